From an optimization exercise on the open Yosys and OpenROAD flow, aimed at small area; shortcuts taken in it are not production practice. At most, simulation tests tie the RTL to the original design; equivalence was not proved. The runs stand in the order in which they began. Some may have run side by side, so a run need not build on the results above it, and the first need not be the original design. The series may have gaps, and a smaller design here may also do less where the tests do not look. Only the layout flow was run in runs 1 and 3; the RTL was not checked for function there. No activity file was given, so power comes from the tool's default toggle rates.

[design/flow/run.sh]
#!/bin/bash
# synth_recipe.tcl (not shown) runs the flow's synth.tcl, then flattens the netlist and writes it again
# the make line also repeats each setting of config.mk as NAME=value (left out here)
make -C /OpenROAD-flow-scripts/flow DESIGN_CONFIG=/design/flow/config.mk WORK_HOME=/design/flow/orfs CLKGATE_MAP_FILE= SYNTH_SCRIPT=/design/flow/synth_recipe.tcl finish
[design/flow/design.v]
`default_nettype none
package synth_pkg;
    localparam int FREQ_W = 16;
    localparam int ACC_W  = 24;
    localparam int REG_W  = 8;
    localparam int VIDX_W = 2;
    localparam logic [2:0] REG_FREQ_LO = 3'd0;
    localparam logic [2:0] REG_FREQ_HI = 3'd1;
    localparam logic [2:0] REG_PW      = 3'd2;
    localparam logic [2:0] REG_AD      = 3'd4;
    localparam logic [2:0] REG_SR      = 3'd5;
    localparam logic [2:0] REG_WAVE    = 3'd6;
    localparam int WAVE_GATE  = 0;
    localparam int WAVE_TRI   = 4;
    localparam int WAVE_SAW   = 5;
    localparam int WAVE_PULSE = 6;
    typedef enum logic [2:0] {
        IDLE,
        ATTACK,
        DECAY,
        SUSTAIN,
        RELEASE
    } env_state_t;
endpackage
`default_nettype wire
`timescale 1ns/1ps
`default_nettype none
module spi_voice_regs #(
    parameter int NUM_VOICES = 4
) (
    input  wire logic                         clk,
    input  wire logic                         rst_n,
    input  wire logic                         spi_clk,
    input  wire logic                         spi_cs_n,
    input  wire logic                         spi_mosi,
    output logic [NUM_VOICES-1:0][synth_pkg::FREQ_W-1:0] freq,
    output logic [NUM_VOICES-1:0][synth_pkg::REG_W-1:0] pw,
    output logic [NUM_VOICES-1:0][synth_pkg::REG_W-1:0] attack,
    output logic [NUM_VOICES-1:0][synth_pkg::REG_W-1:0] sustain,
    output logic [NUM_VOICES-1:0][synth_pkg::REG_W-1:0] wave
);
    logic sclk_s1;
    logic sclk_s2;
    logic sclk_s3;
    logic cs_n_s1;
    logic cs_n_s2;
    logic mosi_s1;
    logic mosi_s2;
    always_ff @(posedge clk or negedge rst_n) begin
        if (!rst_n) begin
            sclk_s1 <= 1'b0;
            sclk_s2 <= 1'b0;
            sclk_s3 <= 1'b0;
            cs_n_s1 <= 1'b1;
            cs_n_s2 <= 1'b1;
            mosi_s1 <= 1'b0;
            mosi_s2 <= 1'b0;
        end else begin
            sclk_s1 <= spi_clk;
            sclk_s2 <= sclk_s1;
            sclk_s3 <= sclk_s2;
            cs_n_s1 <= spi_cs_n;
            cs_n_s2 <= cs_n_s1;
            mosi_s1 <= spi_mosi;
            mosi_s2 <= mosi_s1;
        end
    end
    logic sclk_rise;
    logic cs_active;
    assign sclk_rise = sclk_s2 && !sclk_s3;
    assign cs_active = !cs_n_s2;
    logic [14:0]       rx_shift;
    logic [3:0]        bit_cnt;
    logic [15:0]       frame;
    logic              frame_done;
    logic [2:0]        addr;
    logic [synth_pkg::VIDX_W-1:0] vidx;
    logic [synth_pkg::REG_W-1:0]  data;
    always_ff @(posedge clk or negedge rst_n) begin
        if (!rst_n) begin
            rx_shift <= '0;
            bit_cnt  <= '0;
        end else if (!cs_active) begin
            rx_shift <= '0;
            bit_cnt  <= '0;
        end else if (sclk_rise) begin
            rx_shift <= {rx_shift[13:0], mosi_s2};
            bit_cnt  <= bit_cnt + 4'd1;
        end
    end
    assign frame      = {rx_shift, mosi_s2};
    assign frame_done = cs_active && sclk_rise && (bit_cnt == 4'd15);
    assign addr = frame[15:13];
    assign vidx = frame[12:11];
    assign data = frame[synth_pkg::REG_W-1:0];
    always_ff @(posedge clk or negedge rst_n) begin
        if (!rst_n) begin
            for (int v = 0; v < NUM_VOICES; v++) begin
                freq[v]    <= '0;
                pw[v]      <= '0;
                attack[v]  <= '0;
                sustain[v] <= '0;
                wave[v]    <= '0;
            end
        end else if (frame_done) begin
            for (int v = 0; v < NUM_VOICES; v++) begin
                if (vidx == synth_pkg::VIDX_W'(v)) begin
                    case (addr)
                        synth_pkg::REG_FREQ_LO: freq[v][synth_pkg::REG_W-1:0]      <= data;
                        synth_pkg::REG_FREQ_HI: freq[v][synth_pkg::FREQ_W-1:synth_pkg::REG_W] <= data;
                        synth_pkg::REG_PW:      pw[v]                   <= data;
                        synth_pkg::REG_AD:      attack[v]               <= data;
                        synth_pkg::REG_SR:      sustain[v]              <= data;
                        synth_pkg::REG_WAVE:    wave[v]                 <= data;
                        default: ;
                    endcase
                end
            end
        end
    end
endmodule
`default_nettype wire
`timescale 1ns/1ps
`default_nettype none
module sid_voice (
    input  wire logic                         clk,
    input  wire logic                         rst_n,
    input  wire logic                         sample_tick,
    input  wire logic [synth_pkg::FREQ_W-1:0] freq,
    input  wire logic [synth_pkg::REG_W-1:0]  pw,
    input  wire logic [synth_pkg::REG_W-1:0]  attack,
    input  wire logic [synth_pkg::REG_W-1:0]  sustain,
    input  wire logic [synth_pkg::REG_W-1:0]  wave,
    output logic      [synth_pkg::REG_W-1:0]  level
);
    logic [synth_pkg::ACC_W-1:0] phase;
    always_ff @(posedge clk or negedge rst_n) begin
        if (!rst_n) begin
            phase <= '0;
        end else if (sample_tick) begin
            phase <= phase + synth_pkg::ACC_W'(freq);
        end
    end
    logic [synth_pkg::REG_W-1:0] p;
    logic [synth_pkg::REG_W-1:0] saw_val;
    logic [synth_pkg::REG_W-1:0] tri_val;
    logic [synth_pkg::REG_W-1:0] pulse_val;
    logic [synth_pkg::REG_W-1:0] wave_val;
    logic             any_sel;
    assign p         = phase[synth_pkg::ACC_W-1 -: synth_pkg::REG_W];
    assign saw_val   = p;
    assign tri_val   = {p[synth_pkg::REG_W-2:0], 1'b0} ^ {synth_pkg::REG_W{p[synth_pkg::REG_W-1]}};
    assign pulse_val = (p < pw) ? '1 : '0;
    assign any_sel   = wave[synth_pkg::WAVE_SAW] | wave[synth_pkg::WAVE_TRI] | wave[synth_pkg::WAVE_PULSE];
    always_comb begin
        wave_val = '1;
        if (wave[synth_pkg::WAVE_SAW]) begin
            wave_val = wave_val & saw_val;
        end
        if (wave[synth_pkg::WAVE_TRI]) begin
            wave_val = wave_val & tri_val;
        end
        if (wave[synth_pkg::WAVE_PULSE]) begin
            wave_val = wave_val & pulse_val;
        end
        if (!any_sel) begin
            wave_val = '0;
        end
    end
    synth_pkg::env_state_t       env_state;
    synth_pkg::env_state_t       gated_state;
    synth_pkg::env_state_t       nxt_state;
    logic [synth_pkg::REG_W-1:0] env_val;
    logic [synth_pkg::REG_W-1:0] nxt_env;
    logic             gate;
    logic [synth_pkg::REG_W-1:0] atk_step;
    logic [synth_pkg::REG_W-1:0] dec_step;
    logic [synth_pkg::REG_W-1:0] rel_step;
    logic [synth_pkg::REG_W-1:0] sus_level;
    logic [synth_pkg::REG_W:0]   atk_sum;
    logic [synth_pkg::REG_W:0]   dec_floor;
    assign gate      = wave[synth_pkg::WAVE_GATE];
    assign atk_step  = synth_pkg::REG_W'(attack[3:0]) + synth_pkg::REG_W'(1);
    assign dec_step  = synth_pkg::REG_W'(attack[7:4]) + synth_pkg::REG_W'(1);
    assign rel_step  = synth_pkg::REG_W'(sustain[7:4]) + synth_pkg::REG_W'(1);
    assign sus_level = {sustain[3:0], sustain[3:0]};
    assign atk_sum   = (synth_pkg::REG_W+1)'(env_val) + (synth_pkg::REG_W+1)'(atk_step);
    assign dec_floor = (synth_pkg::REG_W+1)'(sus_level) + (synth_pkg::REG_W+1)'(dec_step);
    always_comb begin
        gated_state = env_state;
        if (gate && (env_state == synth_pkg::IDLE || env_state == synth_pkg::RELEASE)) begin
            gated_state = synth_pkg::ATTACK;
        end else if (!gate && (env_state == synth_pkg::ATTACK || env_state == synth_pkg::DECAY ||
                               env_state == synth_pkg::SUSTAIN)) begin
            gated_state = synth_pkg::RELEASE;
        end
        nxt_state = gated_state;
        nxt_env   = env_val;
        case (gated_state)
            synth_pkg::ATTACK: begin
                if (atk_sum >= (synth_pkg::REG_W+1)'(2**synth_pkg::REG_W - 1)) begin
                    nxt_env   = '1;
                    nxt_state = synth_pkg::DECAY;
                end else begin
                    nxt_env = atk_sum[synth_pkg::REG_W-1:0];
                end
            end
            synth_pkg::DECAY: begin
                if ((synth_pkg::REG_W+1)'(env_val) <= dec_floor) begin
                    nxt_env   = sus_level;
                    nxt_state = synth_pkg::SUSTAIN;
                end else begin
                    nxt_env = env_val - dec_step;
                end
            end
            synth_pkg::RELEASE: begin
                if (env_val <= rel_step) begin
                    nxt_env   = '0;
                    nxt_state = synth_pkg::IDLE;
                end else begin
                    nxt_env = env_val - rel_step;
                end
            end
            default: ;
        endcase
    end
    always_ff @(posedge clk or negedge rst_n) begin
        if (!rst_n) begin
            env_state <= synth_pkg::IDLE;
            env_val   <= '0;
        end else if (sample_tick) begin
            env_state <= nxt_state;
            env_val   <= nxt_env;
        end
    end
    logic                 tick_d1;
    logic [2*synth_pkg::REG_W-1:0]   product;
    assign product = wave_val * env_val;
    always_ff @(posedge clk or negedge rst_n) begin
        if (!rst_n) begin
            tick_d1 <= 1'b0;
            level   <= '0;
        end else begin
            tick_d1 <= sample_tick;
            if (tick_d1) begin
                level <= product[2*synth_pkg::REG_W-1:synth_pkg::REG_W];
            end
        end
    end
endmodule
`default_nettype wire
`timescale 1ns/1ps
`default_nettype none
module voice_mixer #(
    parameter int NUM_VOICES = 4,
    parameter int SAMPLE_DIV = 256,
    parameter int MIX_W      = 10
) (
    input  wire logic                        clk,
    input  wire logic                        rst_n,
    input  wire logic [NUM_VOICES-1:0][synth_pkg::REG_W-1:0] level,
    output logic                             sample_tick,
    output logic      [MIX_W-1:0]            sample,
    output logic                             sample_valid
);
    localparam int CNT_W = $clog2(SAMPLE_DIV);
    logic [CNT_W-1:0] div_cnt;
    always_ff @(posedge clk or negedge rst_n) begin
        if (!rst_n) begin
            div_cnt     <= '0;
            sample_tick <= 1'b0;
        end else if (div_cnt == CNT_W'(SAMPLE_DIV - 1)) begin
            div_cnt     <= '0;
            sample_tick <= 1'b1;
        end else begin
            div_cnt     <= div_cnt + CNT_W'(1);
            sample_tick <= 1'b0;
        end
    end
    logic             tick_d1;
    logic             tick_d2;
    logic [MIX_W-1:0] level_sum;
    always_comb begin
        level_sum = '0;
        for (int i = 0; i < NUM_VOICES; i++) begin
            level_sum = level_sum + MIX_W'(level[i]);
        end
    end
    always_ff @(posedge clk or negedge rst_n) begin
        if (!rst_n) begin
            tick_d1      <= 1'b0;
            tick_d2      <= 1'b0;
            sample_valid <= 1'b0;
            sample       <= '0;
        end else begin
            tick_d1      <= sample_tick;
            tick_d2      <= tick_d1;
            sample_valid <= tick_d2;
            if (tick_d2) begin
                sample <= level_sum;
            end
        end
    end
endmodule
`default_nettype wire
`timescale 1ns/1ps
`default_nettype none
module sid_synth_top #(
    parameter  int NUM_VOICES = 4,
    parameter  int SAMPLE_DIV = 256,
    localparam int MIX_W      = synth_pkg::REG_W + 2
) (
    input  wire logic             clk,
    input  wire logic             rst_n,
    input  wire logic             spi_clk,
    input  wire logic             spi_cs_n,
    input  wire logic             spi_mosi,
    output logic      [MIX_W-1:0] sample,
    output logic                  sample_valid
);
    logic [NUM_VOICES-1:0][synth_pkg::FREQ_W-1:0] freq;
    logic [NUM_VOICES-1:0][synth_pkg::REG_W-1:0] pw;
    logic [NUM_VOICES-1:0][synth_pkg::REG_W-1:0] attack;
    logic [NUM_VOICES-1:0][synth_pkg::REG_W-1:0] sustain;
    logic [NUM_VOICES-1:0][synth_pkg::REG_W-1:0] wave;
    logic [NUM_VOICES-1:0][synth_pkg::REG_W-1:0] level;
    logic              sample_tick;
    spi_voice_regs #(
        .NUM_VOICES (NUM_VOICES)
    ) u_regs (
        .clk      (clk),
        .rst_n    (rst_n),
        .spi_clk  (spi_clk),
        .spi_cs_n (spi_cs_n),
        .spi_mosi (spi_mosi),
        .freq     (freq),
        .pw       (pw),
        .attack   (attack),
        .sustain  (sustain),
        .wave     (wave)
    );
    for (genvar v = 0; v < NUM_VOICES; v++) begin : g_voice
        sid_voice u_voice (
            .clk         (clk),
            .rst_n       (rst_n),
            .sample_tick (sample_tick),
            .freq        (freq[v]),
            .pw          (pw[v]),
            .attack      (attack[v]),
            .sustain     (sustain[v]),
            .wave        (wave[v]),
            .level       (level[v])
        );
    end
    voice_mixer #(
        .NUM_VOICES (NUM_VOICES),
        .SAMPLE_DIV (SAMPLE_DIV),
        .MIX_W      (MIX_W)
    ) u_mixer (
        .clk          (clk),
        .rst_n        (rst_n),
        .level        (level),
        .sample_tick  (sample_tick),
        .sample       (sample),
        .sample_valid (sample_valid)
    );
endmodule
`default_nettype wire
[design/flow/config.mk]
export PLATFORM = sky130hd
export DESIGN_NAME = sid_synth_top
export DESIGN_NICKNAME = sid_synth_top
export VERILOG_FILES = /design/flow/design.v
export SDC_FILE = /design/flow/constraint.sdc
export NUM_CORES = 4
export LEC_CHECK = 0
export CAP_MARGIN = 20
export CORE_MARGIN = 2
export CORE_UTILIZATION = 40
export SLEW_MARGIN = 20
[design/flow/constraint.sdc]
create_clock -name core_clock -period 8.0 [get_ports {clk}]
set_input_delay 1.6000 -clock core_clock [delete_from_list [all_inputs] [get_ports {clk}]]
set_output_delay 1.6000 -clock core_clock [all_outputs]
set_load 0.01 [all_outputs]
==> results of run 1 <==
stage by stage:
step	setup slack, ns	instance area [um2]	std cells	utilization, %	hold slack (ns)
after floorplan	2.04	34300	3592	-	0.331
after global placement	1.45	35700	4672	42.0	0.346
after detailed placement	1.40	35700	4672	42.0	0.350
after CTS	1.38	37500	4761	44.0	0.359
after global routing	0.821	37500	4762	44.0	0.365
final	1.34	37500	4763	44.0	0.358
cell families (layout without fill, tap and decap cells):
logic type | after synthesis | count (layout) | share of synthesized area, %
flops | 396 | 396 | 28.9
simple gates | 967 | 967 | 14.5
buf+inv | 500 | 526 | 5.51
other cells | 0 | 1 | 0
xor+xnor | 220 | 220 | 5.61
fa+ha+maj | 536 | 536 | 23.3
mux | 224 | 224 | 7.32
compound gates | 749 | 749 | 14.9
worst min path at each step:
stage | startpoint | to | slack [ns] | cells after the start
after floorplan | u_regs.mosi_s1$_DFF_PN0_ | u_regs.mosi_s2$_DFF_PN0_ | 0.33 | 0
after global placement | u_regs.sclk_s1$_DFF_PN0_ | u_regs.sclk_s2$_DFF_PN0_ | 0.35 | 0
after detailed placement | u_regs.cs_n_s1$_DFF_PN1_ | u_regs.cs_n_s2$_DFF_PN1_ | 0.35 | 0
after CTS | u_regs.cs_n_s1$_DFF_PN1_ | u_regs.cs_n_s2$_DFF_PN1_ | 0.36 | 0
after global routing | u_regs.cs_n_s1$_DFF_PN1_ | u_regs.cs_n_s2$_DFF_PN1_ | 0.36 | 0
final | u_regs.cs_n_s1$_DFF_PN1_ | u_regs.cs_n_s2$_DFF_PN1_ | 0.36 | 0
worst max-delay path, stage by stage (launching register included):
cell and delay (ns):
dfrtp_1 0.67, ha_1 0.33, o21ai_0 0.09, o21ai_0 0.10
a21oi_1 0.20, nor2_2 0.14, a221oi_1 0.77, and2_1 0.26
fa_1 0.44, fa_1 0.52, fa_1 0.50, inv_1 0.05
fa_1 0.47, inv_1 0.05, ha_1 0.34, and4_1 0.21
a221o_1 0.35, a21oi_1 0.17, o21ai_2 0.11, a211oi_2 0.40
xnor2_1 0.11, mux2_2 0.27
flip-flops by register name, indices dropped and copies added, names as in the netlist, 12 cells and up:
register and cells:
u_regs.freq 64, g_voice.u_voice.level 32, g_voice.u_voice.env_state 12, u_regs.sustain 32
u_regs.rx_shift 15, g_voice.u_voice.phase 96, u_regs.pw 32, g_voice.u_voice.env_val 32
u_regs.attack 32, u_regs.wave 16
layout make-up:
type	instances	area (um2)
fillers	8277	47700
multi-input cells	2696	22500
flip-flops and latches	396	9920
inverters	394	1480
well taps	1144	1430
clock buffers	68	1420
repair buffers	43	388
clock inverters	21	325
diodes	1	2.50
layer usage:
layer	track usage (%)	vias up	wire (um)
li1	-	12499	-
met1	25.8	12498	38900
met2	30.8	417	37800
met3	2.06	92	2860
met4	3.58	0	1290
met5	0	-	0
placed cells by master, fill, tap and decap left out, types with 75 or more instances in the layout:
| cell | n |
|---|---|
| dfrtp_1 | 392 |
| fa_1 | 170 |
| xnor2_1 | 169 |
| a21oi_1 | 153 |
| nand2_1 | 227 |
| o21ai_0 | 159 |
| nor2_1 | 178 |
| mux2_2 | 216 |
| ha_1 | 366 |
| inv_1 | 390 |
| and2_1 | 196 |
| nand3_1 | 75 |
==> results.cfg, run 1 <==
[outcome]
status = finished clean

[critical_path]
critical_path.endpoint = g_voice[1].u_voice.level[5]$_DFFE_PN0P_
start_kind = flip-flop
timing.reg2reg.setup_slack_ns = 1.34
worstPathArrival_ns = 7.14
endpoint_kind = flip-flop
worstRegToRegCells = 21
cp_max_fo = 12
r2r-start = g_voice[1].u_voice.phase[23]$_DFFE_PN0P_
worstSetupStartpoint = g_voice[1].u_voice.phase[23]$_DFFE_PN0P_
criticalPathCategory = reg -> reg
crit_required_ns = 8.47
rr_endpoint = g_voice[1].u_voice.level[5]$_DFFE_PN0P_

[logic_synthesis]
yosys-top-cells-area = dfrtp_1 (29%), ha_1 (13%), fa_1 (9.9%)
synthArstFlopShare_pct = 100
synth-main-ff-cell = dfrtp_1
synth_top_cell_by_area = dfrtp_1
post_synth.cell_area_avg_um2 = 9.56
yosysTopAreaCellShare_pct = 28.7
yosysSeqAreaShare_pct = 28.9
syn_nets = 4133
synth-edff-count = 0
synth_cell_types = 91
syn_area_mm2 = 0.0343
synth.most_common_cell = dfrtp_1
synthCells = 3592
ys_warn_count = 3
synth-seq-cells = 396
synth_common_cells = dfrtp_1 (394), inv_1 (390), ha_1 (366), nand2_1 (227), mux2_2 (216)

[drt]
dr.pass1.iters = 5
drt-total-wl_mm = 80.8
routedWlPerCell_um = 17.0
num_vias = 25506
detail-route-antenna-nets = 0
viasPerCell = 5.36
drt-initial-drc-count = 1551
drc_errors = 0

[placement]
dp_hpwl_mm = 58.9
port_buffers = 15
gp_routability_congestion = 0.866

[timing]
relSlewSlack_pct = 26.2
fin_worst_skew_ns = 0.0293
layout_min_cycle_time_ns = 6.66
fin_tns_setup_ns = 0
fin_crit_sh_pct = 83.3
finalHoldViolCount = 0
rsz0062_at_grt = no
final-max-slew-violation-count = 0
worst_slew_pin_slew_ns = 1.10
setup_viol = 0
fmax_mhz = 150

[clocking]
post-cts-setup-buffers = 0
clock_tree.root_cell = clkbuf_16
numCtsBuffers = 49
cts_hold_buf = 0
cts_resized = 0
cts_sinks = 396
cts_tree = built
clockBufferDepth = 3
clkTransAtPathRegs_ns = 0.06
htree_num_levels = 2
clk_latency_ns = 0.60

[hold_path]
min_path_type = reg -> reg

[die]
num_io_pins = 16
die_h_um = 297
rows = 107
core-area_mm2 = 0.0851
die_w_um = 297
die_area_mm2 = 0.0882
start_util_pct = 40.3

[run]
cap_violations = 0

[layout]
syn2layout_area_growth_pct = 9.24
nets = 4121
drive_above_1_share_pct = 10.0

[global_route]
gr-total-overflow = 0
first_global_vias = 25057
grt_max_degree = 172
grt_pass1_wl_mm = 134
antenna_found_initial = 0
track_usage_pct = 18.4
Power of run 1 is not shown: the default activity estimate is doubtful for this run.
==> run 2, diff against run 1 <==
==> design/flow/design.v (replaced) <==
`default_nettype none
package synth_pkg;
    localparam int FREQ_W = 16;
    localparam int ACC_W  = 24;
    localparam int REG_W  = 8;
    localparam logic [2:0] REG_FREQ_LO = 3'd0;
    localparam logic [2:0] REG_FREQ_HI = 3'd1;
    localparam logic [2:0] REG_PW      = 3'd2;
    localparam logic [2:0] REG_AD      = 3'd4;
    localparam logic [2:0] REG_SR      = 3'd5;
    localparam logic [2:0] REG_WAVE    = 3'd6;
    localparam int W_GATE  = 0;
    localparam int W_TRI   = 1;
    localparam int W_SAW   = 2;
    localparam int W_PULSE = 3;
    localparam logic [2:0] IDLE    = 3'd0;
    localparam logic [2:0] ATTACK  = 3'd1;
    localparam logic [2:0] DECAY   = 3'd2;
    localparam logic [2:0] SUSTAIN = 3'd3;
    localparam logic [2:0] RELEASE = 3'd4;
endpackage
`default_nettype wire
`timescale 1ns/1ps
`default_nettype none
module spi_voice_regs #(
    parameter int NUM_VOICES = 4
) (
    input  wire logic                  clk,
    input  wire logic                  rst_n,
    input  wire logic                  spi_clk,
    input  wire logic                  spi_cs_n,
    input  wire logic                  spi_mosi,
    output logic [NUM_VOICES-1:0][15:0] freq,
    output logic [NUM_VOICES-1:0][7:0]  pw,
    output logic [NUM_VOICES-1:0][7:0]  attack,
    output logic [NUM_VOICES-1:0][7:0]  sustain,
    output logic [NUM_VOICES-1:0][3:0]  wave
);
    logic sclk_s1, sclk_s2, sclk_s3;
    logic cs_n_s1, cs_n_s2;
    logic mosi_s1, mosi_s2;
    always_ff @(posedge clk or negedge rst_n) begin
        if (!rst_n) begin
            sclk_s1 <= 1'b0;
            cs_n_s1 <= 1'b1;
            cs_n_s2 <= 1'b1;
        end else begin
            sclk_s1 <= spi_clk;
            cs_n_s1 <= spi_cs_n;
            cs_n_s2 <= cs_n_s1;
        end
    end
    always_ff @(posedge clk) begin
        sclk_s2 <= sclk_s1;
        sclk_s3 <= sclk_s2;
        mosi_s1 <= spi_mosi;
        mosi_s2 <= mosi_s1;
    end
    logic cs_active;
    logic bit_edge;
    assign cs_active = !cs_n_s2;
    assign bit_edge  = cs_active && sclk_s2 && !sclk_s3;
    logic [3:0]  bit_cnt;
    logic [11:0] rx;
    logic        frame_done;
    always_ff @(posedge clk) begin
        if (!cs_active) begin
            bit_cnt <= '0;
        end else if (bit_edge) begin
            bit_cnt <= bit_cnt + 4'd1;
        end
        if (bit_edge && !(bit_cnt[3:2] == 2'b01 && bit_cnt[1:0] != 2'b00)) begin
            rx <= {rx[10:0], mosi_s2};
        end
    end
    assign frame_done = bit_edge && (bit_cnt == 4'd15);
    logic [2:0] addr;
    logic [1:0] vidx;
    logic [7:0] data;
    assign addr = rx[11:9];
    assign vidx = rx[8:7];
    assign data = {rx[6:0], mosi_s2};
    always_ff @(posedge clk or negedge rst_n) begin
        if (!rst_n) begin
            freq    <= '0;
            pw      <= '0;
            attack  <= '0;
            sustain <= '0;
            wave    <= '0;
        end else if (frame_done) begin
            for (int v = 0; v < NUM_VOICES; v++) begin
                if (vidx == 2'(v)) begin
                    case (addr)
                        synth_pkg::REG_FREQ_LO: freq[v][7:0]  <= data;
                        synth_pkg::REG_FREQ_HI: freq[v][15:8] <= data;
                        synth_pkg::REG_PW:      pw[v]         <= data;
                        synth_pkg::REG_AD:      attack[v]     <= data;
                        synth_pkg::REG_SR:      sustain[v]    <= data;
                        synth_pkg::REG_WAVE:    wave[v]       <= {data[6], data[5], data[4], data[0]};
                        default: ;
                    endcase
                end
            end
        end
    end
endmodule
`default_nettype wire
`timescale 1ns/1ps
`default_nettype none
module sid_voice (
    input  wire logic        clk,
    input  wire logic        rst_n,
    input  wire logic        step_en,
    input  wire logic [15:0] freq,
    input  wire logic [7:0]  pw,
    input  wire logic [7:0]  attack,
    input  wire logic [7:0]  sustain,
    input  wire logic [3:0]  wave,
    output logic      [7:0]  p,
    output logic      [7:0]  env,
    output logic      [2:0]  sel
);
    logic [23:0] phase;
    logic [23:0] phase_nxt;
    always_comb begin
        logic c;
        logic f;
        c = 1'b0;
        for (int i = 0; i < 24; i++) begin
            f = (i < 16) ? (freq[i % 16] & step_en) : 1'b0;
            phase_nxt[i] = phase[i] ^ f ^ c;
            c = (phase[i] & f) | (c & (phase[i] ^ f));
        end
    end
    always_ff @(posedge clk or negedge rst_n) begin
        if (!rst_n) begin
            phase <= '0;
        end else begin
            phase <= phase_nxt;
        end
    end
    assign p = phase[23:16];
    logic saw;
    logic trg;
    logic pls;
    assign saw = wave[synth_pkg::W_SAW];
    assign trg = wave[synth_pkg::W_TRI];
    assign pls = wave[synth_pkg::W_PULSE];
    assign sel = {(saw | trg | pls) & (!pls | (p < pw)), saw, trg};
    logic [2:0] st;
    logic [2:0] gs;
    logic [2:0] st_nxt;
    logic       gate;
    logic       atk;
    logic       dec;
    logic       rel;
    logic [3:0] nib;
    logic [7:0] op;
    logic [8:0] sum;
    logic [3:0] tn;
    logic [7:0] tcmp;
    logic [7:0] xcmp;
    logic       le;
    logic       hit;
    logic [7:0] env_nxt;
    assign gate = wave[synth_pkg::W_GATE];
    always_comb begin
        gs = st;
        if (gate && (st == synth_pkg::IDLE || st == synth_pkg::RELEASE)) begin
            gs = synth_pkg::ATTACK;
        end else if (!gate && (st == synth_pkg::ATTACK || st == synth_pkg::DECAY ||
                               st == synth_pkg::SUSTAIN)) begin
            gs = synth_pkg::RELEASE;
        end
    end
    assign atk = step_en && (gs == synth_pkg::ATTACK);
    assign dec = step_en && (gs == synth_pkg::DECAY);
    assign rel = step_en && (gs == synth_pkg::RELEASE);
    assign nib = atk ? attack[3:0] : (dec ? ~attack[7:4] : (rel ? ~sustain[7:4] : 4'd0));
    assign op  = {{4{dec | rel}}, nib};
    always_comb begin
        logic c;
        c = atk;
        for (int i = 0; i < 8; i++) begin
            sum[i] = env[i] ^ op[i] ^ c;
            c = (env[i] & op[i]) | (c & (env[i] ^ op[i]));
        end
        sum[8] = c;
    end
    assign tn   = sustain[3:0] & {4{dec}};
    assign tcmp = {tn, tn};
    assign xcmp = sum[7:0] ^ {8{atk}};
    assign le   = xcmp <= tcmp;
    assign hit  = (atk & (sum[8] | le)) | ((dec | rel) & (!sum[8] | le));
    assign env_nxt = hit ? (tcmp | {8{atk}}) : sum[7:0];
    always_comb begin
        st_nxt = st;
        if (step_en) begin
            st_nxt = gs;
            if (hit) begin
                if (atk)      st_nxt = synth_pkg::DECAY;
                else if (dec) st_nxt = synth_pkg::SUSTAIN;
                else          st_nxt = synth_pkg::IDLE;
            end
        end
    end
    always_ff @(posedge clk or negedge rst_n) begin
        if (!rst_n) begin
            st  <= synth_pkg::IDLE;
            env <= '0;
        end else begin
            st  <= st_nxt;
            env <= env_nxt;
        end
    end
endmodule
module sid_level (
    input  wire logic [7:0] p,
    input  wire logic [7:0] env,
    input  wire logic [2:0] sel,
    output logic      [7:0] level
);
    logic [7:0] tri_val;
    logic [7:0] w;
    logic [7:0] e;
    assign tri_val = {p[6:0], 1'b0} ^ {8{p[7]}};
    assign w = (sel[1] ? p : 8'hFF) & (sel[0] ? tri_val : 8'hFF);
    assign e = env & {8{sel[2]}};
    logic [15:0] acc;
    always_comb begin
        logic       c;
        logic [7:0] pp;
        logic       a;
        acc = '0;
        for (int i = 0; i < 8; i++) begin
            pp = w & {8{e[i]}};
            c  = 1'b0;
            for (int j = 0; j < 8; j++) begin
                a = acc[i + j];
                acc[i + j] = a ^ pp[j] ^ c;
                c = (a & pp[j]) | (c & (a ^ pp[j]));
            end
            acc[i + 8] = c;
        end
    end
    assign level = acc[15:8];
endmodule
`default_nettype wire
`timescale 1ns/1ps
`default_nettype none
module voice_mixer #(
    parameter int NUM_VOICES = 4
) (
    input  wire logic                        clk,
    input  wire logic                        rst_n,
    input  wire logic [NUM_VOICES-1:0][7:0]  p,
    input  wire logic [NUM_VOICES-1:0][7:0]  env,
    input  wire logic [NUM_VOICES-1:0][2:0]  sel,
    output logic                             step_en,
    output logic      [9:0]                  sample,
    output logic                             sample_valid
);
    logic [7:0] div_cnt;
    logic       armed;
    always_ff @(posedge clk or negedge rst_n) begin
        if (!rst_n) begin
            div_cnt <= '0;
            armed   <= 1'b0;
        end else begin
            div_cnt <= div_cnt + 8'd1;
            if (div_cnt == 8'hFF) begin
                armed <= 1'b1;
            end
        end
    end
    logic second;
    logic sum_en;
    assign step_en      = armed && (div_cnt == 8'd0);
    assign sum_en       = armed && (div_cnt == 8'd2);
    assign sample_valid = armed && (div_cnt == 8'd3);
    assign second       = div_cnt[1];
    logic [2:0] sel2_q;
    logic [2:0] sel3_q;
    logic [8:0] sum01;
    logic [7:0] la;
    logic [7:0] lb;
    logic [8:0] lab;
    logic [9:0] total;
    sid_level u_la (
        .p     (second ? p[2] : p[0]),
        .env   (second ? env[2] : env[0]),
        .sel   (second ? sel2_q : sel[0]),
        .level (la)
    );
    sid_level u_lb (
        .p     (second ? p[3] : p[1]),
        .env   (second ? env[3] : env[1]),
        .sel   (second ? sel3_q : sel[1]),
        .level (lb)
    );
    always_comb begin
        logic c;
        c = 1'b0;
        for (int i = 0; i < 8; i++) begin
            lab[i] = la[i] ^ lb[i] ^ c;
            c = (la[i] & lb[i]) | (c & (la[i] ^ lb[i]));
        end
        lab[8] = c;
        c = 1'b0;
        for (int i = 0; i < 9; i++) begin
            total[i] = lab[i] ^ sum01[i] ^ c;
            c = (lab[i] & sum01[i]) | (c & (lab[i] ^ sum01[i]));
        end
        total[9] = c;
    end
    always_ff @(posedge clk) begin
        sel2_q <= sel[2];
        sel3_q <= sel[3];
        sum01  <= lab;
    end
    always_ff @(posedge clk or negedge rst_n) begin
        if (!rst_n) begin
            sample <= '0;
        end else if (sum_en) begin
            sample <= total;
        end
    end
endmodule
`default_nettype wire
`timescale 1ns/1ps
`default_nettype none
module sid_synth_top #(
    parameter  int NUM_VOICES = 4,
    localparam int MIX_W      = 10
) (
    input  wire logic             clk,
    input  wire logic             rst_n,
    input  wire logic             spi_clk,
    input  wire logic             spi_cs_n,
    input  wire logic             spi_mosi,
    output logic      [MIX_W-1:0] sample,
    output logic                  sample_valid
);
    logic [NUM_VOICES-1:0][15:0] freq;
    logic [NUM_VOICES-1:0][7:0]  pw;
    logic [NUM_VOICES-1:0][7:0]  attack;
    logic [NUM_VOICES-1:0][7:0]  sustain;
    logic [NUM_VOICES-1:0][3:0]  wave;
    logic [NUM_VOICES-1:0][7:0]  p;
    logic [NUM_VOICES-1:0][7:0]  env;
    logic [NUM_VOICES-1:0][2:0]  sel;
    logic                        step_en;
    spi_voice_regs #(
        .NUM_VOICES (NUM_VOICES)
    ) u_regs (
        .clk      (clk),
        .rst_n    (rst_n),
        .spi_clk  (spi_clk),
        .spi_cs_n (spi_cs_n),
        .spi_mosi (spi_mosi),
        .freq     (freq),
        .pw       (pw),
        .attack   (attack),
        .sustain  (sustain),
        .wave     (wave)
    );
    for (genvar v = 0; v < NUM_VOICES; v++) begin : g_voice
        sid_voice u_voice (
            .clk     (clk),
            .rst_n   (rst_n),
            .step_en (step_en),
            .freq    (freq[v]),
            .pw      (pw[v]),
            .attack  (attack[v]),
            .sustain (sustain[v]),
            .wave    (wave[v]),
            .p       (p[v]),
            .env     (env[v]),
            .sel     (sel[v])
        );
    end
    voice_mixer #(
        .NUM_VOICES (NUM_VOICES)
    ) u_mixer (
        .clk          (clk),
        .rst_n        (rst_n),
        .p            (p),
        .env          (env),
        .sel          (sel),
        .step_en      (step_en),
        .sample       (sample),
        .sample_valid (sample_valid)
    );
endmodule
`default_nettype wire
==> run 2 against run 1 <==
The layout now fails its checks (negative setup slack); register-to-register slack got worse by 5.4 ns; count of clock-buffer cells in the layout decreased by 4; cell area shrank 28%; final cell count shrank 42%; hold slack got worse by 0.025 ns; synthesized area shrank 36%; critical path depth grew 17; sequential share of layout area up 7.9 points; die area decreased by 35%; via count fell by 45%.
==> results.cfg, run 2 <==
[outcome]
status = complete, but fails checks
violations = negative setup slack

[clocking]
clk_latency_ns = 0.57
cts_sinks = 373
cts_hold_buf = 0
clockBufferDepth = 3
clock_tree.root_cell = clkbuf_16
cts_tree = built
htree_num_levels = 2
numCtsBuffers = 43
clkTransAtPathRegs_ns = 0.06

[logic_synthesis]
synth_cell_types = 71
synth.most_common_cell = dfrtp_1
synthAdderAreaFrac_pct = 24.2
yosysTopAreaCellShare_pct = 38.2
yosysSeqAreaShare_pct = 42.2
synthCells = 1825
synth_compound_area_share_pct = 6.76
post_synth.cell_area_avg_um2 = 12.1
synth_comb_area_leader = adder cells
synthMuxAreaShare_pct = 9.77
synth_xor_area_share_pct = 2.51
synth-seq-cells = 373
syn_nets = 2134
yosys-top-cells-area = dfrtp_1 (38%), fa_1 (18%), mux2_2 (8.9%)
synth-main-ff-cell = dfrtp_1
ys_warn_count = 4
synth-simple-area-share_pct = 11.1
syn_area_mm2 = 0.0220
synth-edff-count = 12
synth_top_cell_by_area = dfrtp_1
synth_common_cells = dfrtp_1 (336), fa_1 (203), mux2_2 (174), inv_1 (147), nor2_1 (147)
synthArstFlopShare_pct = 90.6

[global_route]
gr-total-overflow = 0
grt_pass1_wl_mm = 78.8
antenna_found_initial = 0
grt_max_degree = 187
track_usage_pct = 17.3
first_global_vias = 15125

[placement]
dp_hpwl_mm = 33.9
port_buffers = 15
gp_routability_congestion = 0.860

[timing]
fmax_mhz = 82.8
final-max-slew-violation-count = 0
worst_slew_pin_slew_ns = 1.04
setup_viol = 32
fin_worst_skew_ns = 0.0281
rsz0062_at_grt = yes
fin_crit_sh_pct = 151
setup_slack_ns = -4.08
layout_min_cycle_time_ns = 12.08
relSlewSlack_pct = 30.4
finalHoldViolCount = 0

[critical_path]
endpoint_kind = flip-flop
worstPathArrival_ns = 12.52
cp_max_fo = 2
worstSetupStartpoint = u_regs.pw[9]$_DFFE_PN0P_
path_common_cell = fa_2
crit_required_ns = 8.44
slowest_stage = fa_2
r2r-start = u_regs.pw[9]$_DFFE_PN0P_
start_kind = flip-flop
slowest_delay_ns = 0.58
criticalPathCategory = reg -> reg

[drt]
drc_errors = 0
routedWlPerCell_um = 17.1
dr.pass1.iters = 5
drt-total-wl_mm = 47.4
drt-initial-drc-count = 605
detail-route-antenna-nets = 0
num_vias = 13965
viasPerCell = 5.04

[layout]
post-route-util_pct = 49.9
largest_reg_flops = 96
nets = 2349
layout_common_cells = dfrtp_1 (335), buf_4 (190), mux2_2 (173)
syn2layout_area_growth_pct = 22.7
regMostFlops = g_voice.u_voice.phase
num_antenna_cells = 0
drive_above_1_share_pct = 36.4
top_regs = g_voice.u_voice.phase (96), u_regs.freq (64)
final_common_cell = dfrtp_1

[die]
die_h_um = 239
num_io_pins = 16
rows = 85
start_util_pct = 40.6
core-area_mm2 = 0.0541
die_w_um = 239
die_area_mm2 = 0.0569

[power_and_ir_drop]
power_uw = 3960
vdd_drop_max_mv = 0.142
leakagePower_uw = 0.0125
p_per_area_mw_per_mm2 = 147

[run]
cap_violations = 0

[hold_path]
worstHoldStart = u_regs.mosi_s1$_DFF_P_
min_path_type = reg -> reg
run 2: changes by cell type after synthesis, sizes merged, moves of 42 or more:
cell,delta
clkbuf,-42
a21oi,-109
nor3,-42
ha,-265
nand3,-52
a21o,-44
and2,-128
nand2,-131
xnor2,-119
dfrtp,-58
nor2b,-49
o21ai,-121
inv,-244
run 2: layout make-up:
class,count,area [um2]
Fill cell,4687,27100
Multi-Input combinational cell,1249,12900
Inverter,149,572
Clock buffer,64,1240
Timing Repair Buffer,224,1890
Sequential cell,373,9290
Tap cell,696,871
Clock inverter,16,193
run 2: cell families after synthesis:
group | count (synthesis)
and+or+nand+nor | 477
muxes | 192
xor gates and xnor gates | 63
buffers and inverters | 203
AOI/OAI and AO/OA | 213
adders and majority gates | 304
DFF | 373
run 2: layer usage:
layer / up-vias / GRT usage (%) / part of all wire [%]
li1: 6556 / - / -
met3: 66 / 2.21 / 2.6
met4: 0 / 4.77 / 2.2
met5: - / 0 / 0
met2: 159 / 29.3 / 50
met1: 7184 / 23.5 / 46
run 2: through the flow:
| stage | setup TNS [ns] | setup WS, ns | instance area, um2 | hold WS, ns | std cells |
|---|---|---|---|---|---|
| floorplan | -44.22 | -4.17 | 22800 | 0.310 | 1825 |
| global route | -58.58 | -4.46 | 27000 | 0.345 | 2771 |
| global placement | -50.61 | -4.26 | 24900 | 0.313 | 2657 |
| finish | -47.33 | -4.08 | 27000 | 0.333 | 2771 |
| CTS | -48.78 | -4.15 | 26500 | 0.335 | 2743 |
| detailed placement | -53.33 | -4.40 | 24900 | 0.321 | 2657 |
run 2: repair_timing:
action,4_1_cts,5_1_grt
gates resized for setup,55,57
setup buffers,6,25
hold endpoints to repair,0,0
setup endpoints to repair,55,77
pin swaps,58,31
cloned,0,2
run 2: path summary, 6_finish.rpt:
check	end	depth (start not counted)	slack [ns]
worst max-delay path	u_mixer.sample[8]$_DFFE_PN0P_	38	-4.08
worst min-delay path	u_regs.mosi_s2$_DFF_P_	0	0.33
worst max register to register	u_mixer.sample[8]$_DFFE_PN0P_	38	-4.08
worst min register to register	u_regs.mosi_s2$_DFF_P_	0	0.33
max in group asynchronous	u_mixer.sample[0]$_DFFE_PN0P_	3	5.47
min in group asynchronous	u_regs.sclk_s1$_DFF_PN0_	1	1.04
run 2: power breakdown:
group          internal (uW)  switching (uW)
clock network           1210             792
registers               1900            6.41
logic                   8.73            46.4
run 2: critical path, delay by kind of cell (launching register included):
| kind | cells | cell delay [ns] |
|---|---|---|
| AO/OA/AOI/OAI | 4 | 0.73 |
| buffers and inverters | 8 | 0.49 |
| multiplexers | 1 | 0.26 |
| flip-flops | 1 | 0.35 |
| AND/OR/NAND/NOR | 2 | 0.68 |
| adder cells (fa/ha/maj) | 23 | 9.43 |
==> run 3, diff against run 2 <==
==> design/flow/design.v (replaced) <==
`default_nettype none
package synth_pkg;
    localparam int FREQ_W = 16;
    localparam int ACC_W  = 24;
    localparam int REG_W  = 8;
    localparam logic [2:0] REG_FREQ_LO = 3'd0;
    localparam logic [2:0] REG_FREQ_HI = 3'd1;
    localparam logic [2:0] REG_PW      = 3'd2;
    localparam logic [2:0] REG_AD      = 3'd4;
    localparam logic [2:0] REG_SR      = 3'd5;
    localparam logic [2:0] REG_WAVE    = 3'd6;
    localparam int W_GATE  = 0;
    localparam int W_TRI   = 1;
    localparam int W_SAW   = 2;
    localparam int W_PULSE = 3;
    localparam logic [2:0] IDLE    = 3'd0;
    localparam logic [2:0] ATTACK  = 3'd1;
    localparam logic [2:0] DECAY   = 3'd2;
    localparam logic [2:0] SUSTAIN = 3'd3;
    localparam logic [2:0] RELEASE = 3'd4;
endpackage
`default_nettype wire
`timescale 1ns/1ps
`default_nettype none
module spi_voice_regs #(
    parameter int NUM_VOICES = 4
) (
    input  wire logic                  clk,
    input  wire logic                  rst_n,
    input  wire logic                  spi_clk,
    input  wire logic                  spi_cs_n,
    input  wire logic                  spi_mosi,
    output logic [NUM_VOICES-1:0][15:0] freq,
    output logic [NUM_VOICES-1:0][7:0]  pw,
    output logic [NUM_VOICES-1:0][7:0]  attack,
    output logic [NUM_VOICES-1:0][7:0]  sustain,
    output logic [NUM_VOICES-1:0][3:0]  wave,
    output logic [NUM_VOICES-1:0][15:0] freq_nx,
    output logic [NUM_VOICES-1:0][7:0]  pw_nx,
    output logic [NUM_VOICES-1:0][7:0]  attack_nx,
    output logic [NUM_VOICES-1:0][7:0]  sustain_nx,
    output logic [NUM_VOICES-1:0][3:0]  wave_nx
);
    logic sclk_s1, sclk_s2, sclk_s3;
    logic cs_n_s1, cs_n_s2;
    logic mosi_s1, mosi_s2;
    always_ff @(posedge clk or negedge rst_n) begin
        if (!rst_n) begin
            sclk_s1 <= 1'b0;
            cs_n_s1 <= 1'b1;
            cs_n_s2 <= 1'b1;
        end else begin
            sclk_s1 <= spi_clk;
            cs_n_s1 <= spi_cs_n;
            cs_n_s2 <= cs_n_s1;
        end
    end
    always_ff @(posedge clk) begin
        sclk_s2 <= sclk_s1;
        sclk_s3 <= sclk_s2;
        mosi_s1 <= spi_mosi;
        mosi_s2 <= mosi_s1;
    end
    logic cs_active;
    logic bit_edge;
    assign cs_active = !cs_n_s2;
    assign bit_edge  = cs_active && sclk_s2 && !sclk_s3;
    logic [3:0]  bit_cnt;
    logic [11:0] rx;
    logic        frame_done;
    always_ff @(posedge clk) begin
        if (!cs_active) begin
            bit_cnt <= '0;
        end else if (bit_edge) begin
            bit_cnt <= bit_cnt + 4'd1;
        end
        if (bit_edge && !(bit_cnt[3:2] == 2'b01 && bit_cnt[1:0] != 2'b00)) begin
            rx <= {rx[10:0], mosi_s2};
        end
    end
    assign frame_done = bit_edge && (bit_cnt == 4'd15);
    logic [2:0] addr;
    logic [1:0] vidx;
    logic [7:0] data;
    assign addr = rx[11:9];
    assign vidx = rx[8:7];
    assign data = {rx[6:0], mosi_s2};
    always_comb begin
        freq_nx    = freq;
        pw_nx      = pw;
        attack_nx  = attack;
        sustain_nx = sustain;
        wave_nx    = wave;
        if (frame_done) begin
            for (int v = 0; v < NUM_VOICES; v++) begin
                if (vidx == 2'(v)) begin
                    case (addr)
                        synth_pkg::REG_FREQ_LO: freq_nx[v][7:0]  = data;
                        synth_pkg::REG_FREQ_HI: freq_nx[v][15:8] = data;
                        synth_pkg::REG_PW:      pw_nx[v]         = data;
                        synth_pkg::REG_AD:      attack_nx[v]     = data;
                        synth_pkg::REG_SR:      sustain_nx[v]    = data;
                        synth_pkg::REG_WAVE:    wave_nx[v]       = {data[6], data[5], data[4], data[0]};
                        default: ;
                    endcase
                end
            end
        end
    end
    always_ff @(posedge clk or negedge rst_n) begin
        if (!rst_n) begin
            freq    <= '0;
            pw      <= '0;
            attack  <= '0;
            sustain <= '0;
            wave    <= '0;
        end else begin
            freq    <= freq_nx;
            pw      <= pw_nx;
            attack  <= attack_nx;
            sustain <= sustain_nx;
            wave    <= wave_nx;
        end
    end
endmodule
`default_nettype wire
`timescale 1ns/1ps
`default_nettype none
module sid_voice (
    input  wire logic        clk,
    input  wire logic        rst_n,
    input  wire logic        step_a,
    input  wire logic        step_b,
    input  wire logic [15:0] freq_a,
    input  wire logic [15:0] freq_b,
    input  wire logic [7:0]  pw_a,
    input  wire logic [7:0]  pw_b,
    input  wire logic [7:0]  attack_a,
    input  wire logic [7:0]  attack_b,
    input  wire logic [7:0]  sustain_a,
    input  wire logic [7:0]  sustain_b,
    input  wire logic [3:0]  wave_a,
    input  wire logic [3:0]  wave_b,
    output logic      [7:0]  lvl_s,
    output logic      [7:0]  lvl_c,
    output logic             lvl_c8
);
    logic [23:0] phase_a, phase_b;
    logic [2:0]  st_a, st_b;
    logic [7:0]  env_a, env_b;
    logic [15:0] f;
    logic [23:0] phase_nxt;
    assign f = (freq_a & {16{step_a}}) | (freq_b & {16{step_b}});
    always_comb begin
        logic c;
        logic fi;
        c = 1'b0;
        for (int i = 0; i < 24; i++) begin
            fi = (i < 16) ? f[i % 16] : 1'b0;
            phase_nxt[i] = phase_a[i] ^ fi ^ c;
            c = (phase_a[i] & fi) | (c & (phase_a[i] ^ fi));
        end
    end
    logic       step;
    logic [7:0] attack;
    logic [7:0] sustain;
    logic       gate;
    logic [2:0] st_nxt;
    logic [7:0] env_nxt;
    assign step    = step_a | step_b;
    assign attack  = step_a ? attack_a : attack_b;
    assign sustain = step_a ? sustain_a : sustain_b;
    assign gate    = step_a ? wave_a[synth_pkg::W_GATE] : wave_b[synth_pkg::W_GATE];
    sid_env u_env (
        .step    (step),
        .attack  (attack),
        .sustain (sustain),
        .gate    (gate),
        .st      (st_a),
        .env     (env_a),
        .st_nxt  (st_nxt),
        .env_nxt (env_nxt)
    );
    always_ff @(posedge clk or negedge rst_n) begin
        if (!rst_n) begin
            phase_a <= '0;
            phase_b <= '0;
            st_a    <= synth_pkg::IDLE;
            st_b    <= synth_pkg::IDLE;
            env_a   <= '0;
            env_b   <= '0;
        end else begin
            phase_a <= phase_b;
            phase_b <= phase_nxt;
            st_a    <= st_b;
            st_b    <= st_nxt;
            env_a   <= env_b;
            env_b   <= env_nxt;
        end
    end
    logic [7:0] pw;
    logic [3:0] wave;
    logic [7:0] p;
    logic       lt;
    logic       on;
    logic [7:0] tri_val;
    logic [7:0] w;
    assign pw   = step_b ? pw_a : pw_b;
    assign wave = step_b ? wave_a : wave_b;
    assign p    = phase_b[23:16];
    always_comb begin
        logic l;
        l = 1'b0;
        for (int i = 0; i < 8; i++) begin
            l = (~p[i] & pw[i]) | (~p[i] & l) | (pw[i] & l);
        end
        lt = l;
    end
    assign on      = (wave[synth_pkg::W_SAW] | wave[synth_pkg::W_TRI] | wave[synth_pkg::W_PULSE]) &
                     (!wave[synth_pkg::W_PULSE] | lt);
    assign tri_val = {p[6:0], 1'b0} ^ {8{p[7]}};
    assign w       = (wave[synth_pkg::W_SAW] ? p : 8'hFF) & (wave[synth_pkg::W_TRI] ? tri_val : 8'hFF) &
                     {8{on}};
    logic [7:0] hi_s;
    logic [7:0] hi_c;
    logic       c8;
    sid_mul_cs u_mul (
        .w    (w),
        .e    (env_b),
        .hi_s (hi_s),
        .hi_c (hi_c),
        .c8   (c8)
    );
    always_ff @(posedge clk) begin
        lvl_s  <= hi_s;
        lvl_c  <= hi_c;
        lvl_c8 <= c8;
    end
endmodule
module sid_env (
    input  wire logic       step,
    input  wire logic [7:0] attack,
    input  wire logic [7:0] sustain,
    input  wire logic       gate,
    input  wire logic [2:0] st,
    input  wire logic [7:0] env,
    output logic      [2:0] st_nxt,
    output logic      [7:0] env_nxt
);
    logic [2:0] gs;
    logic       atk;
    logic       dec;
    logic       rel;
    logic [3:0] nib;
    logic [7:0] op;
    logic [8:0] sum;
    logic [3:0] tn;
    logic [7:0] tcmp;
    logic [7:0] xcmp;
    logic       le;
    logic       hit;
    always_comb begin
        gs = st;
        if (gate && (st == synth_pkg::IDLE || st == synth_pkg::RELEASE)) begin
            gs = synth_pkg::ATTACK;
        end else if (!gate && (st == synth_pkg::ATTACK || st == synth_pkg::DECAY ||
                               st == synth_pkg::SUSTAIN)) begin
            gs = synth_pkg::RELEASE;
        end
    end
    assign atk = step && (gs == synth_pkg::ATTACK);
    assign dec = step && (gs == synth_pkg::DECAY);
    assign rel = step && (gs == synth_pkg::RELEASE);
    assign nib = atk ? attack[3:0] : (dec ? ~attack[7:4] : (rel ? ~sustain[7:4] : 4'd0));
    assign op  = {{4{dec | rel}}, nib};
    always_comb begin
        logic c;
        c = atk;
        for (int i = 0; i < 8; i++) begin
            sum[i] = env[i] ^ op[i] ^ c;
            c = (env[i] & op[i]) | (c & (env[i] ^ op[i]));
        end
        sum[8] = c;
    end
    assign tn   = sustain[3:0] & {4{dec}};
    assign tcmp = {tn, tn};
    assign xcmp = sum[7:0] ^ {8{atk}};
    always_comb begin
        logic g;
        g = 1'b1;
        for (int i = 0; i < 8; i++) begin
            g = (~xcmp[i] & tcmp[i]) | (~xcmp[i] & g) | (tcmp[i] & g);
        end
        le = g;
    end
    assign hit = (atk & (sum[8] | le)) | ((dec | rel) & (!sum[8] | le));
    assign env_nxt = hit ? (tcmp | {8{atk}}) : sum[7:0];
    always_comb begin
        st_nxt = st;
        if (step) begin
            st_nxt = gs;
            if (hit) begin
                if (atk)      st_nxt = synth_pkg::DECAY;
                else if (dec) st_nxt = synth_pkg::SUSTAIN;
                else          st_nxt = synth_pkg::IDLE;
            end
        end
    end
endmodule
`default_nettype wire
`timescale 1ns/1ps
`default_nettype none
module voice_mixer (
    input  wire logic            clk,
    input  wire logic            rst_n,
    input  wire logic [1:0][7:0] lvl_s,
    input  wire logic [1:0][7:0] lvl_c,
    input  wire logic [1:0]      lvl_c8,
    output logic                 step_a,
    output logic                 step_b,
    output logic      [9:0]      sample,
    output logic                 sample_valid
);
    logic [7:0] div_cnt;
    logic       armed;
    always_ff @(posedge clk or negedge rst_n) begin
        if (!rst_n) begin
            div_cnt <= '0;
            armed   <= 1'b0;
        end else begin
            div_cnt <= div_cnt + 8'd1;
            if (div_cnt == 8'hFF) begin
                armed <= 1'b1;
            end
        end
    end
    logic sum_en;
    assign step_a       = (div_cnt == 8'hFF);
    assign step_b       = (div_cnt == 8'd0);
    assign sum_en       = (div_cnt == 8'd2);
    assign sample_valid = armed && (div_cnt == 8'd3);
    logic [8:0] sum_q;
    logic [9:0] total;
    sid_sum_cs u_sum (
        .q     (sum_q & {9{sum_en}}),
        .s0    (lvl_s[0]),
        .k0    (lvl_c[0]),
        .c0    (lvl_c8[0]),
        .s1    (lvl_s[1]),
        .k1    (lvl_c[1]),
        .c1    (lvl_c8[1]),
        .total (total)
    );
    always_ff @(posedge clk) begin
        sum_q <= total[8:0];
    end
    always_ff @(posedge clk or negedge rst_n) begin
        if (!rst_n) begin
            sample <= '0;
        end else if (sum_en) begin
            sample <= total;
        end
    end
endmodule
module sid_mul_cs (
    input  wire logic [7:0] w,
    input  wire logic [7:0] e,
    output logic      [7:0] hi_s,
    output logic      [7:0] hi_c,
    output logic            c8
);
    logic [7:0][7:0] pp;
    for (genvar i = 0; i < 8; i++) begin : g_pp
        assign pp[i] = w & {8{e[i]}};
    end
    logic t1, t2, t3, t4, t5, t6, t7, t8, t9, t10, t11, t12, t13, t14, t15, t16, t17, t18, t19, t20, t21, t22, t23, t24, t25, t26, t27, t28, t29, t30, t31, t32, t33, t34, t35, t36, t37, t38, t39, t40, t41, t42, t43, t44, t45, t46, t47, t48, t49, t50, t51, t52, t53, t54, t55, t56, t57, t58, t59, t60, t61, t62, t63, t64, t65, t66, t67, t68, t69, t70, t71, t72, t73, t74, t75, t76, t77, t78, t79, t80, t81, t82, t83, t84, t85, t86, t87, t88, t89, t90, t91;
    assign t1 = pp[0][6] ^ pp[1][5];
    assign t2 = pp[0][6] & pp[1][5];
    assign t3 = pp[0][7] ^ pp[1][6] ^ pp[2][5];
    assign t4 = (pp[0][7] & pp[1][6]) | (pp[0][7] & pp[2][5]) | (pp[1][6] & pp[2][5]);
    assign t5 = pp[3][4] ^ pp[4][3];
    assign t6 = pp[3][4] & pp[4][3];
    assign t7 = pp[1][7] ^ pp[2][6] ^ pp[3][5];
    assign t8 = (pp[1][7] & pp[2][6]) | (pp[1][7] & pp[3][5]) | (pp[2][6] & pp[3][5]);
    assign t9 = pp[4][4] ^ pp[5][3];
    assign t10 = pp[4][4] & pp[5][3];
    assign t11 = pp[2][7] ^ pp[3][6] ^ pp[4][5];
    assign t12 = (pp[2][7] & pp[3][6]) | (pp[2][7] & pp[4][5]) | (pp[3][6] & pp[4][5]);
    assign t13 = pp[0][4] ^ pp[1][3];
    assign t14 = pp[0][4] & pp[1][3];
    assign t15 = pp[0][5] ^ pp[1][4] ^ pp[2][3];
    assign t16 = (pp[0][5] & pp[1][4]) | (pp[0][5] & pp[2][3]) | (pp[1][4] & pp[2][3]);
    assign t17 = pp[3][2] ^ pp[4][1];
    assign t18 = pp[3][2] & pp[4][1];
    assign t19 = t1 ^ pp[2][4] ^ pp[3][3];
    assign t20 = (t1 & pp[2][4]) | (t1 & pp[3][3]) | (pp[2][4] & pp[3][3]);
    assign t21 = pp[4][2] ^ pp[5][1] ^ pp[6][0];
    assign t22 = (pp[4][2] & pp[5][1]) | (pp[4][2] & pp[6][0]) | (pp[5][1] & pp[6][0]);
    assign t23 = t2 ^ t3 ^ t5;
    assign t24 = (t2 & t3) | (t2 & t5) | (t3 & t5);
    assign t25 = pp[5][2] ^ pp[6][1] ^ pp[7][0];
    assign t26 = (pp[5][2] & pp[6][1]) | (pp[5][2] & pp[7][0]) | (pp[6][1] & pp[7][0]);
    assign t27 = t4 ^ t6 ^ t7;
    assign t28 = (t4 & t6) | (t4 & t7) | (t6 & t7);
    assign t29 = t9 ^ pp[6][2] ^ pp[7][1];
    assign t30 = (t9 & pp[6][2]) | (t9 & pp[7][1]) | (pp[6][2] & pp[7][1]);
    assign t31 = t8 ^ t10 ^ t11;
    assign t32 = (t8 & t10) | (t8 & t11) | (t10 & t11);
    assign t33 = pp[5][4] ^ pp[6][3] ^ pp[7][2];
    assign t34 = (pp[5][4] & pp[6][3]) | (pp[5][4] & pp[7][2]) | (pp[6][3] & pp[7][2]);
    assign t35 = t12 ^ pp[3][7] ^ pp[4][6];
    assign t36 = (t12 & pp[3][7]) | (t12 & pp[4][6]) | (pp[3][7] & pp[4][6]);
    assign t37 = pp[5][5] ^ pp[6][4] ^ pp[7][3];
    assign t38 = (pp[5][5] & pp[6][4]) | (pp[5][5] & pp[7][3]) | (pp[6][4] & pp[7][3]);
    assign t39 = pp[4][7] ^ pp[5][6] ^ pp[6][5];
    assign t40 = (pp[4][7] & pp[5][6]) | (pp[4][7] & pp[6][5]) | (pp[5][6] & pp[6][5]);
    assign t41 = pp[0][3] ^ pp[1][2];
    assign t42 = pp[0][3] & pp[1][2];
    assign t43 = t13 ^ pp[2][2] ^ pp[3][1];
    assign t44 = (t13 & pp[2][2]) | (t13 & pp[3][1]) | (pp[2][2] & pp[3][1]);
    assign t45 = t14 ^ t15 ^ t17;
    assign t46 = (t14 & t15) | (t14 & t17) | (t15 & t17);
    assign t47 = t16 ^ t18 ^ t19;
    assign t48 = (t16 & t18) | (t16 & t19) | (t18 & t19);
    assign t49 = t20 ^ t22 ^ t23;
    assign t50 = (t20 & t22) | (t20 & t23) | (t22 & t23);
    assign t51 = t24 ^ t26 ^ t27;
    assign t52 = (t24 & t26) | (t24 & t27) | (t26 & t27);
    assign t53 = t28 ^ t30 ^ t31;
    assign t54 = (t28 & t30) | (t28 & t31) | (t30 & t31);
    assign t55 = t32 ^ t34 ^ t35;
    assign t56 = (t32 & t34) | (t32 & t35) | (t34 & t35);
    assign t57 = t36 ^ t38 ^ t39;
    assign t58 = (t36 & t38) | (t36 & t39) | (t38 & t39);
    assign t59 = t40 ^ pp[5][7] ^ pp[6][6];
    assign t60 = (t40 & pp[5][7]) | (t40 & pp[6][6]) | (pp[5][7] & pp[6][6]);
    assign t61 = pp[0][2] ^ pp[1][1];
    assign t62 = pp[0][2] & pp[1][1];
    assign t63 = t41 ^ pp[2][1] ^ pp[3][0];
    assign t64 = (t41 & pp[2][1]) | (t41 & pp[3][0]) | (pp[2][1] & pp[3][0]);
    assign t65 = t42 ^ t43 ^ pp[4][0];
    assign t66 = (t42 & t43) | (t42 & pp[4][0]) | (t43 & pp[4][0]);
    assign t67 = t44 ^ t45 ^ pp[5][0];
    assign t68 = (t44 & t45) | (t44 & pp[5][0]) | (t45 & pp[5][0]);
    assign t69 = t46 ^ t47 ^ t21;
    assign t70 = (t46 & t47) | (t46 & t21) | (t47 & t21);
    assign t71 = t48 ^ t49 ^ t25;
    assign t72 = (t48 & t49) | (t48 & t25) | (t49 & t25);
    assign t73 = t50 ^ t51 ^ t29;
    assign t74 = (t50 & t51) | (t50 & t29) | (t51 & t29);
    assign t75 = t52 ^ t53 ^ t33;
    assign t76 = (t52 & t53) | (t52 & t33) | (t53 & t33);
    assign t77 = t54 ^ t55 ^ t37;
    assign t78 = (t54 & t55) | (t54 & t37) | (t55 & t37);
    assign t79 = t56 ^ t57 ^ pp[7][4];
    assign t80 = (t56 & t57) | (t56 & pp[7][4]) | (t57 & pp[7][4]);
    assign t81 = t58 ^ t59 ^ pp[7][5];
    assign t82 = (t58 & t59) | (t58 & pp[7][5]) | (t59 & pp[7][5]);
    assign t83 = t60 ^ pp[6][7] ^ pp[7][6];
    assign t84 = (t60 & pp[6][7]) | (t60 & pp[7][6]) | (pp[6][7] & pp[7][6]);
    assign t85 = pp[0][1] & pp[1][0];
    assign t86 = (t61 & pp[2][0]) | (t61 & t85) | (pp[2][0] & t85);
    assign t87 = (t62 & t63) | (t62 & t86) | (t63 & t86);
    assign t88 = (t64 & t65) | (t64 & t87) | (t65 & t87);
    assign t89 = (t66 & t67) | (t66 & t88) | (t67 & t88);
    assign t90 = (t68 & t69) | (t68 & t89) | (t69 & t89);
    assign t91 = (t70 & t71) | (t70 & t90) | (t71 & t90);
    assign hi_s = {1'b0, t84, t82, t80, t78, t76, t74, t72};
    assign hi_c = {1'b0, pp[7][7], t83, t81, t79, t77, t75, t73};
    assign c8 = t91;
endmodule
module sid_sum_cs (
    input  wire logic [8:0] q,
    input  wire logic [7:0] s0,
    input  wire logic [7:0] k0,
    input  wire logic       c0,
    input  wire logic [7:0] s1,
    input  wire logic [7:0] k1,
    input  wire logic       c1,
    output logic      [9:0] total
);
    logic t1, t2, t3, t4, t5, t6, t7, t8, t9, t10, t11, t12, t13, t14, t15, t16, t17, t18, t19, t20, t21, t22, t23, t24, t25, t26, t27, t28, t29, t30, t31, t32, t33, t34, t35, t36, t37, t38, t39, t40, t41, t42, t43, t44, t45, t46, t47, t48, t49, t50, t51, t52, t53, t54, t55, t56, t57, t58, t59, t60, t61, t62, t63, t64, t65, t66, t67, t68, t69, t70, t71, t72, t73, t74, t75, t76, t77, t78, t79, t80, t81, t82, t83, t84, t85, t86, t87, t88;
    assign t1 = q[0] ^ s0[0];
    assign t2 = q[0] & s0[0];
    assign t3 = t1 ^ k0[0] ^ s1[0];
    assign t4 = (t1 & k0[0]) | (t1 & s1[0]) | (k0[0] & s1[0]);
    assign t5 = t2 ^ q[1] ^ s0[1];
    assign t6 = (t2 & q[1]) | (t2 & s0[1]) | (q[1] & s0[1]);
    assign t7 = k0[1] ^ s1[1];
    assign t8 = k0[1] & s1[1];
    assign t9 = q[2] ^ s0[2] ^ k0[2];
    assign t10 = (q[2] & s0[2]) | (q[2] & k0[2]) | (s0[2] & k0[2]);
    assign t11 = s1[2] ^ k1[2];
    assign t12 = s1[2] & k1[2];
    assign t13 = q[3] ^ s0[3] ^ k0[3];
    assign t14 = (q[3] & s0[3]) | (q[3] & k0[3]) | (s0[3] & k0[3]);
    assign t15 = s1[3] ^ k1[3];
    assign t16 = s1[3] & k1[3];
    assign t17 = q[4] ^ s0[4] ^ k0[4];
    assign t18 = (q[4] & s0[4]) | (q[4] & k0[4]) | (s0[4] & k0[4]);
    assign t19 = s1[4] ^ k1[4];
    assign t20 = s1[4] & k1[4];
    assign t21 = q[5] ^ s0[5] ^ k0[5];
    assign t22 = (q[5] & s0[5]) | (q[5] & k0[5]) | (s0[5] & k0[5]);
    assign t23 = s1[5] ^ k1[5];
    assign t24 = s1[5] & k1[5];
    assign t25 = q[6] ^ s0[6] ^ k0[6];
    assign t26 = (q[6] & s0[6]) | (q[6] & k0[6]) | (s0[6] & k0[6]);
    assign t27 = s1[6] ^ k1[6];
    assign t28 = s1[6] & k1[6];
    assign t29 = q[7] ^ s0[7] ^ k0[7];
    assign t30 = (q[7] & s0[7]) | (q[7] & k0[7]) | (s0[7] & k0[7]);
    assign t31 = s1[7] ^ k1[7];
    assign t32 = s1[7] & k1[7];
    assign t33 = t3 ^ k1[0];
    assign t34 = t3 & k1[0];
    assign t35 = t4 ^ t5 ^ t7;
    assign t36 = (t4 & t5) | (t4 & t7) | (t5 & t7);
    assign t37 = t6 ^ t8 ^ t9;
    assign t38 = (t6 & t8) | (t6 & t9) | (t8 & t9);
    assign t39 = t10 ^ t12 ^ t13;
    assign t40 = (t10 & t12) | (t10 & t13) | (t12 & t13);
    assign t41 = t14 ^ t16 ^ t17;
    assign t42 = (t14 & t16) | (t14 & t17) | (t16 & t17);
    assign t43 = t18 ^ t20 ^ t21;
    assign t44 = (t18 & t20) | (t18 & t21) | (t20 & t21);
    assign t45 = t22 ^ t24 ^ t25;
    assign t46 = (t22 & t24) | (t22 & t25) | (t24 & t25);
    assign t47 = t26 ^ t28 ^ t29;
    assign t48 = (t26 & t28) | (t26 & t29) | (t28 & t29);
    assign t49 = t30 ^ t32;
    assign t50 = t30 & t32;
    assign t51 = t33 ^ c0;
    assign t52 = t33 & c0;
    assign t53 = t34 ^ t35 ^ k1[1];
    assign t54 = (t34 & t35) | (t34 & k1[1]) | (t35 & k1[1]);
    assign t55 = t36 ^ t37 ^ t11;
    assign t56 = (t36 & t37) | (t36 & t11) | (t37 & t11);
    assign t57 = t38 ^ t39 ^ t15;
    assign t58 = (t38 & t39) | (t38 & t15) | (t39 & t15);
    assign t59 = t40 ^ t41 ^ t19;
    assign t60 = (t40 & t41) | (t40 & t19) | (t41 & t19);
    assign t61 = t42 ^ t43 ^ t23;
    assign t62 = (t42 & t43) | (t42 & t23) | (t43 & t23);
    assign t63 = t44 ^ t45 ^ t27;
    assign t64 = (t44 & t45) | (t44 & t27) | (t45 & t27);
    assign t65 = t46 ^ t47 ^ t31;
    assign t66 = (t46 & t47) | (t46 & t31) | (t47 & t31);
    assign t67 = t48 ^ t49 ^ q[8];
    assign t68 = (t48 & t49) | (t48 & q[8]) | (t49 & q[8]);
    assign t69 = t51 ^ c1;
    assign t70 = t51 & c1;
    assign t71 = t52 ^ t53 ^ t70;
    assign t72 = (t52 & t53) | (t52 & t70) | (t53 & t70);
    assign t73 = t54 ^ t55 ^ t72;
    assign t74 = (t54 & t55) | (t54 & t72) | (t55 & t72);
    assign t75 = t56 ^ t57 ^ t74;
    assign t76 = (t56 & t57) | (t56 & t74) | (t57 & t74);
    assign t77 = t58 ^ t59 ^ t76;
    assign t78 = (t58 & t59) | (t58 & t76) | (t59 & t76);
    assign t79 = t60 ^ t61 ^ t78;
    assign t80 = (t60 & t61) | (t60 & t78) | (t61 & t78);
    assign t81 = t62 ^ t63 ^ t80;
    assign t82 = (t62 & t63) | (t62 & t80) | (t63 & t80);
    assign t83 = t64 ^ t65 ^ t82;
    assign t84 = (t64 & t65) | (t64 & t82) | (t65 & t82);
    assign t85 = t66 ^ t67 ^ t84;
    assign t86 = (t66 & t67) | (t66 & t84) | (t67 & t84);
    assign t87 = t68 ^ t50 ^ t86;
    assign t88 = (t68 & t50) | (t68 & t86) | (t50 & t86);
    assign total = {t87, t85, t83, t81, t79, t77, t75, t73, t71, t69};
endmodule
`default_nettype wire
`timescale 1ns/1ps
`default_nettype none
module sid_synth_top (
    input  wire logic       clk,
    input  wire logic       rst_n,
    input  wire logic       spi_clk,
    input  wire logic       spi_cs_n,
    input  wire logic       spi_mosi,
    output logic      [9:0] sample,
    output logic            sample_valid
);
    logic [3:0][15:0] freq,    freq_nx;
    logic [3:0][7:0]  pw,      pw_nx;
    logic [3:0][7:0]  attack,  attack_nx;
    logic [3:0][7:0]  sustain, sustain_nx;
    logic [3:0][3:0]  wave,    wave_nx;
    logic [1:0][7:0]  lvl_s;
    logic [1:0][7:0]  lvl_c;
    logic [1:0]       lvl_c8;
    logic             step_a;
    logic             step_b;
    spi_voice_regs #(
        .NUM_VOICES (4)
    ) u_regs (
        .clk        (clk),
        .rst_n      (rst_n),
        .spi_clk    (spi_clk),
        .spi_cs_n   (spi_cs_n),
        .spi_mosi   (spi_mosi),
        .freq       (freq),
        .pw         (pw),
        .attack     (attack),
        .sustain    (sustain),
        .wave       (wave),
        .freq_nx    (freq_nx),
        .pw_nx      (pw_nx),
        .attack_nx  (attack_nx),
        .sustain_nx (sustain_nx),
        .wave_nx    (wave_nx)
    );
    for (genvar k = 0; k < 2; k++) begin : g_pair
        sid_voice u_pair (
            .clk       (clk),
            .rst_n     (rst_n),
            .step_a    (step_a),
            .step_b    (step_b),
            .freq_a    (freq_nx[2*k]),
            .freq_b    (freq[2*k+1]),
            .pw_a      (pw_nx[2*k]),
            .pw_b      (pw[2*k+1]),
            .attack_a  (attack_nx[2*k]),
            .attack_b  (attack[2*k+1]),
            .sustain_a (sustain_nx[2*k]),
            .sustain_b (sustain[2*k+1]),
            .wave_a    (wave_nx[2*k]),
            .wave_b    (wave[2*k+1]),
            .lvl_s     (lvl_s[k]),
            .lvl_c     (lvl_c[k]),
            .lvl_c8    (lvl_c8[k])
        );
    end
    voice_mixer u_mixer (
        .clk          (clk),
        .rst_n        (rst_n),
        .lvl_s        (lvl_s),
        .lvl_c        (lvl_c),
        .lvl_c8       (lvl_c8),
        .step_a       (step_a),
        .step_b       (step_b),
        .sample       (sample),
        .sample_valid (sample_valid)
    );
endmodule
`default_nettype wire
==> run 3 against run 2 <==
Still fails the layout checks on negative setup slack; synthesized cell count down 3.2%; utilization down 3.0 points; wire length down 4.8%; cell area down 11%; count of clock-buffer cells in the layout down 2; critical path depth down 7; first-iteration DRC count up 26%; clock skew down 0.019 ns; final cell count down 7.8%; combinational power up 17%; flip-flop and latch count up 24; via count down 5.6%; critical path type unchanged; largest cell class unchanged.
==> results.cfg, run 3 <==
[critical_path]
start_kind = flip-flop
path_common_cell = fa_2
slowest_delay_ns = 0.56
timing.reg2reg.setup_slack_ns = -0.18
cp_max_fo = 3
endpoint_kind = flip-flop
crit_required_ns = 8.49
slowest_stage = or4b_4
worstPathArrival_ns = 8.66
criticalPathCategory = reg -> reg
rr_endpoint = g_pair[0].u_pair.phase_b[23]$_DFF_PN0_
r2r-start = u_regs.rx[8]$_DFFE_PP_
worstRegToRegCells = 31

[logic_synthesis]
ys_warn_count = 4
yosys-top-cells-area = dfrtp_1 (40%), fa_1 (14%), mux2_2 (8.6%)
syn_nets = 1962
synth-edff-count = 12
yosysTopAreaCellShare_pct = 40.2
syn_area_mm2 = 0.0209
synth-seq-cells = 397
synth-main-ff-cell = dfrtp_1
post_synth.cell_area_avg_um2 = 11.8
synth_cell_types = 98
synth_common_cells = dfrtp_1 (336), inv_1 (216), mux2_2 (160), fa_1 (144), nand2_1 (136)
synthArstFlopShare_pct = 85.1
synthCells = 1766
yosysSeqAreaShare_pct = 46.7
synth.most_common_cell = dfrtp_1
synth_top_cell_by_area = dfrtp_1

[global_route]
first_global_vias = 14245
grt_pass1_wl_mm = 76.4
gr-total-overflow = 0
track_usage_pct = 17.7
grt_max_degree = 156
antenna_found_initial = 0

[placement]
gp_routability_congestion = 0.838
dp_hpwl_mm = 31.8
port_buffers = 15
dpl_worst_slack_ns = -0.203
placed_area_mm2 = 0.0225

[die]
die_h_um = 233
core-area_mm2 = 0.0515
start_util_pct = 40.6
rows = 83
die_area_mm2 = 0.0541
num_io_pins = 16
die_w_um = 233

[drt]
drc_errors = 0
num_vias = 13177
detail-route-antenna-nets = 0
viasPerCell = 5.16
drt-total-wl_mm = 45.1
routedWlPerCell_um = 17.7
drt-initial-drc-count = 764
dr.pass1.iters = 4

[layout]
num_antenna_cells = 0
largest_reg_flops = 64
stdcell_area_mm2 = 0.0241
nets = 2034
drive_above_1_share_pct = 23.1
top_regs = u_regs.freq (64), g_pair.u_pair.phase_a (48), g_pair.u_pair.phase_b (48)
regMostFlops = u_regs.freq
layout_common_cells = dfrtp_1 (336), inv_1 (211), mux2_2 (159)
final_common_cell = dfrtp_1
syn2layout_area_growth_pct = 15.5

[power_and_ir_drop]
p_per_area_mw_per_mm2 = 175
vdd_drop_max_mv = 0.200
power_uw = 4220
leakagePower_uw = 0.0115

[hold_path]
holdPathStages = 0
min_path_type = reg -> reg
worstHoldStart = u_regs.mosi_s1$_DFF_P_
worstHoldEndpoint = u_regs.mosi_s2$_DFF_P_

[timing]
fin_worst_skew_ns = 0.00938
setup_viol = 5
fmax_mhz = 122
layout_min_cycle_time_ns = 8.18
rsz0062_at_grt = yes
relSlewSlack_pct = 32.0
finalHoldViolCount = 0
final-max-slew-violation-count = 0
setup_slack_ns = -0.175
fin_crit_sh_pct = 102
worst_slew_pin_slew_ns = 1.01

[run]
cap_violations = 0

[clocking]
clock_tree.root_cell = clkbuf_16
cts_sinks = 397
htree_num_levels = 2
clockBufferDepth = 3
clk_latency_ns = 0.57
numCtsBuffers = 45
cts_hold_buf = 0
clkTransAtPathRegs_ns = 0.06
cts_tree = built

[outcome]
status = complete, but fails checks
violations = negative setup slack
run 3: cell types whose count changed after synthesis, moves of 14 or more:
cell | previous run | this run
o21ai_0 | 52 | 17
inv_1 | 147 | 216
nand2b_1 | 38 | 7
xnor2_1 | 50 | 13
nor2_1 | 147 | 82
a22oi_1 | 18 | 33
mux2i_1 | 14 | 30
mux2_2 | 174 | 160
dfxtp_1 | 23 | 47
fa_1 | 203 | 144
ha_1 | 101 | 47
nand2_1 | 96 | 136
run 3: layout make-up:
cell class / instances / area, um2
Fill cell: 4690 / 27400
Multi-Input combinational cell: 1086 / 10400
Sequential cell: 397 / 9760
Clock buffer: 62 / 1330
Tap cell: 680 / 851
Inverter: 219 / 822
Timing Repair Buffer: 89 / 743
Clock inverter: 21 / 224
run 3: layer usage:
layer / wire length, um / GRT usage [%] / vias up
li1: - / - / 6106
met1: 21100 / 24.9 / 6810
met2: 21400 / 28.7 / 197
met3: 1550 / 2.75 / 64
met4: 1030 / 4.76 / 0
met5: 0 / 0 / -
run 3: cells by family after synthesis:
kind of cell / share of synthesized area (%)
AND/OR/NAND/NOR: 10.6
flip-flops: 46.7
buffers and inverters: 5.23
AO/OA/AOI/OAI: 8.96
adder cells (fa/ha/maj): 17.0
multiplexers: 10.2
XOR/XNOR: 1.34
run 3: worst max-delay path, delay by kind of cell (launching register included):
kind	cells	cell delay, ns
AOI/OAI and AO/OA	1	0.12
xor gates and xnor gates	1	0.13
adders and majority gates	23	6.31
buffers and inverters	2	0.13
DFF	1	0.40
muxes	1	0.20
and+or+nand+nor	3	0.79
run 3: metrics by stage:
stage / hold WS [ns] / setup TNS [ns] / util, % / std cells
after floorplan: 0.310 / -0.258 / - / 1766
after global placement: 0.313 / -0.203 / 43.6 / 2465
after detailed placement: 0.312 / -0.673 / 43.6 / 2465
after CTS: 0.327 / -0.520 / 46.7 / 2552
after global routing: 0.350 / -1.95 / 46.9 / 2554
final: 0.325 / -0.435 / 46.9 / 2554
run 3: report_power, final:
group | switching [uW] | total [uW] | internal, uW
clock network | 836 | 2130 | 1300
logic | 50.4 | 64.6 | 14.3
registers | 5.85 | 2020 | 2020
run 3: how the worst max path moves through the flow:
stage	end	from	cells after the start
floorplan	g_pair[0].u_pair.phase_b[23]$_DFF_PN0_	u_regs.rx[7]$_DFFE_PP_	32
global placement	g_pair[0].u_pair.phase_b[23]$_DFF_PN0_	u_regs.rx[7]$_DFFE_PP_	31
detailed placement	g_pair[0].u_pair.phase_b[23]$_DFF_PN0_	u_regs.rx[7]$_DFFE_PP_	31
CTS	g_pair[0].u_pair.phase_b[23]$_DFF_PN0_	u_regs.rx[7]$_DFFE_PP_	31
global route	g_pair[0].u_pair.phase_b[23]$_DFF_PN0_	u_regs.rx[7]$_DFFE_PP_	31
finish	g_pair[0].u_pair.phase_b[23]$_DFF_PN0_	u_regs.rx[8]$_DFFE_PP_	31
run 3: what timing repair did:
action,CTS,global route
pin swaps,0,7
gates resized for setup,3,13
setup endpoints to repair,5,28
gates cloned,0,1
setup buffers,4,0
==> run 4, diff against run 3 <==
--- a/design/flow/design.v
+++ b/design/flow/design.v
@@ -152,2 +152,4 @@
     logic [23:0] phase_nxt;
+    logic        c16;
+    logic [7:0]  hi_inc;
     assign f = (freq_a & {16{step_a}}) | (freq_b & {16{step_b}});
@@ -155,10 +157,15 @@
         logic c;
-        logic fi;
         c = 1'b0;
-        for (int i = 0; i < 24; i++) begin
-            fi = (i < 16) ? f[i % 16] : 1'b0;
-            phase_nxt[i] = phase_a[i] ^ fi ^ c;
-            c = (phase_a[i] & fi) | (c & (phase_a[i] ^ fi));
+        for (int i = 0; i < 16; i++) begin
+            phase_nxt[i] = phase_a[i] ^ f[i] ^ c;
+            c = (phase_a[i] & f[i]) | (c & (phase_a[i] ^ f[i]));
+        end
+        c16 = c;
+        c = 1'b1;
+        for (int i = 0; i < 8; i++) begin
+            hi_inc[i] = phase_a[16 + i] ^ c;
+            c = phase_a[16 + i] & c;
         end
     end
+    assign phase_nxt[23:16] = c16 ? hi_inc : phase_a[23:16];
     logic       step;
==> run 4 against run 3 <==
The run now finishes clean; utilization is 0.96 points lower; sequential power hardly changed; register-to-register slack better by 0.45 ns; highest routed layer unchanged; cell area is 2.2% lower.
==> results.cfg, run 4 <==
[die]
core-area_mm2 = 0.0514
die_h_um = 232
rows = 83
die_w_um = 232
die_area_mm2 = 0.0538
num_io_pins = 16
start_util_pct = 40.5

[layout]
multi_input_area_mm2 = 0.0101
num_antenna_cells = 0
top_regs = u_regs.freq (64), g_pair.u_pair.phase_a (48), g_pair.u_pair.phase_b (48)
nets = 2001
regMostFlops = u_regs.freq
nFillCells = 4646
stdcell_area_mm2 = 0.0236
ff_latch_area_mm2 = 0.00976
layout.cells.non_filler = 2522
largest_reg_flops = 64
drive_above_1_share_pct = 20.8
final_common_cell = dfrtp_1
syn2layout_area_growth_pct = 13.5
layout_common_cells = dfrtp_1 (336), inv_1 (201), mux2_2 (175)

[critical_path]
criticalPathCategory = reg -> reg
path_common_cell = fa_2
worstPathArrival_ns = 8.18
cp_max_fo = 8
path_cells = or2_4 > or3_4 > nor2_4 > mux2_2 > a22o_1 > ha_1 > fa_1 > inv_1 > fa_1 > fa_2 > fa_2 > fa_2 > fa_2 > fa_2 > fa_2 > fa_2 > fa_2 > fa_2 > fa_2 > fa_2 > fa_2 > fa_2 > mux2_2
crit_required_ns = 8.45
slowest_stage = fa_2
r2r-start = u_regs.rx[8]$_DFFE_PP_
start_kind = flip-flop
slowest_delay_ns = 0.45
endpoint_kind = flip-flop
worstSetupStartpoint = u_regs.rx[8]$_DFFE_PP_

[power_and_ir_drop]
p_per_area_mw_per_mm2 = 174
power_uw = 4110
leakagePower_uw = 0.0113
vdd_drop_max_mv = 0.122

[drt]
drt-initial-drc-count = 958
dr.pass1.iters = 5
viasPerCell = 5.14
drc_errors = 0
detail-route-antenna-nets = 0
drt-total-wl_mm = 44.1
routedWlPerCell_um = 17.5
num_vias = 12973

[placement]
placed_cells_incl_taps = 2437
dp_hpwl_mm = 31.2
placed_area_mm2 = 0.0220
gp_routability_congestion = 0.873
port_buffers = 15

[logic_synthesis]
synth_cell_types = 90
yosysSeqAreaShare_pct = 46.9
post_synth.cell_area_avg_um2 = 11.9
synth_common_cells = dfrtp_1 (336), inv_1 (201), mux2_2 (175), nand2_1 (158), fa_1 (144)
synth.most_common_cell = dfrtp_1
syn_area_mm2 = 0.0208
synth-main-ff-cell = dfrtp_1
syn_nets = 1946
synth-seq-cells = 397
ys_warn_count = 5
synth-edff-count = 12
yosys-top-cells-area = dfrtp_1 (40%), fa_1 (14%), mux2_2 (9.5%)
synthArstFlopShare_pct = 85.1
yosysTopAreaCellShare_pct = 40.4
synthCells = 1752
synth_top_cell_by_area = dfrtp_1

[clocking]
cts_tree = built
clkTransAtPathRegs_ns = 0.06
clockBufferDepth = 3
clock_tree.root_cell = clkbuf_16
cts_sinks = 397
htree_num_levels = 2
numCtsBuffers = 45
cts_hold_buf = 0
clk_latency_ns = 0.58

[run]
cap_violations = 0

[timing]
rsz0062_at_grt = no
relSlewSlack_pct = 28.3
worst_slew_pin_slew_ns = 1.07
finalHoldViolCount = 0
fin_worst_skew_ns = 0.0213
layout_min_cycle_time_ns = 7.73
fmax_mhz = 129
final-max-slew-violation-count = 0
fin_tns_setup_ns = 0
setup_viol = 0
fin_crit_sh_pct = 96.6

[global_route]
gr-total-overflow = 0
grt_max_degree = 191
antenna_found_initial = 0
track_usage_pct = 17.3
grt_pass1_wl_mm = 74.2
first_global_vias = 13915

[hold_path]
worstHoldStart = g_pair[0].u_pair.phase_b[0]$_DFF_PN0_
min_path_type = reg -> reg

[outcome]
status = finished clean
run 4: cell count changes after synthesis, moves of 7 or more:
cell,delta
a211oi_1,+9
a21oi_1,-19
and2_1,+22
and3_1,-7
inv_1,-15
mux2_2,+15
nand2_1,+22
nand4_1,-12
o211ai_1,-9
o22a_1,+11
o22ai_1,+15
or3_1,+7
run 4: cells by family (layout without fill, tap and decap cells):
family / count (synthesis) / in the layout / share of synthesized area (%)
AOI/OAI and AO/OA: 220 / 220 / 7.98
adders and majority gates: 198 / 198 / 17.0
DFF: 397 / 397 / 46.9
muxes: 212 / 212 / 11.4
buffers and inverters: 268 / 358 / 5.02
xor gates and xnor gates: 29 / 29 / 1.22
and+or+nand+nor: 428 / 428 / 10.5
run 4: final cells by class:
cell class / count / share of cell area, %
multi-input combinational: 1087 / 42.9
sequential: 397 / 41.4
clock buffer: 61 / 5.41
tap: 680 / 3.60
inverter: 202 / 3.21
timing repair buffer: 74 / 2.69
clock inverter: 21 / 0.869
run 4: metal layers:
layer | share of wire (%) | global-route usage (%) | wire length, um | vias up
met5 | 0 | 0 | 0 | -
met4 | 2.4 | 5.59 | 1080 | 0
met3 | 3.3 | 2.21 | 1460 | 70
met2 | 48 | 28.3 | 21000 | 226
met1 | 47 | 23.8 | 20500 | 6690
li1 | - | - | - | 5987
run 4: timing repair:
action	in CTS	in global routing
resized for setup	1	10
setup endpoints to repair	7	26
cloned	0	0
endpoints found under the hold margin	0	0
pin swaps	0	2
setup buffers	0	2
run 4: where the power goes:
part           switching (uW)  internal, uW
Sequential               4.66          2020
Combinational            47.7          11.2
Clock                     837          1190
Total                     890          3220
run 4: critical path: cells and delay by family, from the launching register on:
| family | cells | cell delay (ns) |
|---|---|---|
| DFF | 1 | 0.40 |
| muxes | 2 | 0.48 |
| and+or+nand+nor | 3 | 0.79 |
| buffers and inverters | 1 | 0.05 |
| adders and majority gates | 16 | 5.77 |
| AOI/OAI and AO/OA | 1 | 0.13 |
run 4: per-stage QoR:
stage / hold WS [ns] / worst slack (ns) / util (%)
after floorplan: 0.310 / 0.0220 / -
after global placement: 0.331 / 0.0426 / 42.9
after detailed placement: 0.335 / -0.0383 / 42.9
after CTS: 0.343 / 0.0343 / 45.8
after global routing: 0.351 / 0.0107 / 45.9
final: 0.344 / 0.270 / 45.9
run 4: path summary, 6_finish.rpt:
kind | endpoint | cells past startpoint | slack [ns]
max reg2reg | g_pair[0].u_pair.phase_b[22]$_DFF_PN0_ | 23 | 0.27
min reg2reg | g_pair[0].u_pair.phase_a[0]$_DFF_PN0_ | 0 | 0.34
min in group asynchronous | u_regs.sclk_s1$_DFF_PN0_ | 1 | 1.00
min | g_pair[0].u_pair.phase_a[0]$_DFF_PN0_ | 0 | 0.34
max in group asynchronous | u_mixer.sample[3]$_DFFE_PN0N_ | 3 | 5.49
max | g_pair[0].u_pair.phase_b[22]$_DFF_PN0_ | 23 | 0.27
==> run 5, diff against run 4 <==
--- a/design/flow/config.mk
+++ b/design/flow/config.mk
@@ -10,2 +10,4 @@
 export CORE_UTILIZATION = 40
+export CTS_BUF_LIST = sky130_fd_sc_hd__clkbuf_4
+export CTS_CLUSTER_SIZE = 30
 export SLEW_MARGIN = 20
==> run 5 against run 4 <==
Global-route usage grew 0.31 points; wire length grew 1.4%; critical endpoint is now g_pair[0].u_pair.phase_b[21]$_DFF_PN0_; non-clock buffer count is the same; largest power group is now sequential cells.
==> results.cfg, run 5 <==
[placement]
placed_area_mm2 = 0.0220
placed_cells_incl_taps = 2437
port_buffers = 15
dp_hpwl_mm = 31.2
gp_routability_congestion = 0.873

[critical_path]
start_kind = flip-flop
crit_required_ns = 8.71
criticalPathCategory = reg -> reg
timing.reg2reg.setup_slack_ns = 0.28
endpoint_kind = flip-flop
cp_max_fo = 8
slowest_delay_ns = 0.44
slowest_stage = fa_2
rr_endpoint = g_pair[0].u_pair.phase_b[21]$_DFF_PN0_
worstRegToRegCells = 23
critical_path.endpoint = g_pair[0].u_pair.phase_b[21]$_DFF_PN0_
path_common_cell = fa_2
worstSetupStartpoint = u_regs.rx[8]$_DFFE_PP_
worstPathArrival_ns = 8.43
path_cells = or2_4 > or3_4 > nor2_4 > mux2_2 > a22o_1 > ha_1 > fa_1 > inv_1 > fa_1 > fa_2 > fa_2 > fa_2 > fa_2 > fa_2 > fa_2 > fa_2 > fa_2 > fa_2 > fa_2 > fa_2 > fa_2 > fa_2 > mux2_2
r2r-start = u_regs.rx[8]$_DFFE_PP_

[logic_synthesis]
synthArstFlopShare_pct = 85.1
synth_xor_area_share_pct = 1.22
ys_warn_count = 5
synth_compound_area_share_pct = 7.98
synth_common_cells = dfrtp_1 (336), inv_1 (201), mux2_2 (175), nand2_1 (158), fa_1 (144)
post_synth.cell_area_avg_um2 = 11.9
yosys-top-cells-area = dfrtp_1 (40%), fa_1 (14%), mux2_2 (9.5%)
synthCells = 1752
yosysSeqAreaShare_pct = 46.9
synth.most_common_cell = dfrtp_1
synth_top_cell_by_area = dfrtp_1
synth-main-ff-cell = dfrtp_1
syn_nets = 1946
synthMuxAreaShare_pct = 11.4
syn_area_mm2 = 0.0208
synthAdderAreaFrac_pct = 17.0
synth-edff-count = 12
synth-simple-area-share_pct = 10.5
synth-seq-cells = 397
synth_comb_area_leader = adder cells
synth_cell_types = 90
yosysTopAreaCellShare_pct = 40.4

[timing]
setup_viol = 0
rsz0062_at_grt = no
worst_slew_pin_slew_ns = 1.09
finalHoldViolCount = 0
layout_min_cycle_time_ns = 7.72
fmax_mhz = 129
final-max-slew-violation-count = 0
fin_worst_skew_ns = 0.0478
fin_crit_sh_pct = 96.5
relSlewSlack_pct = 26.5

[die]
num_io_pins = 16
die_w_um = 232
core-area_mm2 = 0.0514
start_util_pct = 40.5
die_h_um = 232
die_area_mm2 = 0.0538
rows = 83

[clocking]
clkTransAtPathRegs_ns = 0.07
clk_latency_ns = 0.85
cts_hold_buf = 0
htree_num_levels = 3
cts_sinks = 397
clockBufferDepth = 3
clock_tree.root_cell = clkbuf_4
numCtsBuffers = 105
cts_tree = built

[global_route]
gr-total-overflow = 0
antenna_found_initial = 1
track_usage_pct = 17.6
grt_max_degree = 191
first_global_vias = 14439
grt_pass1_wl_mm = 75.4

[drt]
drt-initial-drc-count = 912
routedWlPerCell_um = 17.0
num_vias = 13342
detail-route-antenna-nets = 0
dr.pass1.iters = 6
viasPerCell = 5.08
drt-total-wl_mm = 44.7
drc_errors = 0

[layout]
final_common_cell = dfrtp_1
nFillCells = 4743
syn2layout_area_growth_pct = 12.8
largest_reg_flops = 64
layout.cells.non_filler = 2628
multi_input_area_mm2 = 0.0101
ff_latch_area_mm2 = 0.00976
top_regs = u_regs.freq (64), g_pair.u_pair.phase_a (48), g_pair.u_pair.phase_b (48)
stdcell_area_mm2 = 0.0235
regMostFlops = u_regs.freq
drive_above_1_share_pct = 24.2
nets = 2061
layout_common_cells = dfrtp_1 (336), inv_1 (201), mux2_2 (175)

[power_and_ir_drop]
power_uw = 3840
leakagePower_uw = 0.0114
vdd_drop_max_mv = 0.0807
p_per_area_mw_per_mm2 = 164

[hold_path]
min_path_type = reg -> reg

[outcome]
status = finished clean

[run]
cap_violations = 0
[run 5: cell counts after synthesis]
No cell type changed its count.
[run 5: cells by family after synthesis]
group,count (synthesis)
xor gates and xnor gates,29
AOI/OAI and AO/OA,220
adders and majority gates,198
buffers and inverters,268
and+or+nand+nor,428
DFF,397
muxes,212
[run 5: worst min path at each step]
stage | cells past startpoint | start | to
2_1_floorplan | 0 | u_regs.mosi_s1$_DFF_P_ | u_regs.mosi_s2$_DFF_P_
3_3_place_gp | 0 | g_pair[1].u_pair.st_b[0]$_DFF_PN0_ | g_pair[1].u_pair.st_a[0]$_DFF_PN0_
3_5_place_dp | 0 | g_pair[1].u_pair.phase_b[2]$_DFF_PN0_ | g_pair[1].u_pair.phase_a[2]$_DFF_PN0_
4_1_cts | 0 | g_pair[0].u_pair.phase_b[1]$_DFF_PN0_ | g_pair[0].u_pair.phase_a[1]$_DFF_PN0_
5_1_grt | 0 | g_pair[1].u_pair.st_b[1]$_DFF_PN0_ | g_pair[1].u_pair.st_a[1]$_DFF_PN0_
6_report | 0 | g_pair[1].u_pair.st_b[2]$_DFF_PN0_ | g_pair[1].u_pair.st_a[2]$_DFF_PN0_
[run 5: layer usage]
metal / up-vias / track usage (%) / wire length, um
met5: - / 0 / 0
met4: 0 / 6.27 / 800
met3: 68 / 2.97 / 1680
met2: 258 / 28.6 / 21500
met1: 6855 / 23.7 / 20700
li1: 6161 / - / -
[run 5: power breakdown]
group | total [uW] | internal [uW] | switching (uW)
clock network | 1760 | 903 | 856
logic | 59.1 | 11.2 | 47.9
registers | 2020 | 2020 | 4.63
[run 5: final cells by class]
type	count	area share, %
antenna	1	0.0107
clock buffer	150	4.80
clock inverter	37	0.885
inverter	202	3.23
multi-input combinational	1087	43.1
sequential	397	41.6
tap	680	3.63
timing repair buffer	74	2.70
[run 5: metrics by stage]
stage          utilization [%]  worst slack [ns]  TNS (ns)  hold WS [ns]
4_1_cts                   45.5           0.00419         0         0.318
6_report                  45.6             0.277         0         0.325
2_1_floorplan                -            0.0220         0         0.310
5_1_grt                   45.6            0.0140         0         0.310
3_3_place_gp              42.9            0.0426         0         0.331
3_5_place_dp              42.9           -0.0383    -0.157         0.335
[run 5: timing repair]
item | in CTS | in global routing
resized for setup | 1 | 10
cloned | 0 | 0
pin swaps | 0 | 2
endpoints found under the setup margin | 7 | 26
setup buffers | 0 | 2
[run 5: critical path: cells and delay by family, from the launching register on]
kind | cells | cell delay (ns)
mux | 2 | 0.47
compound gates | 1 | 0.13
fa+ha+maj | 16 | 5.76
flops | 1 | 0.40
simple gates | 3 | 0.79
buf+inv | 1 | 0.05
==> run 6, diff against run 5 <==
--- a/design/flow/config.mk
+++ b/design/flow/config.mk
@@ -10,4 +10,5 @@
 export CORE_UTILIZATION = 40
-export CTS_BUF_LIST = sky130_fd_sc_hd__clkbuf_4
-export CTS_CLUSTER_SIZE = 30
+export CTS_BUF_LIST = sky130_fd_sc_hd__clkbuf_8
+export CTS_CLUSTER_DIAMETER = 60
+export CTS_CLUSTER_SIZE = 16
 export SLEW_MARGIN = 20
==> run 6 against run 5 <==
Non-clock buffer count down 1; die area unchanged; register-to-register slack about the same; highest routed layer unchanged; still clean; global-route usage down 0.37 points; fmax down 0.15%.
==> results.cfg, run 6 <==
[timing]
final-max-slew-violation-count = 0
relSlewSlack_pct = 28.4
layout_min_cycle_time_ns = 7.73
rsz0062_at_grt = no
fin_worst_skew_ns = 0.0406
setup_viol = 0
fmax_mhz = 129
worst_slew_pin_slew_ns = 1.06
finalHoldViolCount = 0
fin_crit_sh_pct = 96.7

[critical_path]
worstPathArrival_ns = 8.23
worstSetupStartpoint = u_regs.rx[8]$_DFFE_PP_
criticalPathCategory = reg -> reg
start_kind = flip-flop
endpoint_kind = flip-flop
crit_required_ns = 8.50
r2r-start = u_regs.rx[8]$_DFFE_PP_
cp_max_fo = 8

[layout]
syn2layout_area_growth_pct = 9.91
post-route-util_pct = 44.5
final_common_cell = dfrtp_1
largest_reg_flops = 64
multi_input_area_mm2 = 0.0101
drive_above_1_share_pct = 19.9
nFillCells = 4726
ff_latch_area_mm2 = 0.00976
layout_common_cells = dfrtp_1 (336), inv_1 (210), mux2_2 (175)
regMostFlops = u_regs.freq
top_regs = u_regs.freq (64), g_pair.u_pair.phase_a (48), g_pair.u_pair.phase_b (48)
nets = 1991

[run]
cap_violations = 0

[logic_synthesis]
synth_top_cell_by_area = dfrtp_1
synth.most_common_cell = dfrtp_1
syn_area_mm2 = 0.0208
yosysTopAreaCellShare_pct = 40.4
synth_cell_types = 90
yosysSeqAreaShare_pct = 46.9
synth-main-ff-cell = dfrtp_1
synthArstFlopShare_pct = 85.1
synth-edff-count = 12
synth_common_cells = dfrtp_1 (336), inv_1 (201), mux2_2 (175), nand2_1 (158), fa_1 (144)
ys_warn_count = 5
synthCells = 1752
syn_nets = 1946
synth-seq-cells = 397
post_synth.cell_area_avg_um2 = 11.9
yosys-top-cells-area = dfrtp_1 (40%), fa_1 (14%), mux2_2 (9.5%)

[clocking]
htree_num_levels = 2
cts_tree = built
cts_hold_buf = 0
cts_sinks = 397
clockBufferDepth = 3
clock_tree.root_cell = clkbuf_8
clkTransAtPathRegs_ns = 0.10
clk_latency_ns = 0.62
numCtsBuffers = 36

[drt]
viasPerCell = 5.15
num_vias = 12885
dr.pass1.iters = 5
detail-route-antenna-nets = 0
drt-initial-drc-count = 974
routedWlPerCell_um = 17.6
drc_errors = 0
drt-total-wl_mm = 44.1

[outcome]
status = finished clean

[die]
die_area_mm2 = 0.0538
rows = 83
die_w_um = 232
num_io_pins = 16
die_h_um = 232
start_util_pct = 40.5
core-area_mm2 = 0.0514

[global_route]
grt_max_degree = 191
gr-total-overflow = 0
track_usage_pct = 17.2
antenna_found_initial = 0
grt_pass1_wl_mm = 74.0
first_global_vias = 13741

[power_and_ir_drop]
power_uw = 3350
vdd_drop_max_mv = 0.101
leakagePower_uw = 0.0110
p_per_area_mw_per_mm2 = 147

[placement]
port_buffers = 15
dp_hpwl_mm = 31.2
gp_routability_congestion = 0.873

[hold_path]
worstHoldStart = g_pair[0].u_pair.st_b[2]$_DFF_PN0_
min_path_type = reg -> reg
run 6: cell types whose count changed in the layout (fill, tap and decap cells not counted), moves of 2 or more:
cell        before  now
clkbuf_4       150    0
clkinv_1        24    0
clkinvlp_4       1    4
inv_1          201  210
clkinv_2         5    3
clkbuf_8         0   38
run 6: logic make-up after synthesis:
kind of cell / count (synthesis) / share of synthesized area (%)
AO/OA/AOI/OAI: 220 / 7.98
XOR/XNOR: 29 / 1.22
adder cells (fa/ha/maj): 198 / 17.0
buffers and inverters: 268 / 5.02
flip-flops: 397 / 46.9
multiplexers: 212 / 11.4
AND/OR/NAND/NOR: 428 / 10.5
run 6: cell type report:
type | instances | share of cell area, %
Sequential cell | 397 | 42.7
Timing Repair Buffer | 73 | 2.74
Multi-Input combinational cell | 1087 | 44.2
Antenna cell | 1 | 0.0109
Clock inverter | 26 | 0.969
Clock buffer | 38 | 2.29
Tap cell | 680 | 3.72
Inverter | 202 | 3.32
run 6: timing repair:
item,in CTS,in global routing
endpoints found under the setup margin,7,26
setup buffers,0,1
cloned,0,0
pin swaps,0,3
gates resized for setup,1,10
run 6: final timing paths:
check / endpoint / slack (ns) / depth (start not counted)
max: g_pair[0].u_pair.phase_b[22]$_DFF_PN0_ / 0.27 / 23
min: g_pair[0].u_pair.st_a[2]$_DFF_PN0_ / 0.34 / 0
max reg2reg: g_pair[0].u_pair.phase_b[22]$_DFF_PN0_ / 0.27 / 23
min reg2reg: g_pair[0].u_pair.st_a[2]$_DFF_PN0_ / 0.34 / 0
max in group asynchronous: u_mixer.sample[5]$_DFFE_PN0N_ / 5.53 / 3
min in group asynchronous: u_regs.sclk_s1$_DFF_PN0_ / 0.96 / 1
run 6: through the flow:
stage	setup TNS (ns)	cell area [um2]	setup slack [ns]	instances	hold slack [ns]
finish	0	22900	0.265	2504	0.344
floorplan	0	20900	0.0220	1752	0.310
detailed placement	-0.157	22000	-0.0383	2437	0.335
global route	0	22900	0.00919	2503	0.355
global placement	0	22000	0.0426	2437	0.331
CTS	0	22800	0.000876	2501	0.348
run 6: worst max-delay path, stage by stage, from the launching register on:
cell      delay, ns
edfxtp_1       0.41
or2_4          0.27
or3_4          0.41
nor2_4         0.10
mux2_2         0.17
a22o_1         0.13
ha_1           0.17
fa_1           0.17
inv_1          0.05
fa_1           0.42
fa_2           0.39
fa_2           0.37
fa_2           0.37
fa_2           0.38
fa_2           0.39
fa_2           0.38
fa_2           0.39
fa_2           0.39
fa_2           0.38
fa_2           0.37
fa_2           0.37
fa_2           0.37
fa_2           0.44
mux2_2         0.31
run 6: routing by layer:
layer	routed length, um	GRT usage (%)	part of all wire (%)
met1	20700	24.0	47
met2	21200	28.6	48
met3	1350	2.30	3.1
met4	788	4.09	1.8
met5	0	0	0
run 6: report_power, final:
group | leakage [uW] | switching [uW] | internal (uW) | total (uW)
sequential | 0.00519 | 4.55 | 2010 | 2020
clock | 0.000403 | 741 | 532 | 1270
combinational | 0.00541 | 47.7 | 11.2 | 59.0
total | 0.0110 | 793 | 2560 | 3350
==> run 7, diff against run 6 <==
--- a/design/flow/config.mk
+++ b/design/flow/config.mk
@@ -10,5 +10,5 @@
 export CORE_UTILIZATION = 40
-export CTS_BUF_LIST = sky130_fd_sc_hd__clkbuf_8
-export CTS_CLUSTER_DIAMETER = 60
-export CTS_CLUSTER_SIZE = 16
+export CTS_BUF_LIST = sky130_fd_sc_hd__clkbuf_16
+export CTS_CLUSTER_DIAMETER = 80
+export CTS_CLUSTER_SIZE = 30
 export SLEW_MARGIN = 20
==> run 7 against run 6 <==
Register-to-register slack lost 0.02 ns; highest routed layer unchanged; power grew 4.8%; critical path depth grew 1; die area is the same; still clean on timing, DRC and antenna; non-clock buffer count grew 1; synthesized area is the same; sequential share of layout area shrank 0.28 points; largest cell class unchanged; sequential power is essentially flat; global-route usage shrank 0.25 points; cell area grew 0.65%; final cell count shrank 0.80%; utilization grew 0.29 points.
==> results.cfg, run 7 <==
[die]
die_w_um = 232
start_util_pct = 40.5
core-area_mm2 = 0.0514
num_io_pins = 16
die_h_um = 232
rows = 83
die_area_mm2 = 0.0538

[global_route]
gr-total-overflow = 0
track_usage_pct = 17.0
antenna_found_initial = 0
grt_pass1_wl_mm = 73.4
first_global_vias = 13587
grt_max_degree = 191

[drt]
num_vias = 12795
viasPerCell = 5.15
drt-initial-drc-count = 997
routedWlPerCell_um = 17.6
dr.pass1.iters = 6
drc_errors = 0
detail-route-antenna-nets = 0
drt-total-wl_mm = 43.7

[logic_synthesis]
synth_cell_types = 90
synthArstFlopShare_pct = 85.1
synth-edff-count = 12
yosysSeqAreaShare_pct = 46.9
synth-seq-cells = 397
synth-main-ff-cell = dfrtp_1
synth.most_common_cell = dfrtp_1
yosysTopAreaCellShare_pct = 40.4
syn_nets = 1946
synth_top_cell_by_area = dfrtp_1
synthCells = 1752
synth_common_cells = dfrtp_1 (336), inv_1 (201), mux2_2 (175), nand2_1 (158), fa_1 (144)
ys_warn_count = 5
syn_area_mm2 = 0.0208
post_synth.cell_area_avg_um2 = 11.9
yosys-top-cells-area = dfrtp_1 (40%), fa_1 (14%), mux2_2 (9.5%)

[timing]
fin_worst_skew_ns = 0.0417
fin_crit_sh_pct = 97.0
fin_tns_setup_ns = 0
setup_viol = 0
final-max-slew-violation-count = 0
relSlewSlack_pct = 31.1
finalHoldViolCount = 0
fmax_mhz = 129
worst_slew_pin_slew_ns = 1.02
whs_ns = 0.333
layout_min_cycle_time_ns = 7.76

[power_and_ir_drop]
switching_share_pct = 24.2
power_uw = 3510
vdd_drop_max_mv = 0.138
clockPowerShare_pct = 40.8
leakagePower_uw = 0.0110
net-switching-power_uw = 851
p_per_area_mw_per_mm2 = 153
comb_power_share_pct = 1.7
internal_power_uw = 2660
seq_power_share_pct = 57.5

[outcome]
status = finished clean

[clocking]
htree_num_levels = 1
clockBufferDepth = 3
cts_tree = built
numCtsBuffers = 24
clock_tree.root_cell = clkbuf_16
cts_sinks = 397
clk_latency_ns = 0.59
clkTransAtPathRegs_ns = 0.11
cts_hold_buf = 0

[critical_path]
path_cells = or2_4 > or3_4 > nor2_4 > mux2_2 > a22o_1 > ha_1 > fa_1 > inv_1 > fa_1 > fa_2 > fa_2 > fa_2 > fa_2 > fa_2 > fa_2 > fa_2 > fa_2 > fa_2 > fa_2 > fa_2 > fa_2 > fa_2 > nand2b_1 > xnor2_1
worstPathArrival_ns = 8.23
crit_required_ns = 8.47
slowest_stage = fa_2
start_kind = flip-flop
criticalPathCategory = reg -> reg
cp_top_family = adder cells
path_buf_inv = 1
path_common_cell = fa_2
slowest_delay_ns = 0.45
cp_max_fo = 8
endpoint_kind = flip-flop

[layout]
ff_latch_area_mm2 = 0.00976
nFillCells = 4701
final_common_cell = dfrtp_1
regMostFlops = u_regs.freq
largest_reg_flops = 64
drive_above_1_share_pct = 19.6
syn2layout_area_growth_pct = 10.6
top_regs = u_regs.freq (64), g_pair.u_pair.phase_a (48), g_pair.u_pair.phase_b (48)
layout.cells.non_filler = 2484
multi_input_area_mm2 = 0.0101
nets = 1980
stdcell_area_mm2 = 0.0230
layout_common_cells = dfrtp_1 (336), inv_1 (202), mux2_2 (175)
num_antenna_cells = 0

[placement]
placed_area_mm2 = 0.0220
dp_hpwl_mm = 31.2
placed_cells_incl_taps = 2437
gp_routability_congestion = 0.873
port_buffers = 15

[run]
cap_violations = 0

[hold_path]
min_path_type = reg -> reg
run 7: cell type report:
class	count	area share, %
tap	680	3.70
multi-input combinational	1087	44.0
clock buffer	25	2.72
clock inverter	19	1.11
inverter	202	3.30
timing repair buffer	74	2.76
sequential	397	42.4
run 7: kinds of logic after synthesis:
group / count (synthesis) / share of synthesized area, %
flops: 397 / 46.9
mux: 212 / 11.4
xor+xnor: 29 / 1.22
simple gates: 428 / 10.5
buf+inv: 268 / 5.02
fa+ha+maj: 198 / 17.0
compound gates: 220 / 7.98
run 7: worst paths after layout:
path | slack, ns | startpoint | cells after the start | end
setup reg to reg | 0.24 | u_regs.rx[7]$_DFFE_PP_ | 24 | g_pair[0].u_pair.phase_b[23]$_DFF_PN0_
setup / recovery | 0.24 | u_regs.rx[7]$_DFFE_PP_ | 24 | g_pair[0].u_pair.phase_b[23]$_DFF_PN0_
hold reg to reg | 0.33 | g_pair[1].u_pair.phase_b[12]$_DFF_PN0_ | 0 | g_pair[1].u_pair.phase_a[12]$_DFF_PN0_
max in group asynchronous | 5.47 | rst_n | 3 | u_mixer.sample[0]$_DFFE_PN0N_
hold / removal | 0.33 | g_pair[1].u_pair.phase_b[12]$_DFF_PN0_ | 0 | g_pair[1].u_pair.phase_a[12]$_DFF_PN0_
min in group asynchronous | 1.00 | rst_n | 1 | u_regs.sclk_s1$_DFF_PN0_
run 7: worst register-to-register path: stages (launching register included):
cell and delay, ns:
edfxtp_1 0.43, or2_4 0.26, or3_4 0.42, nor2_4 0.10, mux2_2 0.17, a22o_1 0.13, ha_1 0.16, fa_1 0.17
inv_1 0.05, fa_1 0.43, fa_2 0.39, fa_2 0.37, fa_2 0.37, fa_2 0.38, fa_2 0.39, fa_2 0.38
fa_2 0.39, fa_2 0.39, fa_2 0.38, fa_2 0.37, fa_2 0.37, fa_2 0.37, fa_2 0.45, nand2b_1 0.19
xnor2_1 0.12
run 7: routing by layer:
metal	global-route usage, %	vias up	wire (um)
li1	-	5918	-
met1	24.1	6651	20700
met2	28.5	190	21200
met3	1.62	36	1270
met4	3.35	0	571
met5	0	-	0
run 7: timing repair:
action	CTS	global route
setup endpoints to repair	14	26
gates cloned	0	0
pin swaps	0	2
gates resized for setup	2	10
setup buffers	0	2
run 7: power groups by stage:
| stage | Combinational (uW) | Sequential (uW) | Clock [uW] |
|---|---|---|---|
| floorplan | 11.3 | 2060 | 0 |
| global placement | 58.7 | 2060 | 0 |
| detailed placement | 60.5 | 2060 | 0 |
| CTS | 60.7 | 2020 | 1490 |
| global route | 68.7 | 2020 | 1570 |
| finish | 58.9 | 2020 | 1430 |
run 7: metrics by stage:
stage	setup slack [ns]	utilization, %
finish	0.242	44.8
CTS	0.0502	44.6
global placement	0.0426	42.9
floorplan	0.0220	-
global route	-0.00788	44.8
detailed placement	-0.0383	42.9
==> run 8, diff against run 7 <==
--- a/design/flow/config.mk
+++ b/design/flow/config.mk
@@ -10,5 +10,6 @@
 export CORE_UTILIZATION = 40
-export CTS_BUF_LIST = sky130_fd_sc_hd__clkbuf_16
-export CTS_CLUSTER_DIAMETER = 80
-export CTS_CLUSTER_SIZE = 30
+export CTS_BUF_LIST = sky130_fd_sc_hd__clkbuf_8
+export CTS_CLUSTER_DIAMETER = 50
+export CTS_CLUSTER_SIZE = 20
+export GPL_TIMING_DRIVEN = 0
 export SLEW_MARGIN = 20
==> run 8 against run 7 <==
Largest cell class unchanged; count of clock-buffer cells in the layout is 18 higher; clock skew is 0.0073 ns higher; worst setup slack better by 0.015 ns; critical endpoint unchanged.
==> results.cfg, run 8 <==
[drt]
drt-initial-drc-count = 1025
dr.pass1.iters = 6
viasPerCell = 5.17
detail-route-antenna-nets = 0
drc_errors = 0
drt-total-wl_mm = 46.5
routedWlPerCell_um = 18.3
num_vias = 13184

[clocking]
htree_num_levels = 2
clockBufferDepth = 3
cts_tree = built
clkTransAtPathRegs_ns = 0.10
clock_tree.root_cell = clkbuf_8
cts_sinks = 397
clk_latency_ns = 0.61
numCtsBuffers = 40

[logic_synthesis]
syn_nets = 1946
post_synth.cell_area_avg_um2 = 11.9
synth_cell_types = 90
synthCells = 1752
yosys-top-cells-area = dfrtp_1 (40%), fa_1 (14%), mux2_2 (9.5%)
ys_warn_count = 5
synth-seq-cells = 397
syn_area_mm2 = 0.0208
synth-edff-count = 12
yosysTopAreaCellShare_pct = 40.4
synth_top_cell_by_area = dfrtp_1
synth_common_cells = dfrtp_1 (336), inv_1 (201), mux2_2 (175), nand2_1 (158), fa_1 (144)
yosysSeqAreaShare_pct = 46.9
synth.most_common_cell = dfrtp_1
synthArstFlopShare_pct = 85.1
synth-main-ff-cell = dfrtp_1

[placement]
gp_routability_congestion = 0.842
dpl_worst_slack_ns = -0.950
placed_cells_incl_taps = 2452
placed_area_mm2 = 0.0220
dp_hpwl_mm = 32.8
port_buffers = 15

[critical_path]
slowest_delay_ns = 0.45
worstPathArrival_ns = 8.24
criticalPathCategory = reg -> reg
crit_required_ns = 8.50
cp_top_family = adder cells
path_common_cell = fa_2
cp_max_fo = 8
rr_endpoint = g_pair[0].u_pair.phase_b[23]$_DFF_PN0_
start_kind = flip-flop
endpoint_kind = flip-flop
slowest_stage = fa_2
timing.reg2reg.setup_slack_ns = 0.26
worstRegToRegCells = 25
worstSetupStartpoint = u_regs.rx[8]$_DFFE_PP_
path_buf_inv = 2
r2r-start = u_regs.rx[8]$_DFFE_PP_

[layout]
drive_above_1_share_pct = 21.1
layout_common_cells = dfrtp_1 (336), inv_1 (203), mux2_2 (172)
largest_reg_flops = 64
nets = 2032
syn2layout_area_growth_pct = 12.7
top_regs = u_regs.freq (64), g_pair.u_pair.phase_a (48), g_pair.u_pair.phase_b (48)
stdcell_area_mm2 = 0.0234
regMostFlops = u_regs.freq
layout.cells.non_filler = 2549
final_common_cell = dfrtp_1

[timing]
layout_min_cycle_time_ns = 7.74
worst_slew_pin_slew_ns = 1.02
fmax_mhz = 129
final-max-slew-violation-count = 0
setup_viol = 0
fin_crit_sh_pct = 96.8
rsz0062_at_grt = no
relSlewSlack_pct = 32.0
setup_slack_ns = 0.256
finalHoldViolCount = 0
whs_ns = 0.333
fin_worst_skew_ns = 0.0491

[hold_path]
worstHoldEndpoint = u_regs.mosi_s2$_DFF_P_
holdPathStages = 0
min_path_type = reg -> reg
worstHoldStart = u_regs.mosi_s1$_DFF_P_

[run]
cap_violations = 0

[global_route]
grt_max_degree = 89
antenna_found_initial = 1
grt_pass1_wl_mm = 76.1
gr-total-overflow = 0
first_global_vias = 14014
track_usage_pct = 18.0

[die]
die_h_um = 232
num_io_pins = 16
rows = 83
start_util_pct = 40.5
die_area_mm2 = 0.0538
core-area_mm2 = 0.0514
die_w_um = 232

[power_and_ir_drop]
power_uw = 3610
p_per_area_mw_per_mm2 = 154
leakagePower_uw = 0.0112
vdd_drop_max_mv = 0.0873

[outcome]
status = finished clean
## run 8: cell counts after synthesis
No cell type changed its count.
## run 8: kinds of logic after synthesis
family / share of synthesized area (%)
multiplexers: 11.4
AND/OR/NAND/NOR: 10.5
AO/OA/AOI/OAI: 7.98
flip-flops: 46.9
adder cells (fa/ha/maj): 17.0
buffers and inverters: 5.02
XOR/XNOR: 1.22
## run 8: cell type report
class	instances	area, um2
Antenna cell	1	2.50
Clock buffer	43	592
Multi-Input combinational cell	1087	10200
Clock inverter	29	379
Inverter	202	758
Fill cell	4696	28000
Tap cell	680	851
Buffer	59	357
Timing Repair Buffer	51	505
Sequential cell	397	9760
## run 8: worst max-delay path by stage
stage | to | slack [ns] | cells after the start
after detailed placement | g_pair[0].u_pair.phase_b[23]$_DFF_PN0_ | -0.95 | 26
after global placement | u_mixer.sample[1]$_DFFE_PN0N_ | -9.05 | 1
after CTS | g_pair[1].u_pair.phase_b[23]$_DFF_PN0_ | 0.004 | 26
final | g_pair[0].u_pair.phase_b[23]$_DFF_PN0_ | 0.26 | 25
after floorplan | g_pair[0].u_pair.phase_b[23]$_DFF_PN0_ | 0.02 | 28
after global routing | g_pair[1].u_pair.phase_b[23]$_DFF_PN0_ | 0.003 | 26
## run 8: worst register-to-register path, stage by stage (launching register included)
cell and delay (ns):
edfxtp_1 0.41, buf_6 0.16, or2_4 0.27, or3_4 0.41, nor2_4 0.14, mux2_4 0.18
a22o_1 0.16, ha_2 0.18, fa_1 0.16, inv_1 0.05, fa_2 0.35, fa_2 0.35
fa_2 0.36, fa_2 0.35, fa_2 0.36, fa_2 0.34, fa_2 0.34, fa_2 0.35
fa_2 0.36, fa_2 0.36, fa_2 0.43, fa_2 0.40, fa_2 0.38, fa_2 0.45
nand2b_4 0.18, xnor2_1 0.17
## run 8: power by group
group / switching, uW / internal, uW / total [uW]
Sequential: 5.38 / 2020 / 2020
Combinational: 51.0 / 13.5 / 64.5
Clock: 810 / 715 / 1520
## run 8: per-stage QoR
stage          setup TNS, ns  util [%]
2_1_floorplan              0         -
3_3_place_gp        -3052.78      42.6
3_5_place_dp          -19.00      42.9
4_1_cts                    0      45.3
5_1_grt                    0      45.6
6_report                   0      45.6
## run 8: what timing repair did
item | in CTS | in global routing
pin swaps | 11 | 34
resized for setup | 32 | 26
endpoints found under the setup margin | 41 | 38
hold buffers | 0 | 0
cloned | 0 | 0
setup buffers | 22 | 9
## run 8: per-layer routing
layer | wire, um | global-route usage [%]
met1 | 21600 | 25.2
met2 | 22100 | 29.3
met3 | 1530 | 2.01
met4 | 1320 | 5.55
met5 | 0 | 0
==> run 9, diff against run 8 <==
==> design/flow/flow/run.sh (new file) <==
#!/bin/bash
# Layout flow: the standard flow, with Yosys's synth run without its
# quick ABC pass (SYNTH_ARGS=-noabc). The adders are then extracted from
# the design's own gate structure; the final technology mapping by ABC
# and every later step are the standard ones. Registers are unchanged.
set -euo pipefail
bash standard.sh SYNTH_ARGS=-noabc finish > standard_flow.log 2>&1
==> design/flow/standard.sh (new file) <==
#!/bin/bash
# synth_recipe.tcl (not shown) runs the flow's synth.tcl, then flattens the netlist and writes it again
# the make line also repeats each setting of config.mk as NAME=value (left out here)
make -C /OpenROAD-flow-scripts/flow DESIGN_CONFIG=/design/flow/config.mk WORK_HOME=/design/flow/orfs CLKGATE_MAP_FILE= SYNTH_SCRIPT=/design/flow/synth_recipe.tcl "${@:-finish}"
--- a/design/flow/config.mk
+++ b/design/flow/config.mk
@@ -11,5 +11,4 @@
 export CTS_BUF_LIST = sky130_fd_sc_hd__clkbuf_8
-export CTS_CLUSTER_DIAMETER = 50
-export CTS_CLUSTER_SIZE = 20
-export GPL_TIMING_DRIVEN = 0
+export CTS_CLUSTER_DIAMETER = 60
+export CTS_CLUSTER_SIZE = 16
 export SLEW_MARGIN = 20
removed: design/flow/run.sh
==> run 9 against run 8 <==
Wire length shrank 5.2%; critical path depth shrank 3; register-to-register slack lost 0.17 ns; synthesized cell count shrank 11%; first-iteration DRC count shrank 34%; via count shrank 7.8%; highest routed layer unchanged; final cell count shrank 9.3%; combinational power shrank 4.3%; non-clock buffer count shrank 39; hold slack gained 0.0058 ns.
==> results.cfg, run 9 <==
[power_and_ir_drop]
comb_power_share_pct = 1.8
internal_power_uw = 2610
clockPowerShare_pct = 38.2
net-switching-power_uw = 759
p_per_area_mw_per_mm2 = 151
leakagePower_uw = 0.0110
switching_share_pct = 22.5
power_uw = 3370
vdd_drop_max_mv = 0.147
seq_power_share_pct = 60.0

[placement]
port_buffers = 15
placed_area_mm2 = 0.0214
gp_routability_congestion = 0.821
dpl_worst_slack_ns = -0.0518
dp_hpwl_mm = 31.3

[clocking]
clock_tree.root_cell = clkbuf_8
cts_sinks = 397
clk_latency_ns = 0.63
numCtsBuffers = 34
htree_num_levels = 2
clockBufferDepth = 3
cts_hold_buf = 0
clkTransAtPathRegs_ns = 0.10
cts_tree = built

[drt]
drt-total-wl_mm = 44.1
drc_errors = 0
viasPerCell = 5.26
routedWlPerCell_um = 19.1
drt-initial-drc-count = 678
dr.pass1.iters = 5
detail-route-antenna-nets = 0
num_vias = 12161

[logic_synthesis]
synthArstFlopShare_pct = 85.1
yosysSeqAreaShare_pct = 48.2
synth-main-ff-cell = dfrtp_1
synthCells = 1566
yosysTopAreaCellShare_pct = 41.6
synth-edff-count = 12
ys_warn_count = 5
synth_cell_types = 109
syn_area_mm2 = 0.0202
synth-seq-cells = 397
post_synth.cell_area_avg_um2 = 12.9
synth_top_cell_by_area = dfrtp_1
yosys-top-cells-area = dfrtp_1 (42%), fa_1 (14%), mux2_2 (10%)
syn_nets = 1762
synth_common_cells = dfrtp_1 (336), mux2_2 (188), nor2_1 (166), fa_1 (144), nand2_1 (90)
synth.most_common_cell = dfrtp_1

[global_route]
first_global_vias = 13084
gr-total-overflow = 0
antenna_found_initial = 2
track_usage_pct = 17.6
grt_max_degree = 146
grt_pass1_wl_mm = 73.1

[critical_path]
cp_max_fo = 8
slowest_delay_ns = 0.46
path_common_cell = fa_2
start_kind = flip-flop
crit_required_ns = 8.48
slowest_stage = fa_2
worstPathArrival_ns = 8.39
endpoint_kind = flip-flop
path_buf_inv = 0
cp_top_family = adder cells
path_cells = or3b_4 > or3_4 > nor4_4 > mux2_4 > a22o_1 > ha_2 > fa_2 > fa_2 > fa_2 > fa_2 > fa_2 > fa_2 > fa_2 > fa_2 > fa_2 > fa_2 > fa_2 > fa_2 > fa_2 > fa_2 > fa_2 > mux2_2
criticalPathCategory = reg -> reg

[timing]
layout_min_cycle_time_ns = 7.91
worst_slew_pin_slew_ns = 1.10
fmax_mhz = 126
relSlewSlack_pct = 25.8
final-max-slew-violation-count = 0
finalHoldViolCount = 0
fin_worst_skew_ns = 0.0440
fin_crit_sh_pct = 98.9
rsz0062_at_grt = yes
setup_slack_ns = 0.0889
setup_viol = 0

[die]
num_io_pins = 16
die_area_mm2 = 0.0524
rows = 82
die_h_um = 229
start_util_pct = 40.4
core-area_mm2 = 0.0501
die_w_um = 229

[run]
cap_violations = 0

[layout]
layout_common_cells = dfrtp_1 (336), mux2_2 (187), nor2_1 (165)
final_common_cell = dfrtp_1
regMostFlops = u_regs.freq
syn2layout_area_growth_pct = 10.0
largest_reg_flops = 64
drive_above_1_share_pct = 23.9
stdcell_area_mm2 = 0.0223
top_regs = u_regs.freq (64), g_pair.u_pair.phase_a (48), g_pair.u_pair.phase_b (48)
nets = 1810

[outcome]
status = finished clean

[hold_path]
min_path_type = reg -> reg
[run 9: changes by cell type in the layout (fill, tap and decap cells not counted), sizes merged, moves of 12 or more]
cell | previous run | this run
o22ai | 25 | 13
a22o | 4 | 34
and2 | 98 | 28
clkbuf | 85 | 38
a22oi | 31 | 7
a21oi | 22 | 44
and3 | 6 | 18
nand2 | 158 | 92
inv | 217 | 64
nor2 | 76 | 167
[run 9: stage by stage]
stage          TNS (ns)  instances  util [%]  hold WS, ns
2_1_floorplan    -0.641       1566         -        0.310
3_3_place_gp          0       2246      42.8        0.312
3_5_place_dp     -0.247       2246      42.8        0.314
4_1_cts        -0.00577       2309      44.3        0.337
5_1_grt          -0.587       2313      44.5        0.341
6_report              0       2313      44.5        0.339
[run 9: cell type report]
class                      instances  area [um2]
fill                            4631       27800
multi-input combinational       1059       10100
sequential                       397        9770
tap                              672         841
timing repair buffer              71         624
clock buffer                      38         523
clock inverter                    24         238
inverter                          51         191
antenna                            1        2.50
[run 9: what timing repair did]
action | 4_1_cts | 5_1_grt
setup endpoints to repair | 13 | 24
gates resized for setup | 4 | 4
pin swaps | 2 | 2
setup buffers | 1 | 2
[run 9: power groups by stage]
stage	clock [uW]	combinational, uW	sequential [uW]
CTS	1350	62.6	2020
detailed placement	0	62.5	2060
global route	1410	71.1	2020
floorplan	0	14.2	2060
finish	1290	61.7	2020
global placement	0	61.3	2060
[run 9: worst paths after layout]
path	end	startpoint	slack, ns	cells after the start
max in group asynchronous	u_mixer.sample[0]$_DFFE_PN0N_	rst_n	5.69	2
min in group asynchronous	g_pair[1].u_pair.phase_b[2]$_DFF_PN0_	rst_n	1.01	1
worst min-delay path	u_regs.mosi_s2$_DFF_P_	u_regs.mosi_s1$_DFF_P_	0.34	0
worst max-delay path	g_pair[0].u_pair.phase_b[20]$_DFF_PN0_	u_regs.rx[7]$_DFFE_PP_	0.09	22
worst min register to register	u_regs.mosi_s2$_DFF_P_	u_regs.mosi_s1$_DFF_P_	0.34	0
worst max register to register	g_pair[0].u_pair.phase_b[20]$_DFF_PN0_	u_regs.rx[7]$_DFFE_PP_	0.09	22
[run 9: cells by family after synthesis]
logic type,after synthesis,share of synthesized area [%]
mux,214,11.8
compound gates,234,9.09
xor+xnor,33,1.43
buf+inv,110,2.56
flops,397,48.2
fa+ha+maj,196,17.4
simple gates,382,9.43
[run 9: metal layers]
metal / wire (um) / GRT usage [%] / vias up
li1: - / - / 5583
met1: 20800 / 25.0 / 6334
met2: 20700 / 27.9 / 182
met3: 1600 / 2.56 / 62
met4: 1010 / 5.48 / 0
met5: 0 / 0 / -
==> run 10, diff against run 9 <==
--- a/design/flow/config.mk
+++ b/design/flow/config.mk
@@ -7,5 +7,5 @@
 export LEC_CHECK = 0
-export CAP_MARGIN = 20
+export CAP_MARGIN = 0
 export CORE_MARGIN = 2
-export CORE_UTILIZATION = 40
+export CORE_UTILIZATION = 60
 export CTS_BUF_LIST = sky130_fd_sc_hd__clkbuf_8
@@ -13,2 +13,2 @@
 export CTS_CLUSTER_SIZE = 16
-export SLEW_MARGIN = 20
+export SLEW_MARGIN = 0
==> run 10 against run 9 <==
Global-route usage increased by 8.0 points; die area decreased by 33%; critical path type unchanged; largest cell class unchanged; hold slack better by 0.0085 ns; highest routed layer unchanged.
==> results.cfg, run 10 <==
[layout]
nFillCells = 2618
drive_above_1_share_pct = 23.7
final_common_cell = dfrtp_1
largest_reg_flops = 64
post-route-util_pct = 65.5
nets = 1809
top_regs = u_regs.freq (64), g_pair.u_pair.phase_a (48), g_pair.u_pair.phase_b (48)
syn2layout_area_growth_pct = 8.06
layout_common_cells = dfrtp_1 (336), mux2_2 (187), nor2_1 (166)
num_antenna_cells = 0
regMostFlops = u_regs.freq

[critical_path]
worstRegToRegCells = 22
crit_required_ns = 8.47
worstSetupStartpoint = u_regs.rx[7]$_DFFE_PP_
critical_path.endpoint = g_pair[0].u_pair.phase_b[17]$_DFF_PN0_
start_kind = flip-flop
worstPathArrival_ns = 8.33
r2r-start = u_regs.rx[7]$_DFFE_PP_
rr_endpoint = g_pair[0].u_pair.phase_b[17]$_DFF_PN0_
criticalPathCategory = reg -> reg
timing.reg2reg.setup_slack_ns = 0.13
endpoint_kind = flip-flop
cp_max_fo = 8

[logic_synthesis]
syn_area_mm2 = 0.0202
post_synth.cell_area_avg_um2 = 12.9
syn_nets = 1762
yosys-top-cells-area = dfrtp_1 (42%), fa_1 (14%), mux2_2 (10%)
synth_common_cells = dfrtp_1 (336), mux2_2 (188), nor2_1 (166), fa_1 (144), nand2_1 (90)
synth_cell_types = 109
synth.most_common_cell = dfrtp_1
yosysTopAreaCellShare_pct = 41.6
synth_top_cell_by_area = dfrtp_1
yosysSeqAreaShare_pct = 48.2
synth-seq-cells = 397
ys_warn_count = 5
synthArstFlopShare_pct = 85.1
synthCells = 1566
synth-main-ff-cell = dfrtp_1
synth-edff-count = 12

[global_route]
grt_pass1_wl_mm = 70.8
track_usage_pct = 25.6
antenna_found_initial = 0
gr-total-overflow = 0
first_global_vias = 12872
grt_max_degree = 139

[die]
num_io_pins = 16
die_h_um = 188
die_w_um = 188
start_util_pct = 60.6
core-area_mm2 = 0.0334
die_area_mm2 = 0.0352
rows = 67

[drt]
viasPerCell = 5.83
routedWlPerCell_um = 20.5
drc_errors = 0
detail-route-antenna-nets = 0
drt-initial-drc-count = 798
num_vias = 12164
dr.pass1.iters = 7
drt-total-wl_mm = 42.7

[hold_path]
worstHoldStart = u_regs.mosi_s1$_DFF_P_
min_path_type = reg -> reg

[power_and_ir_drop]
vdd_drop_max_mv = 0.187
power_uw = 3290
leakagePower_uw = 0.0109
p_per_area_mw_per_mm2 = 150

[timing]
final-max-slew-violation-count = 0
whs_ns = 0.348
finalHoldViolCount = 0
fmax_mhz = 127
setup_slack_ns = 0.132
fin_crit_sh_pct = 98.4
fin_worst_skew_ns = 0.0308
relSlewSlack_pct = 36.5
worst_slew_pin_slew_ns = 0.952
rsz0062_at_grt = yes
layout_min_cycle_time_ns = 7.87
setup_viol = 0

[placement]
gp_routability_congestion = 0.855
dpl_worst_slack_ns = -0.0158
dp_hpwl_mm = 30.7
port_buffers = 15

[clocking]
cts_hold_buf = 0
cts_sinks = 397
clockBufferDepth = 3
clock_tree.root_cell = clkbuf_8
clk_latency_ns = 0.59
htree_num_levels = 2
cts_tree = built
clkTransAtPathRegs_ns = 0.10
numCtsBuffers = 35

[run]
cap_violations = 0

[outcome]
status = finished clean
run 10: metal layers:
layer	vias up	part of all wire [%]	GRT usage, %
li1	5575	-	-
met4	0	1.8	6.24
met2	205	48	41.2
met1	6332	47	37.7
met3	52	3.2	3.13
met5	-	0	0
run 10: worst min-delay path by stage:
stage          cells after the start  slack (ns)                                endpoint
2_1_floorplan                      0        0.31                  u_regs.mosi_s2$_DFF_P_
3_3_place_gp                       0        0.32                  u_regs.mosi_s2$_DFF_P_
3_5_place_dp                       0        0.33  g_pair[0].u_pair.phase_a[15]$_DFF_PN0_
4_1_cts                            0        0.35                  u_regs.mosi_s2$_DFF_P_
5_1_grt                            0        0.36  g_pair[1].u_pair.phase_a[10]$_DFF_PN0_
6_report                           0        0.35                  u_regs.mosi_s2$_DFF_P_
run 10: stage by stage:
stage | std cells | setup TNS [ns] | area, um2
final | 2088 | 0 | 21900
after global routing | 2088 | -0.0142 | 21900
after CTS | 2086 | 0 | 21800
after detailed placement | 2022 | -0.0630 | 21100
after global placement | 2022 | 0 | 21100
after floorplan | 1566 | -0.641 | 20400
run 10: cells by family after synthesis:
group / Yosys count / synth area share, %
AO/OA/AOI/OAI: 234 / 9.09
XOR/XNOR: 33 / 1.43
adder cells (fa/ha/maj): 196 / 17.4
buffers and inverters: 110 / 2.56
flip-flops: 397 / 48.2
multiplexers: 214 / 11.8
AND/OR/NAND/NOR: 382 / 9.43
run 10: cell type report:
type / instances / area, um2 / share of cell area [%]
sequential: 397 / 9760 / 44.7
timing repair buffer: 69 / 573 / 2.62
clock inverter: 25 / 176 / 0.807
multi-input combinational: 1059 / 10100 / 46.0
tap: 448 / 561 / 2.56
inverter: 51 / 191 / 0.876
clock buffer: 39 / 537 / 2.45
run 10: worst max-delay path: stages, from the launching register on:
cell and delay, ns:
edfxtp_1 0.39, or3b_1 0.41, or3_4 0.38, nor4_4 0.26
mux2_4 0.34, a22o_1 0.18, ha_2 0.17, fa_2 0.33
fa_2 0.35, fa_2 0.35, fa_2 0.34, fa_2 0.35
fa_2 0.34, fa_2 0.34, fa_2 0.34, fa_2 0.35
fa_2 0.36, fa_2 0.35, fa_2 0.34, fa_2 0.34
fa_2 0.35, fa_2 0.47, mux2_2 0.31
run 10: what timing repair did:
item / in CTS / in global routing
resized for setup: 1 / 2
setup buffers: 0 / 2
pin swaps: 2 / 1
endpoints found under the setup margin: 7 / 15
run 10: where the power goes:
| group | switching, uW | internal [uW] | leakage, uW |
|---|---|---|---|
| combinational | 47.5 | 11.4 | 0.00533 |
| sequential | 5.54 | 2010 | 0.00519 |
| clock | 705 | 503 | 0.000395 |

[static timing again, ports no longer ideal]
The flow's constraints put no driver on any port. The routed layouts listed below were extracted and timed again, unchanged, in two steps. Step 1 (the two cells are an assumption about what drives the block):
set clk [get_ports {clk}]
set_driving_cell -lib_cell sky130_fd_sc_hd__clkbuf_16 $clk
set_driving_cell -lib_cell sky130_fd_sc_hd__buf_2 [delete_from_list [all_inputs] $clk]
Step 2 adds t to the input delays and takes it off the output delays; t is the mean of the earliest and latest rising clock arrival at the registers after step 1. Input paths then give back, and output paths get back, about the clock's delay inside the block. a / b / c = no drivers / after step 1 / after step 2; a / b = the first two.
| run | t (ns) | slack for setup (ns) | worst setup path at the end | latest minus earliest clock arrival (ns) | worst register clock-pin slew, ns |
|---|---|---|---|---|---|
| run 1 | 0.653 | 1.339 / 1.339 / 1.339 | register to register | 0.033 / 0.033 | 0.06 / 0.06 |
| run 2 | 0.612 | -4.078 / -4.078 / -4.078 | register to register | 0.028 / 0.028 | 0.06 / 0.06 |
| run 3 | 0.615 | -0.175 / -0.175 / -0.175 | register to register | 0.010 / 0.009 | 0.06 / 0.06 |
| run 4 | 0.625 | 0.270 / 0.270 / 0.270 | register to register | 0.022 / 0.022 | 0.07 / 0.07 |
| run 5 | 0.871 | 0.277 / 0.277 / 0.277 | register to register | 0.055 / 0.055 | 0.07 / 0.07 |
| run 6 | 0.651 | 0.265 / 0.265 / 0.265 | register to register | 0.045 / 0.045 | 0.11 / 0.11 |
| run 7 | 0.623 | 0.242 / 0.242 / 0.242 | register to register | 0.042 / 0.042 | 0.11 / 0.11 |
| run 8 | 0.631 | 0.256 / 0.256 / 0.256 | register to register | 0.049 / 0.050 | 0.12 / 0.12 |
| run 9 | 0.663 | 0.089 / 0.089 / 0.089 | register to register | 0.045 / 0.044 | 0.11 / 0.11 |
| run 10 | 0.628 | 0.132 / 0.132 / 0.132 | register to register | 0.032 / 0.032 | 0.11 / 0.11 |
